What follows belongs to an exercise in optimizing a design on an open flow for a short achievable clock period and few clock cycles; a production flow would make more cautious choices. Only simulation tests tie the RTL to the original design; equivalence was not proved. Runs are listed by start time; runs that overlapped did not see each other's results, and the first one shown may already differ from the original design. Some runs may be left out. An edit can pass the tests and still lose a function that they never use. Power and IR drop assume default switching activity.

File: design/flow/design.v
`timescale 1ns/1ps
module rn_line_store (
    input  logic                     clk,
    input  logic                     rst_n,
    input  logic [4-1:0]   cpu_index,
    input  logic [(16 - 4)-1:0]     cpu_tag,
    input  logic [(1 + 4 + (16 - 4) + 2 + 32)-1:0] cpu_wr,
    output logic [(1 + 2 + 32)-1:0] cpu_rd,
    output logic [(16 - 4)-1:0]     victim_tag,
    input  logic [4-1:0]   snp_index,
    input  logic [(16 - 4)-1:0]     snp_tag,
    input  logic [(1 + 4 + (16 - 4) + 2 + 32)-1:0] snp_wr,
    output logic [(1 + 2 + 32)-1:0] snp_rd
);
    localparam int LINES = 1 << 4;
    logic [(16 - 4)-1:0]  tag_mem   [LINES];
    logic [32-1:0] data_mem  [LINES];
    logic [1:0]            state_mem [LINES];
    logic                   cpu_wr_en,    snp_wr_en;
    logic [4-1:0] cpu_wr_index, snp_wr_index;
    logic [(16 - 4)-1:0]   cpu_wr_tag,   snp_wr_tag;
    logic [1:0]             cpu_wr_state, snp_wr_state;
    logic [32-1:0]  cpu_wr_data,  snp_wr_data;
    assign {cpu_wr_en, cpu_wr_index, cpu_wr_tag, cpu_wr_state, cpu_wr_data} = cpu_wr;
    assign {snp_wr_en, snp_wr_index, snp_wr_tag, snp_wr_state, snp_wr_data} = snp_wr;
    assign cpu_rd = {(tag_mem[cpu_index] == cpu_tag) && (state_mem[cpu_index] != 2'd0),
                     state_mem[cpu_index], data_mem[cpu_index]};
    assign snp_rd = {(tag_mem[snp_index] == snp_tag) && (state_mem[snp_index] != 2'd0),
                     state_mem[snp_index], data_mem[snp_index]};
    assign victim_tag = tag_mem[cpu_index];
    always_ff @(posedge clk or negedge rst_n) begin
        if (!rst_n) begin
            for (int i = 0; i < LINES; i++) begin
                state_mem[i] <= 2'd0;
            end
        end else begin
            if (cpu_wr_en) begin
                state_mem[cpu_wr_index] <= cpu_wr_state;
            end
            if (snp_wr_en) begin
                state_mem[snp_wr_index] <= snp_wr_state;
            end
        end
    end
    always_ff @(posedge clk) begin
        if (cpu_wr_en) begin
            tag_mem[cpu_wr_index]  <= cpu_wr_tag;
            data_mem[cpu_wr_index] <= cpu_wr_data;
        end
        if (snp_wr_en) begin
            tag_mem[snp_wr_index]  <= snp_wr_tag;
            data_mem[snp_wr_index] <= snp_wr_data;
        end
    end
endmodule
`timescale 1ns/1ps
module rn_cpu_ctrl (
    input  logic                     clk,
    input  logic                     rst_n,
    input  logic                     cpu_req_valid,
    input  logic [48:0]              cpu_req,
    output logic                     cpu_req_ready,
    output logic                     cpu_rsp_valid,
    input  logic                     cpu_rsp_ready,
    output logic [39:0]              cpu_rsp,
    output logic                     req_out_valid,
    input  logic                     req_out_ready,
    output logic [73:0]              req_out,
    input  logic                     rsp_in_valid,
    input  logic [8:0]               rsp_in,
    input  logic                     dat_in_valid,
    input  logic [39:0]              dat_in,
    output logic [4-1:0]   cpu_index,
    output logic [(16 - 4)-1:0]     cpu_tag,
    input  logic [(1 + 2 + 32)-1:0] cpu_rd,
    input  logic [(16 - 4)-1:0]     victim_tag,
    output logic [(1 + 4 + (16 - 4) + 2 + 32)-1:0] cpu_wr
);
    localparam logic [2:0] IDLE     = 3'd0;
    localparam logic [2:0] LOOKUP   = 3'd1;
    localparam logic [2:0] SEND_WB  = 3'd2;
    localparam logic [2:0] SEND_REQ = 3'd3;
    localparam logic [2:0] WAIT_RSP = 3'd4;
    localparam logic [2:0] WAIT_DAT = 3'd5;
    localparam logic [2:0] RESPOND  = 3'd6;
    logic [2:0]            state;
    logic [2:0]            state_nxt;
    logic [48:0]           pend;
    logic [8-1:0]  txn_cnt;
    logic [8-1:0]  rsp_txn;
    logic [32-1:0] rdata;
    logic [16-1:0] wb_addr;
    logic [32-1:0] wb_data;
    logic                  req_fire;
    logic                  rsp_match;
    logic                  dat_match;
    logic                  local_hit;
    logic                  pend_read;
    logic [16-1:0] pend_addr;
    logic [32-1:0] pend_wdata;
    assign {pend_read, pend_addr, pend_wdata} = pend;
    logic                  rd_hit;
    logic [1:0]            rd_state;
    logic [32-1:0] rd_data;
    assign {rd_hit, rd_state, rd_data} = cpu_rd;
    logic                  rsp_op;
    logic [8-1:0]  rsp_id;
    logic [8-1:0]  dat_id;
    logic [32-1:0] dat_data;
    assign {rsp_op, rsp_id}   = rsp_in;
    assign {dat_id, dat_data} = dat_in;
    assign req_fire  = req_out_valid && req_out_ready;
    assign rsp_match = rsp_in_valid && (rsp_id == rsp_txn);
    assign dat_match = dat_in_valid && (dat_id == rsp_txn);
    assign local_hit = rd_hit && (pend_read || rd_state == 2'd3);
    assign cpu_index = pend_addr[4-1:0];
    assign cpu_tag   = pend_addr[16-1:4];
    assign cpu_req_ready = (state == IDLE);
    assign cpu_rsp_valid = (state == RESPOND);
    assign cpu_rsp       = {rsp_txn, rdata};
    always_comb begin
        state_nxt = state;
        case (state)
            IDLE: begin
                if (cpu_req_valid) state_nxt = LOOKUP;
            end
            LOOKUP: begin
                if (local_hit) begin
                    state_nxt = RESPOND;
                end else if (rd_state == 2'd3 && victim_tag != cpu_tag) begin
                    state_nxt = SEND_WB;
                end else begin
                    state_nxt = SEND_REQ;
                end
            end
            SEND_WB: begin
                if (req_fire) state_nxt = SEND_REQ;
            end
            SEND_REQ: begin
                if (req_fire) state_nxt = WAIT_RSP;
            end
            WAIT_RSP: begin
                if (rsp_match) begin
                    state_nxt = (rsp_op == 1'b1) ? WAIT_DAT : RESPOND;
                end
            end
            WAIT_DAT: begin
                if (dat_match) state_nxt = RESPOND;
            end
            RESPOND: begin
                if (cpu_rsp_ready) state_nxt = IDLE;
            end
            default: state_nxt = IDLE;
        endcase
    end
    always_ff @(posedge clk or negedge rst_n) begin
        if (!rst_n) begin
            state   <= IDLE;
            txn_cnt <= '0;
        end else begin
            state <= state_nxt;
            if (req_fire) txn_cnt <= txn_cnt + 1'b1;
        end
    end
    always_ff @(posedge clk) begin
        if (cpu_req_valid && cpu_req_ready) pend <= cpu_req;
        if (state == LOOKUP) begin
            wb_addr <= {victim_tag, cpu_index};
            wb_data <= rd_data;
            rdata   <= pend_read ? rd_data : pend_wdata;
            rsp_txn <= txn_cnt;
        end
        if (state == SEND_REQ && req_fire) rsp_txn <= txn_cnt;
        if (state == WAIT_DAT && dat_match && pend_read) rdata <= dat_data;
    end
    logic                  wr_en;
    logic [1:0]            wr_state;
    logic [32-1:0] wr_data;
    always_comb begin
        wr_en    = 1'b0;
        wr_state = 2'd0;
        wr_data  = '0;
        case (state)
            LOOKUP: begin
                wr_en    = local_hit && !pend_read;
                wr_state = 2'd3;
                wr_data  = pend_wdata;
            end
            SEND_WB: begin
                wr_en    = req_fire;
                wr_state = 2'd0;
            end
            WAIT_RSP: begin
                wr_en    = rsp_match && rsp_op == 1'b0 && !pend_read;
                wr_state = 2'd3;
                wr_data  = pend_wdata;
            end
            WAIT_DAT: begin
                wr_en    = dat_match;
                wr_state = pend_read ? 2'd1 : 2'd3;
                wr_data  = pend_read ? dat_data : pend_wdata;
            end
            default: wr_en = 1'b0;
        endcase
    end
    assign cpu_wr = {wr_en, cpu_index, cpu_tag, wr_state, wr_data};
    assign req_out_valid = (state == SEND_WB) || (state == SEND_REQ);
    always_comb begin
        if (state == SEND_WB) begin
            req_out = {2'd2, wb_addr, txn_cnt,
                       8'h05, 8'h00, wb_data};
        end else begin
            req_out = {pend_read ? 2'd0 : 2'd1, pend_addr, txn_cnt,
                       8'h05, 8'h00, {32{1'b0}}};
        end
    end
endmodule
`timescale 1ns/1ps
module rn_snoop_ctrl (
    input  logic                     clk,
    input  logic                     rst_n,
    input  logic                     snp_in_valid,
    input  logic [32:0]              snp_in,
    output logic                     snp_in_ready,
    output logic                     snp_out_valid,
    input  logic                     snp_out_ready,
    output logic [58:0]              snp_out,
    output logic [4-1:0]   snp_index,
    output logic [(16 - 4)-1:0]     snp_tag,
    input  logic [(1 + 2 + 32)-1:0] snp_rd,
    output logic [(1 + 4 + (16 - 4) + 2 + 32)-1:0] snp_wr
);
    localparam logic [1:0] SNP_IDLE    = 2'd0;
    localparam logic [1:0] SNP_LOOKUP  = 2'd1;
    localparam logic [1:0] SNP_RESPOND = 2'd2;
    logic [1:0]  state;
    logic [1:0]  state_nxt;
    logic [32:0] snp_q;
    logic [1:0]  prior;
    logic        dirty;
    logic                  q_op;
    logic [16-1:0] q_addr;
    logic [8-1:0]  q_txn;
    logic [8-1:0] q_src;
    assign {q_op, q_addr, q_txn, q_src} = snp_q;
    logic                  rd_hit;
    logic [1:0]            rd_state;
    logic [32-1:0] rd_data;
    assign {rd_hit, rd_state, rd_data} = snp_rd;
    assign snp_in_ready  = (state == SNP_IDLE);
    assign snp_out_valid = (state == SNP_RESPOND);
    assign snp_index = q_addr[4-1:0];
    assign snp_tag   = q_addr[16-1:4];
    assign prior = rd_hit ? rd_state : 2'd0;
    assign dirty = (prior == 2'd3);
    always_comb begin
        state_nxt = state;
        case (state)
            SNP_IDLE: begin
                if (snp_in_valid) state_nxt = SNP_LOOKUP;
            end
            SNP_LOOKUP:  state_nxt = SNP_RESPOND;
            SNP_RESPOND: begin
                if (snp_out_ready) state_nxt = SNP_IDLE;
            end
            default: state_nxt = SNP_IDLE;
        endcase
    end
    always_ff @(posedge clk or negedge rst_n) begin
        if (!rst_n) begin
            state <= SNP_IDLE;
        end else begin
            state <= state_nxt;
        end
    end
    always_ff @(posedge clk) begin
        if (snp_in_valid && snp_in_ready) snp_q <= snp_in;
        if (state == SNP_LOOKUP) begin
            snp_out <= {dirty, prior, q_txn, 8'h05, q_src,
                        dirty ? rd_data : {32{1'b0}}};
        end
    end
    logic       wr_en;
    logic [1:0] wr_state;
    always_comb begin
        wr_en    = 1'b0;
        wr_state = 2'd0;
        if (state == SNP_LOOKUP && rd_hit) begin
            if (q_op == 1'b1) begin
                wr_en    = 1'b1;
                wr_state = 2'd0;
            end else if (dirty) begin
                wr_en    = 1'b1;
                wr_state = 2'd1;
            end
        end
    end
    assign snp_wr = {wr_en, snp_index, snp_tag, wr_state, rd_data};
endmodule
`timescale 1ns/1ps
module rn_node_top (
    input  logic        clk,
    input  logic        rst_n,
    input  logic        cpu_req_valid,
    input  logic [48:0] cpu_req,         
    output logic        cpu_req_ready,
    output logic        cpu_rsp_valid,
    input  logic        cpu_rsp_ready,
    output logic [39:0] cpu_rsp,         
    output logic        req_out_valid,
    input  logic        req_out_ready,
    output logic [73:0] req_out,         
    input  logic        rsp_in_valid,
    input  logic [8:0]  rsp_in,          
    input  logic        dat_in_valid,
    input  logic [39:0] dat_in,          
    input  logic        snp_in_valid,
    input  logic [32:0] snp_in,          
    output logic        snp_in_ready,
    output logic        snp_out_valid,
    input  logic        snp_out_ready,
    output logic [58:0] snp_out          
);
    logic [4-1:0]   cpu_index;
    logic [(16 - 4)-1:0]     cpu_tag;
    logic [(16 - 4)-1:0]     victim_tag;
    logic [(1 + 2 + 32)-1:0] cpu_rd;
    logic [(1 + 4 + (16 - 4) + 2 + 32)-1:0] cpu_wr;
    logic [4-1:0]   snp_index;
    logic [(16 - 4)-1:0]     snp_tag;
    logic [(1 + 2 + 32)-1:0] snp_rd;
    logic [(1 + 4 + (16 - 4) + 2 + 32)-1:0] snp_wr;
    rn_cpu_ctrl u_cpu_ctrl (
        .clk           (clk),
        .rst_n         (rst_n),
        .cpu_req_valid (cpu_req_valid),
        .cpu_req       (cpu_req),
        .cpu_req_ready (cpu_req_ready),
        .cpu_rsp_valid (cpu_rsp_valid),
        .cpu_rsp_ready (cpu_rsp_ready),
        .cpu_rsp       (cpu_rsp),
        .req_out_valid (req_out_valid),
        .req_out_ready (req_out_ready),
        .req_out       (req_out),
        .rsp_in_valid  (rsp_in_valid),
        .rsp_in        (rsp_in),
        .dat_in_valid  (dat_in_valid),
        .dat_in        (dat_in),
        .cpu_index     (cpu_index),
        .cpu_tag       (cpu_tag),
        .cpu_rd        (cpu_rd),
        .victim_tag    (victim_tag),
        .cpu_wr        (cpu_wr)
    );
    rn_snoop_ctrl u_snoop_ctrl (
        .clk           (clk),
        .rst_n         (rst_n),
        .snp_in_valid  (snp_in_valid),
        .snp_in        (snp_in),
        .snp_in_ready  (snp_in_ready),
        .snp_out_valid (snp_out_valid),
        .snp_out_ready (snp_out_ready),
        .snp_out       (snp_out),
        .snp_index     (snp_index),
        .snp_tag       (snp_tag),
        .snp_rd        (snp_rd),
        .snp_wr        (snp_wr)
    );
    rn_line_store u_line_store (
        .clk        (clk),
        .rst_n      (rst_n),
        .cpu_index  (cpu_index),
        .cpu_tag    (cpu_tag),
        .cpu_wr     (cpu_wr),
        .cpu_rd     (cpu_rd),
        .victim_tag (victim_tag),
        .snp_index  (snp_index),
        .snp_tag    (snp_tag),
        .snp_wr     (snp_wr),
        .snp_rd     (snp_rd)
    );
endmodule
File: design/flow/run.sh
#!/bin/bash
# synth_recipe.tcl (not shown) runs the flow's synth.tcl, then flattens the netlist and writes it again
# the make line also repeats each setting of config.mk as NAME=value (left out here)
make -C /OpenROAD-flow-scripts/flow DESIGN_CONFIG=/design/flow/config.mk WORK_HOME=/design/flow/orfs CLKGATE_MAP_FILE= SYNTH_SCRIPT=/design/flow/synth_recipe.tcl finish
File: design/flow/config.mk
export PLATFORM = sky130hd
export DESIGN_NAME = rn_node_top
export DESIGN_NICKNAME = rn_node_top
export VERILOG_FILES = /design/flow/design.v
export SDC_FILE = /design/flow/constraint.sdc
export NUM_CORES = 4
export LEC_CHECK = 0
export CAP_MARGIN = 20
export CORE_MARGIN = 2
export CORE_UTILIZATION = 40
export SLEW_MARGIN = 20
File: design/flow/constraint.sdc
create_clock -name core_clock -period 5.0 [get_ports {clk}]
set_input_delay 1.0000 -clock core_clock [delete_from_list [all_inputs] [get_ports {clk}]]
set_output_delay 1.0000 -clock core_clock [all_outputs]
set_load 0.01 [all_outputs]
==> run notes, run 1 <==
For this run the aggregate overflow at the end of global routing stands at 0. The number of setup buffers added after CTS came out at 0. The sequential cells in the finished layout cover a total of 29,100 sq um. Gates resized during post-CTS repair numbered 0.

The share of the clock period used by the worst path is 91.1%. The post-route antenna net violation count is 0. The transition time at the pin with the least slew margin is 1.08 ns.

The first global-routing pass estimated 262,000 microns of wire. The ratio of routed vias to standard cells is 6.10. The number of enable flip-flop cells after synthesis is 925.

met2 is the most crowded layer. The data required time of the worst path came out at 5.43 ns. The layout overhead on the synthesized area is 18.8%. After routing, the total negative slack on setup checks comes to 0 ns. The routed design has 182,000 microns of wire.

The internal portion of the total power is 20.6 mW. TritonCTS built the clock tree. The met1 track demand over resource is 36.0%. The largest total area in the synthesized netlist belongs to edfxtp_1. The sequential cell area fraction in the yosys report came out at 54.9%. Setup violations remaining at the end of the flow were counted as 0. The final-layout fill cell count is 11,500. The core outline area is 131,000 sq um.

The cell count after synthesis came out at 4,063. The fraction of power spent switching nets is 35.7%. The global-route total usage across every layer came out at 26.5%. The remaining max-slew budget at the tightest pin is 28.3%. The tool flagged a number of max-cap violations equal to 0. The peak supply drop came out at 0.000313 V. By area the synthesized netlist is led by edfxtp_1, mux4_2, a21oi_1, mux2_2, nor2_1. The clock network latency to the later pin of the worst-skew pair came out at 0.75 ns.

The master cell of the clock root buffer is clkbuf_16. The total I/O pin count is 318. Summed over all cells, the static leakage comes to 21.5 nW. The clock sink total is 978. The worst setup slack for register-to-register paths came out at 0.44 ns.

The net count of the finished layout is 4,414. In the final layout, the multi-input gates occupy 22,100 sq um. The count of different cell masters after synthesis is 81. For met3 alone, demand over resource in global routing was 4.28%. The iteration count of the initial detailed-routing pass came out at 8. The number of buffers created by CTS is 110. Derived from the worst setup path, the maximum achievable clock frequency is 219 MHz. Summing internal, switching and leakage power gives 32.0 mW. The CTS clock-pin slew for the worst setup and hold paths came out at 0.06 ns.

Yosys instantiated no cell more often than edfxtp_1. Setup repair after global routing left no endpoint under its margin. The number of antenna violations at the first check in global routing is 6.

The count of buffers inserted at the top-level ports came out at 293. Dividing the detail-routed wire length by the instance count gives 29.7 microns. The antenna cell count is 0. The post-synthesis average cell area came out at 13.0 sq um. After synthesis, the most frequently instantiated cells are edfxtp_1, nor2_1, a21oi_1. Of the post-synthesis cell area, the dominant cell type holds 52.4%. The shortest clock period the worst path allows after layout is 4.56 ns.

The routing usage on met2 came out at 43.0%. The maximum clock path buffer count came out at 3. For this run, design rule violations remaining after detail routing come to 0. The data arrival time of the critical path came out at 4.99 ns. Across the routed clock network, the largest skew measured is 0.0318 ns. The kind of end point of the critical path is a register.

The maximum level of the CTS H-tree is 3. The power per standard cell area is 509 nW/um^2. The kind of launch point of the worst setup path is a register. The number of placement rows is 133. The min-delay analysis places its worst path in the category in2async. The number of hold buffers added after CTS came out at 0. Summed over all nets, the switching power comes to 11.4 mW. The y dimension of the die is 368 microns.

The via count of the first global-routing pass was 36,900. Of all nets on the critical path, the largest fanout is 41. The horizontal extent of the die came out at 368 microns.

The clock share of power is 26.1%. The detailed placer's ending HPWL is 113,000 microns. The synthesized flop and latch total is 978. The netlist area before placement came out at 53,000 sq um.

The number of max-slew violations in the final report came out at 0. In the synthesized netlist the dominant register cell turns out to be edfxtp_1. Of the cells placed in the final design, the portion with a size suffix greater than 1 is 24.6%. The final estimated routing congestion in global placement is 0.882. Yosys printed 4 warnings.

Entering global routing, the biggest net connects 97 pins. The share of flip-flops with an asynchronous set or reset after synthesis came out at 4.60%. The fraction of power consumed by sequential logic is 36.0%. The critical path is of the reg2reg type. The number of DRC markers after the initial detailed-route iteration came out at 4,608. The initial utilization of the core area, before any placement, comes to 40.3%.

The number of hold violations in the final report is 0. The total number of vias is 37,300. The flow ran to the end and the layout has no timing, DRC or antenna violations. The proportion of power drawn by combinational gates came out at 37.9%. The area of the die came out at 135,000 sq um.
-- routing by layer --
layer  wire (microns)  share of wire [%]
met1            71500                 39
met2            86800                 48
met3            16600                9.1
met4             6760                3.7
met5               21              0.012
-- flip-flops by register name (all words and copies together), names as in the netlist, named ones only --
signal,count
u_cpu_ctrl.rdata,32
u_cpu_ctrl.pend,49
u_cpu_ctrl.state,3
u_cpu_ctrl.wb_addr,16
u_snoop_ctrl.state,2
u_line_store.data_mem,512
u_cpu_ctrl.txn_cnt,8
u_snoop_ctrl.snp_out,51
u_cpu_ctrl.wb_data,32
u_cpu_ctrl.rsp_txn,8
u_line_store.state_mem,32
u_snoop_ctrl.snp_q,33
u_line_store.tag_mem,192
-- stage by stage --
stage	hold WS (ns)	util [%]	setup slack, ns	cell area (sq um)	cells
final	0.351	47.9	0.444	63000	6123
after detailed placement	0.405	45.1	0.484	59300	5916
after global placement	0.400	45.1	0.444	59300	5916
after CTS	0.346	47.9	0.462	63000	6123
after floorplan	0.400	-	0.580	53100	4085
after global routing	0.398	47.9	0.297	63000	6123
-- path summary, 6_finish.rpt --
| path | depth (start not counted) | endpoint | start |
|---|---|---|---|
| max | 13 | u_line_store.data_mem[1][14] | register |
| min | 2 | u_snoop_ctrl.state[0] | rst_n |
| max reg2reg | 13 | u_line_store.data_mem[1][14] | register |
| min reg2reg | 0 | u_snoop_ctrl.snp_out[53] | u_snoop_ctrl.snp_q[13] |
| max in group asynchronous | 2 | u_line_store.state_mem[14][1] | rst_n |
| min in group core_clock | 0 | u_snoop_ctrl.snp_out[53] | u_snoop_ctrl.snp_q[13] |
-- kinds of logic after synthesis --
group	Yosys count	synth area share [%]
AOI/OAI and AO/OA	819	8.70
xor gates and xnor gates	55	0.909
adders and majority gates	1	0.0236
buffers and inverters	483	4.16
DFF	978	54.9
muxes	745	23.1
other	2	0.0142
and+or+nand+nor	980	8.23
-- cells in the final DEF, fill, tap and decap left out, drive strengths merged, types with 25 or more instances in the layout --
master,instances
edfxtp,925
nor2,623
a21oi,564
mux4,359
clkdlybuf4s50,292
buf,245
mux2,237
mux2i,149
nand2,133
clkbuf,131
o21ai,84
clkinv,56
and3,55
dfrtp,45
a22o,39
xor2,30
inv,27
xnor2,25
-- critical path, stage by stage (launching register included) --
cell and delay [ns]:
dfxtp_4 0.85, mux4_2 0.40, mux2i_1 0.45, xor2_1 0.28
a31oi_1 0.21, a211oi_1 0.54, buf_4 0.23, nand4_1 0.09
buf_4 0.19, nand2_1 0.13, buf_12 0.14, nand3_1 0.15
nand2b_4 0.29, buf_12 0.20
-- power by group through the flow --
stage	combinational, mW	sequential (mW)	clock, mW
after global placement	11.9	11.7	0
after CTS	12.2	11.5	8.48
after detailed placement	12.1	11.7	0
final	12.1	11.5	8.36
after global routing	13.1	11.6	8.77
after floorplan	8.15	11.2	0
-- final cells by class --
| cell class | instances | area share [%] |
|---|---|---|
| sequential | 978 | 46.2 |
| multi-input combinational | 2624 | 35.1 |
| timing repair buffer | 537 | 9.25 |
| clock buffer | 131 | 4.71 |
| tap | 1755 | 3.49 |
| clock inverter | 76 | 1.13 |
| inverter | 22 | 0.133 |
Testbench counts, summed over its fixed seeds: cycles 106,153.
==> run 2: changes to the inputs <==
==> design/flow/design.v (replaced) <==
`timescale 1ns/1ps
module rn_node_top (
    input  logic        clk,
    input  logic        rst_n,
    input  logic        cpu_req_valid,
    input  logic [48:0] cpu_req,         
    output logic        cpu_req_ready,
    output logic        cpu_rsp_valid,
    input  logic        cpu_rsp_ready,
    output logic [39:0] cpu_rsp,         
    output logic        req_out_valid,
    input  logic        req_out_ready,
    output logic [73:0] req_out,         
    input  logic        rsp_in_valid,
    input  logic [8:0]  rsp_in,          
    input  logic        dat_in_valid,
    input  logic [39:0] dat_in,          
    input  logic        snp_in_valid,
    input  logic [32:0] snp_in,          
    output logic        snp_in_ready,
    output logic        snp_out_valid,
    input  logic        snp_out_ready,
    output logic [58:0] snp_out          
);
    localparam int LINES = 1 << 4;
    logic [(16 - 4)-1:0]  tag_q [LINES];
    logic [32-1:0] dat_q [LINES];
    logic [LINES-1:0]      v_q;
    logic [LINES-1:0]      m_q;
    logic                   c_rd;
    logic [16-1:0]  c_addr;
    logic [32-1:0]  c_wdata;
    logic [4-1:0] c_idx;
    logic [(16 - 4)-1:0]   c_tag;
    assign {c_rd, c_addr, c_wdata} = cpu_req;
    assign c_idx = c_addr[4-1:0];
    assign c_tag = c_addr[16-1:4];
    logic [LINES-1:0] c_dec;
    logic [LINES-1:0] c_eq;
    always_comb begin
        for (int i = 0; i < LINES; i++) begin
            c_dec[i] = (c_idx == i);
            c_eq[i]  = (tag_q[i] == c_tag);
        end
    end
    logic c_eq_sel, c_v_sel, c_m_sel;
    assign c_eq_sel = |(c_dec & c_eq);
    assign c_v_sel  = |(c_dec & v_q);
    assign c_m_sel  = |(c_dec & m_q);
    logic c_local_hit;    
    logic c_wb;           
    assign c_local_hit = c_v_sel && c_eq_sel && (c_rd || c_m_sel);
    assign c_wb        = c_m_sel && !c_eq_sel;
    logic                   s_op;
    logic [16-1:0]  s_addr;
    logic [8-1:0]   s_txn;
    logic [8-1:0]  s_src;
    logic [4-1:0] s_idx;
    logic [(16 - 4)-1:0]   s_tag;
    assign {s_op, s_addr, s_txn, s_src} = snp_in;
    assign s_idx = s_addr[4-1:0];
    assign s_tag = s_addr[16-1:4];
    logic [LINES-1:0] s_dec;
    logic [LINES-1:0] s_eq;
    always_comb begin
        for (int i = 0; i < LINES; i++) begin
            s_dec[i] = (s_idx == i);
            s_eq[i]  = (tag_q[i] == s_tag);
        end
    end
    logic s_hit, s_dirty;
    assign s_hit   = |(s_dec & s_eq & v_q);
    assign s_dirty = |(s_dec & s_eq & m_q);
    logic                  hold_q;    
    logic                  wrsp_q;    
    logic                  wdat_q;    
    logic                  byp_q;     
    logic [4-1:0] pidx_q;   
    logic                  c_rd_q;    
    logic [8-1:0]  rtxn_q;
    logic [32-1:0] rdata_q;
    logic [8-1:0]  cnt_q;     
    logic [8-1:0]  cnt1_q;    
    logic rsp_comp, dat_now;
    assign rsp_comp = wrsp_q && rsp_in_valid && (rsp_in[8] == 1'b0);
    assign dat_now  = wdat_q && dat_in_valid;
    assign cpu_rsp_valid = hold_q || dat_now || rsp_comp;
    assign cpu_rsp       = {rtxn_q, byp_q ? dat_in[32-1:0] : rdata_q};
    assign cpu_req_ready = !(hold_q || wrsp_q || wdat_q) || (cpu_rsp_valid && cpu_rsp_ready);
    logic c_acc;
    assign c_acc = cpu_req_valid && cpu_req_ready;
    logic [32-1:0] c_line_data;
    assign c_line_data = (byp_q && pidx_q == c_idx) ? dat_in[32-1:0] : dat_q[c_idx];
    always_ff @(posedge clk or negedge rst_n) begin
        if (!rst_n) begin
            hold_q <= 1'b0;
            wrsp_q <= 1'b0;
            wdat_q <= 1'b0;
            byp_q  <= 1'b0;
        end else if (c_acc) begin
            hold_q <= c_local_hit;
            wrsp_q <= !c_local_hit;
            wdat_q <= 1'b0;
            byp_q  <= 1'b0;
        end else begin
            if (hold_q && cpu_rsp_ready) hold_q <= 1'b0;
            if (wrsp_q && rsp_in_valid) begin
                wrsp_q <= 1'b0;
                if (rsp_in[8] == 1'b1) begin
                    wdat_q <= 1'b1;
                    byp_q  <= c_rd_q;
                end else begin
                    hold_q <= !cpu_rsp_ready;
                end
            end
            if (dat_now) begin
                wdat_q <= 1'b0;
                byp_q  <= 1'b0;
                hold_q <= !cpu_rsp_ready;
            end
        end
    end
    always_ff @(posedge clk) begin
        if (c_acc) begin
            c_rd_q  <= c_rd;
            pidx_q  <= c_idx;
            rtxn_q  <= c_wb ? cnt1_q : cnt_q;
            rdata_q <= c_rd ? c_line_data : c_wdata;
        end else if (dat_now && byp_q) begin
            rdata_q <= dat_in[32-1:0];
        end
    end
    logic                  f0v_q, f1v_q;
    logic [1:0]            f0_op_q, f1_op_q;
    logic [16-1:0] f0_addr_q, f1_addr_q;
    logic [32-1:0] f0_data_q;
    logic                  fire;
    logic [1:0]            c_op;
    assign fire = f0v_q && req_out_ready;
    assign c_op = c_rd ? 2'd0 : 2'd1;
    assign req_out_valid = f0v_q;
    assign req_out       = {f0_op_q, f0_addr_q, cnt_q, 8'h05, 8'h00, f0_data_q};
    always_ff @(posedge clk or negedge rst_n) begin
        if (!rst_n) begin
            f0v_q  <= 1'b0;
            f1v_q  <= 1'b0;
            cnt_q  <= '0;
            cnt1_q <= 8'd1;
        end else begin
            if (c_acc && !c_local_hit) begin
                f0v_q <= 1'b1;
                f1v_q <= c_wb;
            end else if (fire) begin
                f0v_q <= f1v_q;
                f1v_q <= 1'b0;
            end
            if (fire) begin
                cnt_q  <= cnt1_q;
                cnt1_q <= cnt1_q + 1'b1;
            end
        end
    end
    always_ff @(posedge clk) begin
        if (c_acc) begin
            f0_op_q   <= c_wb ? 2'd2 : c_op;
            f0_addr_q <= c_wb ? {tag_q[c_idx], c_idx} : c_addr;
            f0_data_q <= c_wb ? dat_q[c_idx] : {32{1'b0}};
            f1_op_q   <= c_op;
            f1_addr_q <= c_addr;
        end else if (fire) begin
            f0_op_q   <= f1_op_q;
            f0_addr_q <= f1_addr_q;
            f0_data_q <= {32{1'b0}};
        end
    end
    logic shold_q;
    logic s_acc;
    assign snp_in_ready  = !shold_q || snp_out_ready;
    assign snp_out_valid = shold_q;
    assign s_acc         = snp_in_valid && snp_in_ready;
    always_ff @(posedge clk or negedge rst_n) begin
        if (!rst_n) begin
            shold_q <= 1'b0;
        end else if (s_acc) begin
            shold_q <= 1'b1;
        end else if (snp_out_ready) begin
            shold_q <= 1'b0;
        end
    end
    always_ff @(posedge clk) begin
        if (s_acc) begin
            snp_out <= {s_dirty, s_dirty, s_hit, s_txn, 8'h05, s_src,
                        s_dirty ? dat_q[s_idx] : {32{1'b0}}};
        end
    end
    logic fill;
    assign fill = dat_now && byp_q;
    always_ff @(posedge clk or negedge rst_n) begin
        if (!rst_n) begin
            v_q <= '0;
            m_q <= '0;
        end else begin
            for (int i = 0; i < LINES; i++) begin
                if (c_acc && c_dec[i]) begin
                    v_q[i] <= 1'b1;
                    m_q[i] <= !c_rd || (c_eq_sel && c_m_sel);
                end else if (s_acc && s_dec[i] && s_hit) begin
                    m_q[i] <= 1'b0;
                    if (s_op == 1'b1) v_q[i] <= 1'b0;
                end
            end
        end
    end
    always_ff @(posedge clk) begin
        for (int i = 0; i < LINES; i++) begin
            if (c_acc && c_dec[i]) begin
                tag_q[i] <= c_tag;
            end
            if (c_acc && c_dec[i] && !c_rd) begin
                dat_q[i] <= c_wdata;
            end else if (fill && pidx_q == i) begin
                dat_q[i] <= dat_in[32-1:0];
            end
        end
    end
endmodule
==> run notes, run 2 <==
The run finished with no timing, DRC or antenna violations. TritonCTS built the clock tree. The horizontal extent of the die is 355 microns. Global routing used 41.8% of the available met1 tracks. Global routing finished with a remaining overflow of 0.

The number of placement rows came out at 128. The post-CTS resize count is 0. The maximum number of pins on one net before global-route repair came out at 56.

The net count reported at finish is 4,176. The data required time of the worst path came out at 5.41 ns. The fraction of power consumed by sequential logic came out at 43.6%. The clock sink total is 917. The worst setup path is launched from a primary input.

The mean routed wirelength per cell came out at 36.2 microns. The commonest cells after synthesis are edfxtp_1, mux2_2, a22oi_1. The final setup violation count came out at 0. The CTS clock-pin slew for the worst setup and hold paths came out at 0.06 ns.

The largest registers in the layout are dat_q x512, tag_q x192, snp_out x50. The max-cap check violation count came out at 0. The first global-routing pass estimated 288,000 microns of wire. The number of placed instances, taps included, is 5,553.

The most used flip-flop cell after synthesis is edfxtp_1. Summed over all instances, the cell type with the most area after synthesis is edfxtp_1. The netlist area before placement came out at 49,200 sq um. The number of max-slew violations in the final report is 0. In this run switching power makes up 28.5% of total power. At the end of the flow the core is filled with cells to 47.6%. The synthesized flop and latch total came out at 917. The number of remaining DRC errors came out at 0. The fraction of final layout cells sized beyond drive strength 1 came out at 24.9%. The tightest min-delay check is of the in2async type. The net switching power of the design is 6.30 mW. In this design, the stage delay of the slowest critical-path cell is 0.84 ns.

The share of the clock period used by the worst path is 79.8%. The detailed placer's ending HPWL came out at 127,000 microns. Measured against its own limit, the worst slew margin works out to 18.2%.

The transition time at the pin with the least slew margin came out at 1.22 ns. The number of buffers created by CTS is 105. IR analysis of the VDD net gives a maximum drop of 0.000314 V.

Yosys instantiated no cell more often than edfxtp_1. The routing usage on met3 is 7.91%. dat_q holds more flip-flops than any other register. In this run the remaining antenna-violating nets after routing total 0. The largest individual stage delay along the critical path comes from the cell clkdlybuf4s50_1. The iteration count of the initial detailed-routing pass came out at 7. The worst setup slack for register-to-register paths is 1.80 ns. Power spread over the standard cell area amounts to 381 nW/um^2. In this run the count of I/O pins placed on the die edge is 318.

The number of setup buffers added after CTS is 0. The signal on the critical path passes through clkdlybuf4s50_1 -> nand2b_1 -> nor3_2 -> buf_12 -> nand2_2 -> o21ai_4 -> buf_4. The non-filler instance count after layout came out at 5,752. Setup repair after global routing left no endpoint under its margin. For the final routed database, the setup TNS stands at 0 ns. The critical path is of the in2reg type. The effective utilization at floorplan came out at 40.3%. The highest clock rate came out at 251 MHz. The count of buffers inserted at the top-level ports is 277. The ratio of routed vias to standard cells came out at 6.70. The via count of the first global-routing pass was 37,300. The final total power came out at 22.1 mW.

In this run the number of H-tree levels came out at 3. Leaving out fill and tap cells, the most frequent cell in the layout is edfxtp_1. In this run the clock root is driven by a clkbuf_16. The sequential cell area fraction in the yosys report is 55.4%. In this run the worst path has a maximum fanout of 46. The share of total power dissipated in combinational logic is 18.6%. The number of DRC markers after the initial detailed-route iteration is 6,665.

Yosys attributes the largest share of cell area to edfxtp_1, mux2_2, a22oi_1, xnor2_1, dfrtp_1. STA puts the critical path data arrival time at 4.40 ns. Summed over all layers, the routed wires come to 208,000 microns.

The kind of end point of the critical path is a register. In this run the most used layer during global routing was met2. For this design the static power due to leakage is 19.2 nW. The shortest clock period the worst path allows after layout came out at 3.99 ns.

In this run, the clock network consumes 37.7% of the power. The region available for standard cell placement spans 122,000 sq um. The final estimated routing congestion in global placement is 0.991. The cell internal power dissipation came out at 15.8 mW.

The share of the synthesized area in the top cell type came out at 52.6%. The y dimension of the die came out at 355 microns. Counting along the longest clock path gives a buffer depth of 3. The count of different cell masters after synthesis came out at 69. The area of the die is 126,000 sq um.

For the worst flop-to-flop path, the logic depth is 10. The share of flip-flops with an asynchronous set or reset after synthesis is 6.00%. The post-synthesis average cell area came out at 12.9 sq um.

The total number of vias is 38,600. For this run, global-route usage on met2 was measured as 49.4%. The synthesis warning total is 3.

The flip-flop count of the largest register after layout is 512. The number of enable flip-flop cells after synthesis is 862. The number of cells produced by synthesis is 3,818. The global-route total usage across every layer came out at 32.2%. The number of hold buffers added after CTS is 0. The number of hold violations in the final report came out at 0. The layout overhead on the synthesized area is 17.9%. The number of antenna violations at the first check in global routing is 15. The clock network latency to the later pin of the worst-skew pair came out at 0.75 ns. The top cell types in the final layout, fill and taps aside, are edfxtp_1, mux2_2, a22oi_1.

The worst clock skew on the final layout is 0.0806 ns.
run 2: changes by cell type in the layout (fill, tap and decap cells not counted), moves of 84 or more:
cell      delta
nor2_1     -540
nand3_1    +114
mux4_2     -359
a221oi_1    +84
xnor2_1    +254
mux2_2     +332
a22oi_1    +355
a21oi_1    -477
xor2_1      +86
mux2i_1    -108
nand4_1    +133
run 2: cells by family (layout without fill, tap and decap cells):
kind of cell	Yosys count	in the layout	synth area share, %
flops	917	917	55.4
compound gates	834	834	12.4
simple gates	653	653	7.22
mux	605	605	13.7
buf+inv	411	694	4.21
xor+xnor	395	395	7.03
other cells	2	28	0.0153
fa+ha+maj	1	1	0.0254
run 2: final cells by class:
type | count | area, sq um
multi-input cells | 2512 | 20400
clock buffers | 120 | 2700
repair buffers | 477 | 4610
flip-flops and latches | 917 | 27300
diodes | 4 | 10.0
clock inverters | 75 | 936
fillers | 10900 | 64000
inverters | 22 | 85.1
well taps | 1625 | 2030
run 2: worst max-delay path, delay by kind of cell:
kind	cells	cell delay, ns
AOI/OAI and AO/OA	1	0.41
and+or+nand+nor	3	1.26
buffers and inverters	3	1.61
run 2: path summary, 6_finish.rpt:
| path | from | endpoint |
|---|---|---|
| min in group core_clock | cnt1_q[7] | cnt1_q[7] |
| hold / removal | rst_n | cnt_q[3] |
| setup reg to reg | wrsp_q | dat_q[11][15] |
| hold reg to reg | cnt1_q[7] | cnt1_q[7] |
| setup / recovery | cpu_req[35] | dat_q[8][13] |
| max in group asynchronous | rst_n | byp_q |
run 2: metal layers:
layer / part of all wire, % / wire length (microns)
met2: 44 / 92200
met5: 0.037 / 78
met3: 12 / 25500
met1: 37 / 76800
met4: 6.7 / 14000
run 2: metrics by stage:
stage / instance area [sq um] / hold WS, ns / worst slack (ns)
2_1_floorplan: 49300 / 0.454 / 0.755
3_3_place_gp: 54400 / 0.490 / 0.358
3_5_place_dp: 54400 / 0.496 / 0.339
4_1_cts: 58000 / 0.457 / 1.07
5_1_grt: 58000 / 0.522 / 0.871
6_report: 58000 / 0.465 / 1.01
run 2: power by group through the flow:
stage / sequential, mW / clock (mW) / combinational [mW]
after CTS: 9.62 / 8.38 / 4.10
after global routing: 9.69 / 8.64 / 4.34
after floorplan: 9.70 / 0 / 2.07
after detailed placement: 9.77 / 0 / 4.08
after global placement: 9.77 / 0 / 4.04
final: 9.64 / 8.33 / 4.12
Testbench counts for the RTL of run 2, summed over its fixed seeds: cycles 68,333.
==> run 3: changes to the inputs <==
--- a/design/flow/design.v
+++ b/design/flow/design.v
@@ -50,5 +50,3 @@
     logic c_local_hit;    
-    logic c_wb;           
     assign c_local_hit = c_v_sel && c_eq_sel && (c_rd || c_m_sel);
-    assign c_wb        = c_m_sel && !c_eq_sel;
     logic                   s_op;
@@ -73,49 +71,94 @@
     assign s_dirty = |(s_dec & s_eq & m_q);
-    logic                  hold_q;    
-    logic                  wrsp_q;    
-    logic                  wdat_q;    
-    logic                  byp_q;     
-    logic [4-1:0] pidx_q;   
-    logic                  c_rd_q;    
-    logic [8-1:0]  rtxn_q;
-    logic [32-1:0] rdata_q;
-    logic [8-1:0]  cnt_q;     
-    logic [8-1:0]  cnt1_q;    
-    logic rsp_comp, dat_now;
-    assign rsp_comp = wrsp_q && rsp_in_valid && (rsp_in[8] == 1'b0);
-    assign dat_now  = wdat_q && dat_in_valid;
-    assign cpu_rsp_valid = hold_q || dat_now || rsp_comp;
-    assign cpu_rsp       = {rtxn_q, byp_q ? dat_in[32-1:0] : rdata_q};
-    assign cpu_req_ready = !(hold_q || wrsp_q || wdat_q) || (cpu_rsp_valid && cpu_rsp_ready);
+    logic                   busy_q;    
+    logic                   hold_q;    
+    logic                   wrd_q;     
+    logic                   wmu_q;     
+    logic                   wdat_q;    
+    logic [3:0]             skip_q;    
+    logic                   nb_q;      
+    logic                   hold_k_q;  
+    logic                   rdy_k_q;   
+    logic                   wmu_k_q;   
+    logic                   rdy_q;     
+    logic [4-1:0] pidx_q;    
+    logic [8-1:0]   rtxn_q;
+    logic [8-1:0]   cnt_q;     
+    logic [8-1:0]   cnt1_q;    
+    logic [32-1:0]  rp_q;
+    logic [32-1:0]  rq_q;
+    logic dat_ours, mu_done;
+    assign dat_ours = rdy_q && dat_in_valid;
+    assign mu_done  = wmu_q && rsp_in_valid;
+    assign cpu_rsp_valid = hold_q || dat_ours || mu_done;
+    assign cpu_req_ready = nb_q || (cpu_rsp_ready && (hold_k_q || (rdy_k_q && dat_in_valid)
+                                                      || (wmu_k_q && rsp_in_valid)));
+    always_comb begin
+        for (int i = 0; i < 32; i++) begin
+            cpu_rsp[i] = dat_in[i] ? rp_q[i] : rq_q[i];
+        end
+        cpu_rsp[39:32] = rtxn_q;
+    end
     logic c_acc;
+    logic fire;
     assign c_acc = cpu_req_valid && cpu_req_ready;
     logic [32-1:0] c_line_data;
-    assign c_line_data = (byp_q && pidx_q == c_idx) ? dat_in[32-1:0] : dat_q[c_idx];
-    always_ff @(posedge clk or negedge rst_n) begin
-        if (!rst_n) begin
+    logic [32-1:0] c_rsp_data;
+    assign c_line_data = (rdy_q && pidx_q == c_idx) ? dat_in[32-1:0] : dat_q[c_idx];
+    assign c_rsp_data  = c_rd ? c_line_data : c_wdata;
+    logic       skip_dec, skip_inc;
+    logic [3:0] skip_n;
+    logic       wdat_n, rdy_n, ok_n;
+    logic       busy_n, hold_n, wrd_n, wmu_n;
+    assign skip_dec = dat_in_valid && (skip_q != 4'd0);
+    assign skip_inc = mu_done && (rsp_in[8] == 1'b1);
+    assign skip_n   = skip_q + {3'b0, skip_inc} - {3'b0, skip_dec};
+    assign wdat_n   = !c_acc && ((wdat_q && !dat_ours) || (wrd_q && rsp_in_valid));
+    assign rdy_n    = wdat_n && (skip_n == 4'd0);
+    assign ok_n     = (skip_n < 4'd12);
+    always_comb begin
+        busy_n = busy_q;
+        hold_n = hold_q;
+        wrd_n  = wrd_q;
+        wmu_n  = wmu_q;
+        if (c_acc) begin
+            busy_n = 1'b1;
+            hold_n = c_local_hit;
+            wrd_n  = !c_local_hit && c_rd;
+            wmu_n  = !c_local_hit && !c_rd;
+        end else begin
+            if (cpu_rsp_valid) begin
+                hold_n = !cpu_rsp_ready;
+                busy_n = !cpu_rsp_ready;
+            end
+            if (rsp_in_valid) begin
+                wrd_n = 1'b0;
+                wmu_n = 1'b0;
+            end
+        end
+    end
+    always_ff @(posedge clk or negedge rst_n) begin
+        if (!rst_n) begin
+            busy_q <= 1'b0;
             hold_q <= 1'b0;
-            wrsp_q <= 1'b0;
+            wrd_q  <= 1'b0;
+            wmu_q  <= 1'b0;
             wdat_q <= 1'b0;
-            byp_q  <= 1'b0;
-        end else if (c_acc) begin
-            hold_q <= c_local_hit;
-            wrsp_q <= !c_local_hit;
-            wdat_q <= 1'b0;
-            byp_q  <= 1'b0;
-        end else begin
-            if (hold_q && cpu_rsp_ready) hold_q <= 1'b0;
-            if (wrsp_q && rsp_in_valid) begin
-                wrsp_q <= 1'b0;
-                if (rsp_in[8] == 1'b1) begin
-                    wdat_q <= 1'b1;
-                    byp_q  <= c_rd_q;
-                end else begin
-                    hold_q <= !cpu_rsp_ready;
-                end
-            end
-            if (dat_now) begin
-                wdat_q <= 1'b0;
-                byp_q  <= 1'b0;
-                hold_q <= !cpu_rsp_ready;
-            end
+            skip_q <= 4'd0;
+            rdy_q  <= 1'b0;
+            nb_q     <= 1'b1;
+            hold_k_q <= 1'b0;
+            rdy_k_q  <= 1'b0;
+            wmu_k_q  <= 1'b0;
+        end else begin
+            skip_q <= skip_n;
+            wdat_q <= wdat_n;
+            rdy_q  <= rdy_n;
+            busy_q <= busy_n;
+            hold_q <= hold_n;
+            wrd_q  <= wrd_n;
+            wmu_q  <= wmu_n;
+            nb_q     <= !busy_n && ok_n;
+            hold_k_q <= hold_n && ok_n;
+            rdy_k_q  <= rdy_n && ok_n;
+            wmu_k_q  <= wmu_n && ok_n;
         end
@@ -124,9 +167,13 @@
         if (c_acc) begin
-            c_rd_q  <= c_rd;
-            pidx_q  <= c_idx;
-            rtxn_q  <= c_wb ? cnt1_q : cnt_q;
-            rdata_q <= c_rd ? c_line_data : c_wdata;
-        end else if (dat_now && byp_q) begin
-            rdata_q <= dat_in[32-1:0];
-        end
+            pidx_q <= c_idx;
+            rp_q   <= c_rsp_data;
+            rq_q   <= c_rsp_data;
+        end else if (wrd_q && rsp_in_valid) begin
+            rp_q   <= {32{1'b1}};
+            rq_q   <= {32{1'b0}};
+        end else if (dat_ours) begin
+            rp_q   <= dat_in[32-1:0];
+            rq_q   <= dat_in[32-1:0];
+        end
+        if (c_acc || fire) rtxn_q <= cnt_q;
     end
@@ -136,3 +183,2 @@
     logic [32-1:0] f0_data_q;
-    logic                  fire;
     logic [1:0]            c_op;
@@ -151,3 +197,3 @@
                 f0v_q <= 1'b1;
-                f1v_q <= c_wb;
+                f1v_q <= c_m_sel;
             end else if (fire) begin
@@ -164,5 +210,5 @@
         if (c_acc) begin
-            f0_op_q   <= c_wb ? 2'd2 : c_op;
-            f0_addr_q <= c_wb ? {tag_q[c_idx], c_idx} : c_addr;
-            f0_data_q <= c_wb ? dat_q[c_idx] : {32{1'b0}};
+            f0_op_q   <= c_m_sel ? 2'd2 : c_op;
+            f0_addr_q <= c_m_sel ? {tag_q[c_idx], c_idx} : c_addr;
+            f0_data_q <= c_m_sel ? dat_q[c_idx] : {32{1'b0}};
             f1_op_q   <= c_op;
@@ -196,3 +242,3 @@
     logic fill;
-    assign fill = dat_now && byp_q;
+    assign fill = dat_ours;
     always_ff @(posedge clk or negedge rst_n) begin
@@ -205,4 +251,4 @@
                     v_q[i] <= 1'b1;
-                    m_q[i] <= !c_rd || (c_eq_sel && c_m_sel);
-                end else if (s_acc && s_dec[i] && s_hit) begin
+                    m_q[i] <= !c_rd || (c_eq[i] && m_q[i]);
+                end else if (s_acc && s_dec[i] && s_eq[i]) begin
                     m_q[i] <= 1'b0;
--- a/design/flow/config.mk
+++ b/design/flow/config.mk
@@ -7,5 +7,7 @@
 export LEC_CHECK = 0
+export ABC_CLOCK_PERIOD_IN_PS = 1500
 export CAP_MARGIN = 20
 export CORE_MARGIN = 2
-export CORE_UTILIZATION = 40
+export CORE_UTILIZATION = 55
+export SETUP_SLACK_MARGIN = 3.0
 export SLEW_MARGIN = 20
==> run notes, run 3 <==
The initialized floorplan defines 112 standard-cell rows. The count of buffers inserted at the top-level ports is 277. The pre-CTS setup slack came out at 0.677 ns. The effective utilization at floorplan came out at 55.3%. The number of enable flip-flop cells after synthesis came out at 893. The post-synthesis average cell area came out at 12.7 sq um. The master cell of the clock root buffer is clkbuf_16. The count of different cell masters after synthesis came out at 83. The H-tree was split into 3 levels.

The count of placed standard cells including taps came out at 5,420. The number of cells produced by synthesis came out at 4,058. The share of flip-flops with an asynchronous set or reset after synthesis came out at 6.78%. The total I/O pin count came out at 318. The y dimension of the die is 310 microns. Sorting the synthesized cells by area gives the leading types as edfxtp_1, mux2_2, xnor2_1, a22oi_1, dfrtp_1.

The run stopped with a tool error. The detailed placer's ending HPWL is 138,000 microns. The final estimated routing congestion in global placement is 1.04. The clock sink total is 958. Entering global routing, the biggest net connects 43 pins. The last flow stage reached is 5_1_grt. The commonest cells after synthesis are edfxtp_1, mux2_2, xnor2_1. The most frequently used flop master after synthesis is edfxtp_1. Global routing finished with a remaining overflow of 159. Buffers inserted during clock tree synthesis total 103.

For this run, the number of Yosys warnings is 3. The clock passes through at most 3 buffers. The synthesized design devotes to its leading area cell type 52.2% of total area. The global-route total usage across every layer is 77.0%. The top cell type by total area after synthesis is edfxtp_1.

The horizontal extent of the die is 310 microns. The number of hold buffers added after CTS is 0. Yosys instantiated no cell more often than edfxtp_1. The tool reported: "[ERROR GRT-0232] Routing congestion too high. Check the congestion heatmap in the GUI". Synthesis inferred 958 register bits.

Summing the sequential cell areas from Yosys gives 55.4% of the chip area. The netlist area before placement is 51,400 sq um.
[run 3: cell count changes after synthesis, moves of 34 or more]
cell | previous run | this run
nor3_1 | 6 | 40
nand2_1 | 138 | 232
buf_2 | 88 | 149
nand3_1 | 134 | 94
a22oi_1 | 369 | 323
mux2i_1 | 41 | 7
o211ai_1 | 17 | 58
xnor2_1 | 279 | 372
xor2_1 | 116 | 25
clkbuf_1 | 177 | 214
[run 3: through the flow]
| step | utilization (%) | cell area (sq um) | hold WS (ns) |
|---|---|---|---|
| 3_5_place_dp | 62.7 | 58300 | 0.462 |
| 3_3_place_gp | 62.7 | 58300 | 0.451 |
| 2_1_floorplan | - | 54900 | 0.438 |
| 4_1_cts | 82.9 | 77000 | 0.382 |
[run 3: power by group through the flow]
stage / sequential, mW / combinational [mW] / clock [mW]
2_1_floorplan: 10.1 / 2.49 / 0
3_3_place_gp: 10.1 / 4.08 / 0
3_5_place_dp: 10.2 / 4.18 / 0
4_1_cts: 10.0 / 6.55 / 8.01
[run 3: metal layers]
layer / GRT overflow / GRT usage, %
met2: 91 / 89.8
met4: 57 / 71.4
met3: 2 / 66.3
met5: 0 / 51.8
met1: 9 / 77.6
[run 3: timing repair]
| item | 4_1_cts |
|---|---|
| setup buffers | 563 |
| setup endpoints to repair | 1754 |
| resized for setup | 2204 |
| gates cloned | 193 |
| pin swaps | 332 |
[run 3: logic make-up after synthesis]
| family | after synthesis | synth area share, % |
|---|---|---|
| XOR/XNOR | 397 | 6.77 |
| AO/OA/AOI/OAI | 911 | 13.3 |
| AND/OR/NAND/NOR | 732 | 7.49 |
| flip-flops | 958 | 55.4 |
| other | 2 | 0.0146 |
| multiplexers | 572 | 12.5 |
| buffers and inverters | 479 | 4.39 |
| adder cells (fa/ha/maj) | 7 | 0.185 |
[run 3: worst max-delay path by stage]
stage / from / end
2_1_floorplan: cpu_req[33] / dat_q[5][0]
3_3_place_gp: snp_in[30] / snp_out[9]
3_5_place_dp: dat_in_valid / f0_data_q[8]
4_1_cts: dat_in[9] / cpu_rsp[9]
Testbench counts for the RTL of run 3, summed over its fixed seeds: cycles 65,866.
==> run 4: changes to the inputs <==
--- a/design/flow/design.v
+++ b/design/flow/design.v
@@ -96,3 +96,3 @@
         for (int i = 0; i < 32; i++) begin
-            cpu_rsp[i] = dat_in[i] ? rp_q[i] : rq_q[i];
+            cpu_rsp[i] = rq_q[i] | (dat_in[i] & rp_q[i]);
         end
--- a/design/flow/config.mk
+++ b/design/flow/config.mk
@@ -7,7 +7,7 @@
 export LEC_CHECK = 0
-export ABC_CLOCK_PERIOD_IN_PS = 1500
+export ABC_CLOCK_PERIOD_IN_PS = 2000
 export CAP_MARGIN = 20
 export CORE_MARGIN = 2
-export CORE_UTILIZATION = 55
-export SETUP_SLACK_MARGIN = 3.0
+export CORE_UTILIZATION = 35
+export SETUP_SLACK_MARGIN = 2.4
 export SLEW_MARGIN = 20
==> run notes, run 4 <==
The type of the worst setup path is reg2reg. The number of antenna violations at the first check in global routing came out at 10. The maximum level of the CTS H-tree is 3. The core outline area came out at 146,000 sq um. The tightest min-delay check is of the in2async type. The clock network latency to the later pin of the worst-skew pair came out at 0.77 ns. The post-placement cell area is 58,100 sq um.

The worst clock skew on the final layout is 0.0775 ns. The ratio of routed vias to standard cells is 6.68. TritonCTS built the clock tree. After the last flow step, the layout net total stands at 4,713. The routed design could run at a clock period as short as 2.84 ns.

The share of flip-flops with an asynchronous set or reset after synthesis is 6.78%. The reported leakage power is 22.9 nW. The most frequent cell after synthesis is edfxtp_1. The data arrival time of the critical path is 3.18 ns. Summed over all layers, the global routing overflow is 0.

The maximum number of pins on one net before global-route repair came out at 71. The run finished with no timing, DRC or antenna violations. The remaining max-slew budget at the tightest pin is 36.7%. Leaving out fill and tap cells, the most frequent cell in the layout is edfxtp_1. The synthesized design contains 893 enable-type register cells. The final design utilization came out at 45.7%. The layout overhead on the synthesized area is 29.2%. The area of the die came out at 151,000 sq um. The number of hold buffers added after CTS is 0. The iteration count of the initial detailed-routing pass came out at 12.

Setup repair after global routing could not meet its margin everywhere. The synthesized design contains 958 register bits. In the layout the commonest cells are edfxtp_1, mux2_2, xnor2_1. Each instance of the synthesized netlist takes up on average 12.7 sq um.

For this run, the number of Yosys warnings is 3. The commonest cells after synthesis are edfxtp_1, mux2_2, xnor2_1. For the worst setup path, the data required time is 5.34 ns. The cell count after synthesis came out at 4,077. After the first detailed-routing iteration, the DRC count stood at 7,639.

The share of the synthesized area in the top cell type is 51.9%. At the end of routability-driven placement, the weighted congestion stood at 1.02. CTS placed an instance of clkbuf_16 at the clock tree root. Ranked by flip-flop count, first place goes to dat_q.

Of all cell types, the one taking the most synthesized area is edfxtp_1. The tool flagged a number of max-cap violations equal to 0. The number of hold violations in the final report was 0.

For this design the ratio of total power to cell area is 343 nW/um^2. In this run, distinct cell masters in the synthesized netlist total 90. The via count of the first global-routing pass is 41,100. In the synthesized netlist the dominant register cell turns out to be edfxtp_1. The clock passes through at most 3 buffers.

The netlist area before placement is 51,600 sq um. The kind of launch point of the worst setup path is a register. The global-route total usage across every layer came out at 31.2%.

The final total power is 22.9 mW. The global-route wire length before repair is 332,000 microns. The number of placement rows came out at 140. The transition time at the pin with the least slew margin is 0.949 ns. The number of remaining DRC errors came out at 0.

The number of buffers created by CTS came out at 110. The initial utilization of the core area, before any placement, comes to 35.3%. The detailed placer's ending HPWL is 138,000 microns. The number of max-slew violations in the final report is 0.

The highest clock rate is 352 MHz. The kind of end point of the critical path is a register. The die is 388 microns wide. CTS saw 958 sinks. The peak supply drop came out at 0.000312 V.

The total routed wirelength came out at 251,000 microns. Of the cells placed in the final design, the portion with a size suffix greater than 1 is 33.8%. The y dimension of the die is 388 microns.

The hold slack came out at 0.236 ns. The maximum fanout count along the critical path came out at 17. The sequential cell area fraction in the yosys report is 55.1%. In the final layout, the registers with the most flip-flops are dat_q x512, tag_q x192, snp_out x50. The flip-flop count of the largest register after layout is 512. The share of the clock period used by the worst path came out at 56.8%. In the final timing run, aggregate negative setup slack is 0 ns.

With fillers left out, the area of the finished cells amounts to 66,700 sq um. The CTS clock-pin slew for the worst setup and hold paths came out at 0.06 ns. The mean routed wirelength per cell is 38.2 microns. The count of buffers inserted at the top-level ports is 277.

The final setup violation count is 0. The total number of vias came out at 44,000. The total I/O pin count came out at 318. The post-route antenna net violation count came out at 0. Yosys attributes the largest share of cell area to edfxtp_1, mux2_2, xnor2_1, a22oi_1, dfrtp_1.
## run 4: what timing repair did
action,CTS,global route
setup buffers,131,93
gates cloned,30,24
pin swaps,56,80
endpoints found under the setup margin,1667,318
resized for setup,762,212
## run 4: power breakdown
group          internal (mW)  switching, mW
Combinational           2.03           2.90
Sequential              9.64          0.403
Clock                   4.37           3.55
Total                   16.0           6.86
## run 4: critical path: stages (launching register included)
cell     delay (ns)
dfrtp_2        0.40
buf_4          0.14
nand2_1        0.42
or3_1          0.75
o22ai_4        0.23
buf_4          0.45
## run 4: metrics by stage
step / cells / worst slack, ns
floorplan: 4099 / 2.06
global placement: 6093 / 0.381
detailed placement: 6093 / 0.376
CTS: 6454 / 2.13
global route: 6571 / 2.14
finish: 6579 / 2.16
## run 4: cell type report
type                       instances  area, sq um
fill                           13100        79400
sequential                       958        28400
multi-input combinational       2669        23100
timing repair buffer             787         9150
clock buffer                     142         2970
tap                             1917         2400
clock inverter                    58          420
inverter                          38          170
antenna                            8         20.0
timing repair inverter             2         17.5
## run 4: layer usage
layer | up-vias | wire [microns] | global-route usage, %
li1 | 16900 | - | -
met1 | 21500 | 87000 | 40.1
met2 | 4376 | 104000 | 45.9
met3 | 1221 | 40200 | 10.1
met4 | 12 | 20400 | 18.6
met5 | - | 76 | 0
## run 4: kinds of logic after synthesis
logic type / share of synthesized area [%]
xor gates and xnor gates: 6.74
other: 0.0145
AOI/OAI and AO/OA: 13.6
DFF: 55.1
muxes: 11.8
and+or+nand+nor: 7.88
buffers and inverters: 4.65
adders and majority gates: 0.184
## run 4: worst paths after layout
| path | from | endpoint | slack (ns) | depth (start not counted) |
|---|---|---|---|---|
| min in group core_clock | cnt1_q[7] | cnt1_q[7] | 0.46 | 1 |
| worst min register to register | cnt1_q[7] | cnt1_q[7] | 0.46 | 1 |
| worst min-delay path | rst_n | cnt1_q[3] | 0.24 | 1 |
| worst max register to register | rdy_q | dat_q[3][3] | 2.16 | 5 |
| worst max-delay path | rdy_q | dat_q[3][3] | 2.16 | 5 |
| max in group asynchronous | rst_n | v_q[13] | 3.69 | 2 |
Testbench counts for the RTL of run 4, summed over its fixed seeds: cycles 65,866.
==> run 5: changes to the inputs <==
--- a/design/flow/design.v
+++ b/design/flow/design.v
@@ -77,6 +77,10 @@
     logic [3:0]             skip_q;    
-    logic                   nb_q;      
-    logic                   hold_k_q;  
+    logic                   nbh_k_q;   
     logic                   rdy_k_q;   
     logic                   wmu_k_q;   
+    logic                   pv_q;
+    logic                   p_hit_q;
+    logic                   p_rd_q;
+    logic                   p_m_q;
+    logic [32-1:0]  p_data_q;
     logic                   rdy_q;     
@@ -92,4 +96,3 @@
     assign cpu_rsp_valid = hold_q || dat_ours || mu_done;
-    assign cpu_req_ready = nb_q || (cpu_rsp_ready && (hold_k_q || (rdy_k_q && dat_in_valid)
-                                                      || (wmu_k_q && rsp_in_valid)));
+    assign cpu_req_ready = nbh_k_q || (rdy_k_q && dat_in_valid) || (wmu_k_q && rsp_in_valid);
     always_comb begin
@@ -100,5 +103,9 @@
     end
+    logic c_take;
     logic c_acc;
+    logic p_go;
     logic fire;
-    assign c_acc = cpu_req_valid && cpu_req_ready;
+    assign c_take = cpu_req_valid && cpu_req_ready;
+    assign c_acc  = c_take && (!busy_q || cpu_rsp_ready);
+    assign p_go   = pv_q && cpu_rsp_ready;
     logic [32-1:0] c_line_data;
@@ -110,3 +117,4 @@
     logic       wdat_n, rdy_n, ok_n;
-    logic       busy_n, hold_n, wrd_n, wmu_n;
+    logic       busy_n, hold_n, wrd_n, wmu_n, pv_n;
+    assign pv_n = (c_take && !c_acc) || (pv_q && !cpu_rsp_ready);
     assign skip_dec = dat_in_valid && (skip_q != 4'd0);
@@ -114,3 +122,3 @@
     assign skip_n   = skip_q + {3'b0, skip_inc} - {3'b0, skip_dec};
-    assign wdat_n   = !c_acc && ((wdat_q && !dat_ours) || (wrd_q && rsp_in_valid));
+    assign wdat_n   = !c_acc && !p_go && ((wdat_q && !dat_ours) || (wrd_q && rsp_in_valid));
     assign rdy_n    = wdat_n && (skip_n == 4'd0);
@@ -127,2 +135,7 @@
             wmu_n  = !c_local_hit && !c_rd;
+        end else if (p_go) begin
+            busy_n = 1'b1;
+            hold_n = p_hit_q;
+            wrd_n  = !p_hit_q && p_rd_q;
+            wmu_n  = !p_hit_q && !p_rd_q;
         end else begin
@@ -147,6 +160,6 @@
             rdy_q  <= 1'b0;
-            nb_q     <= 1'b1;
-            hold_k_q <= 1'b0;
+            nbh_k_q  <= 1'b1;
             rdy_k_q  <= 1'b0;
             wmu_k_q  <= 1'b0;
+            pv_q     <= 1'b0;
         end else begin
@@ -159,4 +172,4 @@
             wmu_q  <= wmu_n;
-            nb_q     <= !busy_n && ok_n;
-            hold_k_q <= hold_n && ok_n;
+            pv_q     <= pv_n;
+            nbh_k_q  <= (!busy_n || hold_n) && ok_n && !pv_n;
             rdy_k_q  <= rdy_n && ok_n;
@@ -166,6 +179,15 @@
     always_ff @(posedge clk) begin
+        if (c_take) begin
+            pidx_q   <= c_idx;
+            p_hit_q  <= c_local_hit;
+            p_rd_q   <= c_rd;
+            p_m_q    <= c_m_sel;
+            p_data_q <= c_rsp_data;
+        end
         if (c_acc) begin
-            pidx_q <= c_idx;
             rp_q   <= c_rsp_data;
             rq_q   <= c_rsp_data;
+        end else if (p_go) begin
+            rp_q   <= p_data_q;
+            rq_q   <= p_data_q;
         end else if (wrd_q && rsp_in_valid) begin
@@ -177,3 +199,3 @@
         end
-        if (c_acc || fire) rtxn_q <= cnt_q;
+        if (c_acc || p_go || fire) rtxn_q <= cnt_q;
     end
@@ -198,2 +220,5 @@
                 f1v_q <= c_m_sel;
+            end else if (p_go && !p_hit_q) begin
+                f0v_q <= 1'b1;
+                f1v_q <= p_m_q;
             end else if (fire) begin
@@ -209,3 +234,3 @@
     always_ff @(posedge clk) begin
-        if (c_acc) begin
+        if (c_take) begin
             f0_op_q   <= c_m_sel ? 2'd2 : c_op;
@@ -249,3 +274,3 @@
             for (int i = 0; i < LINES; i++) begin
-                if (c_acc && c_dec[i]) begin
+                if (c_take && c_dec[i]) begin
                     v_q[i] <= 1'b1;
@@ -261,6 +286,6 @@
         for (int i = 0; i < LINES; i++) begin
-            if (c_acc && c_dec[i]) begin
+            if (c_take && c_dec[i]) begin
                 tag_q[i] <= c_tag;
             end
-            if (c_acc && c_dec[i] && !c_rd) begin
+            if (c_take && c_dec[i] && !c_rd) begin
                 dat_q[i] <= c_wdata;
==> design/flow/flow/run.sh (new file) <==
#!/bin/bash
# The standard layout, with one change: the ports are buffered with
# a strong buffer (buf_8) instead of the default cell buffer_ports picks,
# a slow delay buffer. Synthesis is the standard one, run unchanged.
set -euo pipefail
cd "$(dirname "$0")/.."
bash standard.sh synth > synth.log 2>&1
bash standard.sh "BUFFER_PORTS_ARGS=-buffer_cell sky130_fd_sc_hd__buf_8" finish > layout.log 2>&1
==> design/flow/standard.sh (new file) <==
#!/bin/bash
# synth_recipe.tcl (not shown) runs the flow's synth.tcl, then flattens the netlist and writes it again
# the make line also repeats each setting of config.mk as NAME=value (left out here)
make -C /OpenROAD-flow-scripts/flow DESIGN_CONFIG=/design/flow/config.mk WORK_HOME=/design/flow/orfs CLKGATE_MAP_FILE= SYNTH_SCRIPT=/design/flow/synth_recipe.tcl "${@:-finish}"
--- a/design/flow/config.mk
+++ b/design/flow/config.mk
@@ -10,4 +10,4 @@
 export CORE_MARGIN = 2
-export CORE_UTILIZATION = 35
-export SETUP_SLACK_MARGIN = 2.4
+export CORE_UTILIZATION = 40
+export SETUP_SLACK_MARGIN = 2.6
 export SLEW_MARGIN = 20
removed: design/flow/run.sh
==> run notes, run 5 <==
The clock share of power came out at 43.1%. After synthesis, the share of flip-flops with an asynchronous set or reset is 6.55%. The worst setup path is launched from a register. The register with the most flip-flops in the layout has 512 of them. The first global-routing pass estimated 345,000 microns of wire. The number of buffers created by CTS is 114. The most frequent cell after synthesis is edfxtp_1. The sequential cell area fraction in the yosys report came out at 55.8%. Entering global routing, the biggest net connects 66 pins. The synthesis warning total came out at 3. The maximum clock path buffer count came out at 3.

The post-layout instance area is 73,100 sq um. The worst setup path is of the reg2reg kind. The number of max-slew violations in the final report came out at 0. The type of the most critical hold path is in2async. Summing all multi-input logic gate instances after layout gives 24,800 sq um. The share of the clock period used by the worst path came out at 56.4%. By count the netlist is led by edfxtp_1, mux2_2, a22oi_1. Setup repair after global routing could not meet its margin everywhere. Broken down by cell family, the worst path's largest delay share belongs to simple AND/OR/NAND/NOR gates.

Summing every instance area after synthesis gives 52,800 sq um. The number of cells produced by synthesis is 4,163. The transition time at the pin with the least slew margin came out at 1.24 ns. The count of different cell masters after synthesis is 85. On the critical path, the stage with the largest delay is an instance of edfxtp_1.

The detailed router placed 46,500 vias in this run. The worst clock skew on the final layout came out at 0.0712 ns. Global routing used 36.4% of the available tracks across all layers. The layout overhead on the synthesized area is 38.4%.

The tree is rooted in a clkbuf_16. The CTS tree is done. The total overflow reported by the global router is 0. For this run, design rule violations remaining after detail routing come to 0. The via count of the first global-routing pass came out at 43,200. The floorplan step defined a die boundary enclosing 135,000 sq um. Dividing total power by cell area gives a power density of 279 nW/um^2. The number of hold violations in the final report is 0. The net count reported at finish came out at 4,944.

The count of buffers inserted at the top-level ports came out at 277. The data required time of the worst path is 5.56 ns. The fraction of power spent switching nets came out at 25.2%. The highest cell delay on the worst timing path is 0.45 ns. The total I/O pin count came out at 318. The critical path buffer and inverter count is 3. Along the worst path, the maximum fanout reaches 5.

In this run the power spent charging and discharging nets is 5.15 mW. The clock net in this run drives a total of 993 sinks. The number of antenna violations at the first check in global routing is 12. In this run, flip-flops and latches consume 44.8% of the power. The first TritonRoute pass finished after 12 iterations. The shortest clock period the worst path allows after layout came out at 2.82 ns. The number of enable flip-flop cells after synthesis is 928. The maximum level of the CTS H-tree is 3. The horizontal extent of the die is 367 microns. The most frequently used flop master after synthesis is edfxtp_1. The ratio of routed vias to standard cells came out at 6.98. The area used by sequential logic in the layout is 29,500 sq um. The synthesized design spends more area on one cell type than any other, namely edfxtp_1. The region available for standard cell placement spans 131,000 sq um.

The mean routed wirelength per cell is 39.5 microns. The hold slack came out at 0.200 ns. The cell internal power dissipation is 15.3 mW. Of the total power, combinational logic draws 12.1%.

The clock network latency to the later pin of the worst-skew pair came out at 0.79 ns. The final-layout fill cell count is 10,500. The total routed wirelength came out at 263,000 microns.

Counting stages on the worst path, the most repeated cell is buf_6. The final estimated routing congestion in global placement is 0.977. The max-cap check violation count is 0. The number of DRC markers after the initial detailed-route iteration came out at 8,978.

The signal on the critical path passes through xor2_1 -> nor4_1 -> nand3_1 -> nor3_2 -> buf_4 -> a22o_1 -> a221oi_4 -> and4_4 -> buf_6 -> buf_6 -> a31oi_4. The effective utilization at floorplan came out at 40.2%. The worst setup path is captured at a register. The number of placement rows is 133. Leaving out fill and tap cells, the most frequent cell in the layout is edfxtp_1. The y dimension of the die is 367 microns. Counting flops and latches in the post-synthesis netlist gives 993.

The share of the synthesized area in the top cell type came out at 52.7%. The final setup violation count is 0. The data arrival time of the critical path came out at 3.38 ns. Ranked by total cell area, the synthesized netlist is headed by edfxtp_1, mux2_2, xnor2_1, a22oi_1, dfrtp_1. Clock-pin slew was measured on the worst setup and hold paths at 0.06 ns.

In the layout the commonest cells are edfxtp_1, mux2_2, buf_4. The detailed placer's ending HPWL came out at 142,000 microns. The worst-case IR drop observed on VDD is 0.000274 V. The fraction of final layout cells sized beyond drive strength 1 came out at 42.8%.

The run finished with no timing, DRC or antenna violations. The largest registers in the layout are dat_q x512, tag_q x192, snp_out x50. For this design the static power due to leakage is 25.5 nW.

The post-placement cell area is 60,100 sq um. Setup total negative slack on the finished layout was measured at 0 ns. The post-route antenna net violation count is 0. The remaining max-slew budget at the tightest pin is 16.4%.

The highest clock rate is 354 MHz. The register name with the most flops is dat_q. Each instance of the synthesized netlist takes up on average 12.7 sq um.
[run 5: changes by cell type in the layout (fill, tap and decap cells not counted), moves of 31 or more]
cell,before,now
o21ai_1,10,42
buf_6,74,110
buf_8,26,271
xor2_1,15,117
edfxtp_1,893,928
clkdlybuf4s50_1,52,0
xnor2_1,374,267
nand2_1,223,118
o21ai_0,61,30
dlygate4sd2_1,121,0
o211ai_1,55,16
a22oi_1,326,270
[run 5: through the flow]
| step | setup WS (ns) | total power, mW | cells | util, % |
|---|---|---|---|---|
| final | 2.18 | 20.4 | 6656 | 55.7 |
| after global routing | 2.13 | 20.8 | 6649 | 55.7 |
| after CTS | 2.29 | 20.1 | 6460 | 52.7 |
| after detailed placement | 0.608 | 11.2 | 5984 | 45.8 |
| after global placement | 0.639 | 11.2 | 5982 | 45.7 |
| after floorplan | 2.00 | 10.4 | 4185 | - |
[run 5: final cells by class]
cell class / instances / area share (%)
clock inverter: 64 / 1.05
timing repair buffer: 920 / 17.1
multi-input combinational: 2716 / 34.0
clock buffer: 149 / 4.18
inverter: 52 / 0.313
tap: 1755 / 3.00
sequential: 993 / 40.3
antenna: 7 / 0.0240
[run 5: worst register-to-register path, cell delays in order (launching register included)]
cell and delay, ns:
edfxtp_1 0.45, xor2_1 0.19, nor4_1 0.37, nand3_1 0.20, nor3_2 0.24, buf_4 0.20, a22o_1 0.20, a221oi_4 0.07
and4_4 0.27, buf_6 0.14, buf_6 0.11, a31oi_4 0.18
[run 5: cell families after synthesis]
| family | after synthesis | synth area share [%] |
|---|---|---|
| buffers and inverters | 485 | 4.17 |
| flip-flops | 993 | 55.8 |
| AO/OA/AOI/OAI | 1022 | 14.5 |
| adder cells (fa/ha/maj) | 7 | 0.180 |
| multiplexers | 553 | 11.8 |
| other | 2 | 0.0142 |
| XOR/XNOR | 397 | 6.58 |
| AND/OR/NAND/NOR | 704 | 6.99 |
[run 5: power by group through the flow]
stage | Clock [mW] | Sequential, mW | Combinational [mW]
finish | 8.81 | 9.14 | 2.47
global route | 9.15 | 9.14 | 2.53
CTS | 8.82 | 9.14 | 2.17
detailed placement | 0 | 9.32 | 1.86
global placement | 0 | 9.31 | 1.84
floorplan | 0 | 9.32 | 1.07
[run 5: path summary, 6_finish.rpt]
| path | cells past startpoint | slack [ns] | start | end |
|---|---|---|---|---|
| setup / recovery | 11 | 2.18 | tag_q[3][8] | snp_out[23] |
| hold / removal | 1 | 0.20 | rst_n | skip_q[1] |
| setup reg to reg | 11 | 2.18 | tag_q[3][8] | snp_out[23] |
| hold reg to reg | 1 | 0.46 | cnt1_q[7] | cnt1_q[7] |
| max in group asynchronous | 1 | 4.34 | rst_n | cnt_q[0] |
| min in group core_clock | 1 | 0.40 | snp_in[9] | snp_out[49] |
[run 5: repair_timing]
action | in CTS | in global routing
pin swaps | 224 | 205
setup buffers | 228 | 159
setup endpoints to repair | 1428 | 637
gates cloned | 35 | 30
hold buffers | 0 | 0
resized for setup | 500 | 400
[run 5: layer usage]
layer | vias up | global-route usage (%) | wire [microns]
met5 | - | 0.748 | 162
met2 | 4733 | 52.3 | 107000
li1 | 17600 | - | -
met3 | 1443 | 14.5 | 44000
met1 | 22600 | 44.4 | 87600
met4 | 12 | 25.3 | 23500
Testbench counts for the RTL of run 5, summed over its fixed seeds: cycles 65,866.

==> port drivers added, routing unchanged <==
In the flow no input, the clock included, has a driving cell. The finished layouts below were timed again as built, in two steps. Step 1 sets driving cells, clkbuf_16 on the clock port and buf_2 on the other inputs (assumed; they add their load-dependent delay and slew). Step 2 moves the port delays by t, midway between the first and last clock arrival at a register: inputs arrive t later, outputs are due t later. That takes back most of the time a late clock gives input paths. Slacks: ideal / step 1 / step 2; pairs: ideal / step 1.
run	shift t [ns]	setup slack, ns	worst register clock-pin slew, ns
run 1	0.805	0.444 / 0.444 / 0.444	0.06 / 0.06
run 2	0.785	1.011 / 0.923 / 0.229	0.07 / 0.07
run 4	0.815	2.160 / 2.117 / 1.371	0.07 / 0.07
run 5	0.838	2.178 / 1.948 / 1.111	0.07 / 0.07
After both steps setup and hold are still met in every run listed. The setup slack of run 5, which loses most, moves by -0.230 ns with the drivers and by -1.067 ns with both steps.
